From an optimization exercise on the open Yosys and OpenROAD flow, aimed at a short achievable clock period and few clock cycles; shortcuts taken in it are not production practice.
The RTL was checked by simulation tests, not by an equivalence proof against the original design.
Runs are listed by start time; runs that overlapped did not see each other's results, and the first one shown may already differ from the original design.
Some runs may be left out. An edit can pass the tests and still lose a function that they never use.

==> flow/design.v <==
`default_nettype none
package rv_core_pkg;
    localparam int xlen = 64;
    localparam logic [6:0] opc_op     = 7'b0110011;
    localparam logic [6:0] opc_op_imm = 7'b0010011;
    localparam logic [6:0] opc_load   = 7'b0000011;
endpackage
`default_nettype wire
`default_nettype none
module c_inv   (input wire a, output wire y);                      assign y = ~a;                      endmodule
module c_nand2 (input wire a, input wire b, output wire y);        assign y = ~(a & b);                endmodule
module c_nor2  (input wire a, input wire b, output wire y);        assign y = ~(a | b);                endmodule
module c_nand2b(input wire an, input wire b, output wire y);       assign y = ~(~an & b);              endmodule
module c_nor2b (input wire a, input wire bn, output wire y);       assign y = ~(a | ~bn);              endmodule
module c_nand3 (input wire a, input wire b, input wire c, output wire y); assign y = ~(a & b & c);     endmodule
module c_xor2  (input wire a, input wire b, output wire y);        assign y = a ^ b;                   endmodule
module c_xnor2 (input wire a, input wire b, output wire y);        assign y = ~(a ^ b);                endmodule
module c_aoi21 (input wire a1, input wire a2, input wire b, output wire y); assign y = ~((a1 & a2) | b); endmodule
module c_oai21 (input wire a1, input wire a2, input wire b, output wire y); assign y = ~((a1 | a2) & b); endmodule
module c_aoi22 (input wire a1, input wire a2, input wire b1, input wire b2, output wire y);
    assign y = ~((a1 & a2) | (b1 & b2));
endmodule
module c_mux2i (input wire s, input wire a0, input wire a1, output wire y); assign y = ~(s ? a1 : a0); endmodule
module ks_add64 #(parameter bit SUB = 1'b0) (
    input  wire [63:0] a,
    input  wire [63:0] b,
    output wire [63:0] s,
    output wire        cout_n
);
    wire [63:0] g [0:6];
    wire [63:0] t [0:6];
    wire [63:0] fin_p, fin_n;    
    wire [63:0] p;
    genvar i, l;
    generate
        for (i = 0; i < 64; i++) begin : pg
            if (!SUB) begin : add
                c_nand2 u_g (.a(a[i]), .b(b[i]), .y(g[0][i]));
                c_nor2  u_t (.a(a[i]), .b(b[i]), .y(t[0][i]));
                c_xor2  u_p (.a(a[i]), .b(b[i]), .y(p[i]));
            end else begin : sub
                if (i == 0) begin : c0
                    c_nor2b u_g (.a(a[i]), .bn(b[i]), .y(g[0][i]));
                end else begin : cn
                    c_nand2b u_g (.an(b[i]), .b(a[i]), .y(g[0][i]));
                end
                c_nor2b u_t (.a(a[i]), .bn(b[i]), .y(t[0][i]));
                c_xnor2 u_p (.a(a[i]), .b(b[i]), .y(p[i]));
            end
        end
        for (i = 0; i < 64; i++) begin : fin
            localparam int L = (i == 0) ? 0 : (i < 2) ? 1 : (i < 4) ? 2 : (i < 8) ? 3 : (i < 16) ? 4 : (i < 32) ? 5 : 6;
            if (L % 2 == 0) begin : neg
                assign fin_n[i] = g[L][i];
                c_inv u_i (.a(g[L][i]), .y(fin_p[i]));
            end else begin : pos
                assign fin_p[i] = g[L][i];
                c_inv u_i (.a(g[L][i]), .y(fin_n[i]));
            end
        end
        for (l = 0; l < 6; l++) begin : lv
            for (i = (1 << l); i < 64; i++) begin : bt
                localparam int J = i - (1 << l);
                wire gj;
                if (J < (1 << l)) begin : f
                    assign gj = (l % 2 == 0) ? fin_n[J] : fin_p[J];
                end else begin : m
                    assign gj = g[l][J];
                end
                if (l % 2 == 0) begin : neg_in
                    c_oai21 u_g (.a1(t[l][i]), .a2(gj), .b(g[l][i]), .y(g[l+1][i]));
                    if (J >= (1 << l)) begin : tt
                        c_nor2 u_t (.a(t[l][i]), .b(t[l][J]), .y(t[l+1][i]));
                    end
                end else begin : pos_in
                    c_aoi21 u_g (.a1(t[l][i]), .a2(gj), .b(g[l][i]), .y(g[l+1][i]));
                    if (J >= (1 << l)) begin : tt
                        c_nand2 u_t (.a(t[l][i]), .b(t[l][J]), .y(t[l+1][i]));
                    end
                end
            end
        end
        for (i = 0; i < 64; i++) begin : sm
            if (i == 0) begin : s0
                if (!SUB) begin : add
                    assign s[0] = p[0];
                end else begin : sub
                    c_xor2 u_s (.a(a[0]), .b(b[0]), .y(s[0]));
                end
            end else begin : sn
                c_xnor2 u_s (.a(p[i]), .b(fin_n[i-1]), .y(s[i]));
            end
        end
    endgenerate
    assign cout_n = fin_n[63];
endmodule
module fwd_out (
    input  wire [63:0] sum,
    input  wire [63:0] diff,
    input  wire        ss,
    input  wire        sd,
    input  wire        cmp_n,
    input  wire [63:0] e_n,
    output wire [63:0] y
);
    wire [63:0] ad_n;
    genvar i;
    generate
        for (i = 0; i < 64; i++) begin : b
            c_aoi22 u_ad (.a1(ss), .a2(sum[i]), .b1(sd), .b2(diff[i]), .y(ad_n[i]));
            if (i == 0) begin : b0
                c_nand3 u_o (.a(ad_n[i]), .b(cmp_n), .c(e_n[i]), .y(y[i]));
            end else begin : bn
                c_nand2 u_o (.a(ad_n[i]), .b(e_n[i]), .y(y[i]));
            end
        end
    endgenerate
endmodule
module mux4h #(parameter int N = 4) (
    input  wire [3:0] s,
    input  wire [3:0] d,
    output wire       y
);
    wire n01, n23;
    generate
        if (N == 4) begin : n4
            c_aoi22 u_a (.a1(s[0]), .a2(d[0]), .b1(s[1]), .b2(d[1]), .y(n01));
            c_aoi22 u_b (.a1(s[2]), .a2(d[2]), .b1(s[3]), .b2(d[3]), .y(n23));
            c_nand2 u_o (.a(n01), .b(n23), .y(y));
        end else if (N == 3) begin : n3
            c_aoi22 u_a (.a1(s[0]), .a2(d[0]), .b1(s[1]), .b2(d[1]), .y(n01));
            c_nand2 u_b (.a(s[2]), .b(d[2]), .y(n23));
            c_nand2 u_o (.a(n01), .b(n23), .y(y));
        end else if (N == 2) begin : n2
            c_aoi22 u_a (.a1(s[0]), .a2(d[0]), .b1(s[1]), .b2(d[1]), .y(n01));
            c_inv   u_o (.a(n01), .y(y));
        end else begin : n1
            c_nand2 u_a (.a(s[0]), .b(d[0]), .y(n01));
            c_inv   u_o (.a(n01), .y(y));
        end
    endgenerate
endmodule
module shift64 #(parameter bit LEFT = 1'b1) (
    input  wire [63:0] x,
    input  wire        fill,
    input  wire [3:0]  s1,    
    input  wire [3:0]  s4,    
    input  wire [3:0]  s16,   
    output wire [63:0] y
);
    wire [63:0] st [0:3];
    assign st[0] = x;
    genvar g, i, k;
    generate
        for (g = 0; g < 3; g++) begin : stg
            localparam int D = (g == 0) ? 1 : (g == 1) ? 4 : 16;
            wire [3:0] sel = (g == 0) ? s1 : (g == 1) ? s4 : s16;
            for (i = 0; i < 64; i++) begin : b
                wire [3:0] d;
                if (LEFT) begin : l
                    localparam int N = (i / D + 1 > 4) ? 4 : i / D + 1;
                    for (k = 0; k < 4; k++) begin : t
                        if (k < N) begin : v
                            assign d[k] = st[g][i - k * D];
                        end else begin : z
                            assign d[k] = 1'b0;
                        end
                    end
                    mux4h #(.N(N)) u_m (.s(sel), .d(d), .y(st[g+1][i]));
                end else begin : r
                    for (k = 0; k < 4; k++) begin : t
                        if (i + k * D < 64) begin : v
                            assign d[k] = st[g][i + k * D];
                        end else begin : f
                            assign d[k] = fill;
                        end
                    end
                    mux4h #(.N(4)) u_m (.s(sel), .d(d), .y(st[g+1][i]));
                end
            end
        end
    endgenerate
    assign y = st[3];
endmodule
module or4_64 (
    input  wire [63:0] sh_l,
    input  wire [63:0] sh_r,
    input  wire [63:0] lg,
    input  wire [63:0] ld,
    output wire [63:0] y
);
    wire [63:0] n_sh, n_o;
    genvar i;
    generate
        for (i = 0; i < 64; i++) begin : b
            c_nor2  u_a (.a(sh_l[i]), .b(sh_r[i]), .y(n_sh[i]));
            c_nor2  u_b (.a(lg[i]), .b(ld[i]), .y(n_o[i]));
            c_nand2 u_o (.a(n_sh[i]), .b(n_o[i]), .y(y[i]));
        end
    endgenerate
endmodule
module early_n #(parameter bit ONLY_REST = 1'b0) (
    input  wire [63:0] rest,
    input  wire [63:0] v,
    input  wire        gf,
    input  wire        gv,
    output wire [63:0] e_n
);
    genvar i;
    generate
        for (i = 0; i < 64; i++) begin : b
            if (ONLY_REST) begin : r
                c_inv   u_e (.a(rest[i]), .y(e_n[i]));
            end else begin : m
                c_aoi22 u_e (.a1(gf), .a2(rest[i]), .b1(gv), .b2(v[i]), .y(e_n[i]));
            end
        end
    endgenerate
endmodule
`default_nettype wire
`default_nettype none
import rv_core_pkg::*;
module rv_core_top (
    input  wire         CLK,
    input  wire         reset,
    input  wire         stall,
    input  wire [31:0]  inst,
    output logic [63:0] inst_addr,
    input  wire [63:0]  mem_rdata,
    output logic [63:0] mem_addr,
    output logic        mem_rd_en,
    output logic        retire_valid,
    output logic [4:0]  retire_rd,
    output logic [63:0] retire_value
);
    logic [63:0] pc;
    logic        hold;           
    logic        d_v;
    logic [31:0] d_ir;
    logic        d_op, d_imm, d_ld;
    logic [31:1] d_s1oh, d_s2oh;  
    logic [31:1] d_r1, d_r2;      
    logic        d_f1w, d_f1w2;   
    logic        d_f2w, d_f2w2;
    logic        a_wr, a_ld, a_alu;
    logic [4:0]  a_rd, a_rs1, a_rs2;
    logic [2:0]  a_f3;
    logic        a_op, a_alt;
    logic [63:0] a_op1, a_op2;
    logic        fx1, fx2;       
    logic        x_wr, x_ld;
    logic [4:0]  x_rd;
    logic [63:0] x_a, x_b;
    logic [63:0] x_sa;           
    logic [3:0]  x_l1, x_l4, x_l16;   
    logic [3:0]  x_r1, x_r4, x_r16;   
    logic        x_fill;         
    logic        x_add, x_sub, x_slt, x_sltu, x_xor, x_or, x_and;
    logic [7:0]  x_bsel [0:7];   
    logic [7:0]  x_sfill;        
    logic [7:0]  x_sgsel;        
    logic        w_wr;
    logic [4:0]  w_rd;
    logic [63:0] w_val;
    logic        w2_wr;
    logic [4:0]  w2_rd;
    logic [63:0] w2_val;
    logic [63:0] rf [1:31];
    logic [31:1] rfv;
    assign inst_addr = pc;
    logic [31:1] s1oh_in, s2oh_in;
    always_comb begin
        for (int j = 1; j < 32; j++) begin
            s1oh_in[j] = inst[19:15] == 5'(j);
            s2oh_in[j] = inst[24:20] == 5'(j);
        end
    end
    always_ff @(posedge CLK or negedge reset) begin
        if (!reset) begin
            pc  <= '0;
            d_v <= 1'b0;
        end else if (!hold) begin
            if (!stall) pc <= pc + 64'd4;
            d_v <= !stall;
        end
    end
    always_ff @(posedge CLK) begin
        if (!hold) begin
            d_ir   <= inst;
            d_op   <= inst[6:0] == opc_op;
            d_imm  <= inst[6:0] == opc_op_imm;
            d_ld   <= inst[6:0] == opc_load;
            d_s1oh <= s1oh_in;
            d_s2oh <= inst[6:0] == opc_op ? s2oh_in : '0;
        end
    end
    always_ff @(posedge CLK) begin
        logic [4:0]  r1, r2;
        logic [31:1] s1, s2, v;
        logic        f1w, f1w2, f2w, f2w2;
        r1 = hold ? d_ir[19:15] : inst[19:15];
        r2 = hold ? (d_op ? d_ir[24:20] : 5'd0) : (inst[6:0] == opc_op ? inst[24:20] : 5'd0);
        s1 = hold ? d_s1oh : s1oh_in;
        s2 = hold ? d_s2oh : (inst[6:0] == opc_op ? s2oh_in : '0);
        for (int j = 1; j < 32; j++) v[j] = rfv[j] || (w2_wr && w2_rd == 5'(j));
        f1w  = x_wr && x_rd == r1;
        f1w2 = !f1w && w_wr && w_rd == r1;
        f2w  = x_wr && x_rd == r2;
        f2w2 = !f2w && w_wr && w_rd == r2;
        d_f1w  <= f1w;
        d_f1w2 <= f1w2;
        d_f2w  <= f2w;
        d_f2w2 <= f2w2;
        d_r1   <= (f1w || f1w2) ? '0 : (s1 & v);
        d_r2   <= (f2w || f2w2) ? '0 : (s2 & v);
    end
    logic [4:0]  d_rd, d_rs1, d_rs2;
    logic [2:0]  d_f3;
    logic        d_isop, d_isimm, d_isld, d_known, d_wr, d_alt;
    logic [63:0] d_immv, rf1, rf2, d_op1, d_op2;
    assign d_rd   = d_ir[11:7];
    assign d_f3   = d_ir[14:12];
    assign d_rs1  = d_ir[19:15];
    assign d_isop  = d_v && d_op;
    assign d_isimm = d_v && d_imm;
    assign d_isld  = d_v && d_ld;
    assign d_rs2  = d_op ? d_ir[24:20] : 5'd0;
    assign d_known = d_isop || d_isimm || d_isld;
    assign d_wr   = d_known && d_rd != 5'd0;
    assign d_immv = {{52{d_ir[31]}}, d_ir[31:20]};
    assign d_alt  = d_op ? d_ir[31:25] == 7'b0100000
                         : (d_f3 == 3'b101 && d_ir[31:26] == 6'b010000);
    always_comb begin
        rf1 = '0;
        rf2 = '0;
        for (int j = 1; j < 32; j++) begin
            rf1 = rf1 | ({64{d_r1[j]}} & rf[j]);
            rf2 = rf2 | ({64{d_r2[j]}} & rf[j]);
        end
    end
    assign d_op1 = ({64{d_f1w}} & w_val) | ({64{d_f1w2}} & w2_val) | rf1;
    assign d_op2 = !d_op ? d_immv : ({64{d_f2w}} & w_val) | ({64{d_f2w2}} & w2_val) | rf2;
    logic       n_fx1, hold_n;
    logic [4:0] n_rs1;
    logic       fw1;             
    logic       fw1l;            
    logic [4:0] n_rs2;
    logic       fw2;             
    logic [63:0] nx_a, nx_b, nx_sa, nx_w;    
    assign n_rs1  = hold ? a_rs1 : d_rs1;
    assign n_rs2  = hold ? a_rs2 : d_rs2;
    assign n_fx1  = !hold && a_wr && a_rd == d_rs1;
    assign hold_n = (n_fx1 && d_isld) ||
                    (!hold && a_wr && a_rd == d_rs2 && d_isop && d_f3[1:0] == 2'b01);
    always_ff @(posedge CLK or negedge reset) begin
        if (!reset) begin
            hold  <= 1'b0;
            a_wr  <= 1'b0;
            a_ld  <= 1'b0;
            a_alu <= 1'b0;
        end else begin
            hold <= hold_n;
            if (!hold) begin
                a_wr  <= d_wr;
                a_ld  <= d_isld;
                a_alu <= d_isop || d_isimm;
            end
        end
    end
    always_ff @(posedge CLK) begin
        fx1 <= n_fx1;
        fx2 <= !hold && a_wr && a_rd == d_rs2;
        fw1 <= x_wr && x_rd == n_rs1;
        fw1l <= x_wr && x_rd == n_rs1 && (hold ? a_ld : d_isld);
        fw2 <= x_wr && x_rd == n_rs2;
        if (!hold) begin
            a_rd  <= d_rd;
            a_rs1 <= d_rs1;
            a_rs2 <= d_rs2;
            a_f3  <= d_f3;
            a_op  <= d_op;
            a_alt <= d_alt;
            a_op1 <= d_op1;
            a_op2 <= d_op2;
        end else begin
            if (fw1) a_op1 <= w_val;
            if (fw2) a_op2 <= w_val;
        end
    end
    logic [63:0] ea, v_a, base;
    assign v_a  = fw1 ? w_val : a_op1;
    assign base = fw1l ? w_val : a_op1;
    logic [7:0]  bsel_n [0:7];
    logic [7:0]  sfill_n, sgsel_n;
    ks_add64 #(.SUB(1'b0)) u_ea (.a(base), .b(a_op2), .s(ea), .cout_n());
    always_comb begin
        logic [7:0] dec;      
        logic [3:0] szh;      
        logic       any, sgn;
        dec = 8'd1 << ea[2:0];
        szh = 4'd1 << a_f3[1:0];
        any = a_f3 != 3'b111;
        sgn = any && !a_f3[2];
        for (int k = 0; k < 8; k++) begin
            logic in_size;
            in_size = (k < 1) || (k < 2 && !szh[0]) || (k < 4 && (szh[2] || szh[3])) || szh[3];
            for (int j = 0; j < 8; j++) begin
                bsel_n[k][j] = (j >= k) ? (any && in_size && dec[(j - k) & 7]) : 1'b0;
            end
            sfill_n[k] = sgn && !in_size;
        end
        for (int j = 0; j < 8; j++) begin
            sgsel_n[j] = sgn && ((szh[0] && dec[j]) ||
                                 (szh[1] && j >= 1 && dec[(j - 1) & 7]) ||
                                 (szh[2] && j >= 3 && dec[(j - 3) & 7]) ||
                                 (szh[3] && j >= 7 && dec[(j - 7) & 7]));
        end
    end
    always_ff @(posedge CLK or negedge reset) begin
        if (!reset) begin
            x_wr <= 1'b0;
            x_ld <= 1'b0;
        end else begin
            x_wr <= a_wr && !hold;
            x_ld <= a_ld && !hold;
        end
    end
    logic [5:0] shamt;
    assign shamt = fw2 ? w_val[5:0] : a_op2[5:0];
    always_ff @(posedge CLK) begin
        logic go;
        go = a_alu && !hold;
        x_rd   <= a_rd;
        x_a    <= nx_a;
        x_b    <= nx_b;
        x_sa   <= nx_sa;
        x_l1   <= (go && a_f3 == 3'b001) ? 4'd1 << shamt[1:0] : 4'd0;
        x_l4   <= (go && a_f3 == 3'b001) ? 4'd1 << shamt[3:2] : 4'd0;
        x_l16  <= (go && a_f3 == 3'b001) ? 4'd1 << shamt[5:4] : 4'd0;
        x_r1   <= (go && a_f3 == 3'b101) ? 4'd1 << shamt[1:0] : 4'd0;
        x_r4   <= (go && a_f3 == 3'b101) ? 4'd1 << shamt[3:2] : 4'd0;
        x_r16  <= (go && a_f3 == 3'b101) ? 4'd1 << shamt[5:4] : 4'd0;
        x_fill <= go && a_f3 == 3'b101 && a_alt;
        x_add  <= go && a_f3 == 3'b000 && !(a_op && a_alt);
        x_sub  <= go && a_f3 == 3'b000 && a_op && a_alt;
        x_slt  <= go && a_f3 == 3'b010;
        x_sltu <= go && a_f3 == 3'b011;
        x_xor  <= go && a_f3 == 3'b100;
        x_or   <= go && a_f3 == 3'b110;
        x_and  <= go && a_f3 == 3'b111;
        for (int k = 0; k < 8; k++) x_bsel[k] <= (a_ld && !hold) ? bsel_n[k] : 8'd0;
        x_sfill <= (a_ld && !hold) ? sfill_n : 8'd0;
        x_sgsel <= sgsel_n;
        if (!hold) mem_addr <= {ea[63:3], 3'b000};
    end
    logic [63:0] sum, diff, rest, ldval;
    logic        ltu, s_ab, sign;
    logic [63:0] shl, shr;
    shift64 #(.LEFT(1'b1)) u_shl (.x(x_sa), .fill(1'b0), .s1(x_l1), .s4(x_l4), .s16(x_l16), .y(shl));
    shift64 #(.LEFT(1'b0)) u_shr (.x(x_sa), .fill(x_fill & x_sa[63]), .s1(x_r1), .s4(x_r4), .s16(x_r16), .y(shr));
    ks_add64 #(.SUB(1'b0)) u_sum  (.a(x_a), .b(x_b), .s(sum),  .cout_n());
    ks_add64 #(.SUB(1'b1)) u_diff (.a(x_a), .b(x_b), .s(diff), .cout_n(ltu));
    assign s_ab = x_a[63] ^ x_b[63];  
    logic [63:0] lg;
    assign lg = ({64{x_xor}} & (x_a ^ x_b)) | ({64{x_or}} & (x_a | x_b)) | ({64{x_and}} & (x_a & x_b));
    or4_64 u_rest (.sh_l(shl), .sh_r(shr), .lg(lg), .ld(ldval), .y(rest));
    always_comb begin
        sign = 1'b0;
        for (int j = 0; j < 8; j++) sign = sign | (x_sgsel[j] & mem_rdata[8*j+7]);
        for (int k = 0; k < 8; k++) begin
            logic [7:0] b;
            b = {8{x_sfill[k] & sign}};
            for (int j = 0; j < 8; j++) b = b | ({8{x_bsel[k][j]}} & mem_rdata[8*j +: 8]);
            ldval[8*k +: 8] = b;
        end
    end
    logic go_a, sh_a;
    logic [63:0] v_b;
    assign go_a  = a_alu && !hold;
    assign sh_a  = go_a && a_f3[1:0] == 2'b01;
    assign v_b   = fw2 ? w_val : a_op2;
        logic fa_ss, fa_sd, fa_k0, fa_k1, fa_cn; 
        logic [63:0] fa_en; 
        assign fa_ss = (1'b1) && (fx1) && x_add; 
        assign fa_sd = (1'b1) && (fx1) && x_sub; 
        assign fa_k1 = (1'b1) && (fx1) && (x_sltu || (x_slt && !s_ab)); 
        assign fa_k0 = (1'b1) && (fx1) && x_slt && s_ab; 
        early_n #(.ONLY_REST(1'b0)) u_fa_e (.rest(rest), .v(v_a), .gf((1'b1) && (fx1)), .gv((1'b1) && !(fx1)), .e_n(fa_en)); 
        c_mux2i u_fa_c (.s(ltu), .a0(fa_k0), .a1(fa_k1), .y(fa_cn)); 
        fwd_out u_fa (.sum(sum), .diff(diff), .ss(fa_ss), .sd(fa_sd), 
                          .cmp_n(fa_cn), .e_n(fa_en), .y(nx_a));
        logic fb_ss, fb_sd, fb_k0, fb_k1, fb_cn; 
        logic [63:0] fb_en; 
        assign fb_ss = (1'b1) && (fx2) && x_add; 
        assign fb_sd = (1'b1) && (fx2) && x_sub; 
        assign fb_k1 = (1'b1) && (fx2) && (x_sltu || (x_slt && !s_ab)); 
        assign fb_k0 = (1'b1) && (fx2) && x_slt && s_ab; 
        early_n #(.ONLY_REST(1'b0)) u_fb_e (.rest(rest), .v(v_b), .gf((1'b1) && (fx2)), .gv((1'b1) && !(fx2)), .e_n(fb_en)); 
        c_mux2i u_fb_c (.s(ltu), .a0(fb_k0), .a1(fb_k1), .y(fb_cn)); 
        fwd_out u_fb (.sum(sum), .diff(diff), .ss(fb_ss), .sd(fb_sd), 
                          .cmp_n(fb_cn), .e_n(fb_en), .y(nx_b));
        logic fsa_ss, fsa_sd, fsa_k0, fsa_k1, fsa_cn; 
        logic [63:0] fsa_en; 
        assign fsa_ss = (sh_a) && (fx1) && x_add; 
        assign fsa_sd = (sh_a) && (fx1) && x_sub; 
        assign fsa_k1 = (sh_a) && (fx1) && (x_sltu || (x_slt && !s_ab)); 
        assign fsa_k0 = (sh_a) && (fx1) && x_slt && s_ab; 
        early_n #(.ONLY_REST(1'b0)) u_fsa_e (.rest(rest), .v(v_a), .gf((sh_a) && (fx1)), .gv((sh_a) && !(fx1)), .e_n(fsa_en)); 
        c_mux2i u_fsa_c (.s(ltu), .a0(fsa_k0), .a1(fsa_k1), .y(fsa_cn)); 
        fwd_out u_fsa (.sum(sum), .diff(diff), .ss(fsa_ss), .sd(fsa_sd), 
                          .cmp_n(fsa_cn), .e_n(fsa_en), .y(nx_sa));
        logic fw_ss, fw_sd, fw_k0, fw_k1, fw_cn; 
        logic [63:0] fw_en; 
        assign fw_ss = (1'b1) && (1'b1) && x_add; 
        assign fw_sd = (1'b1) && (1'b1) && x_sub; 
        assign fw_k1 = (1'b1) && (1'b1) && (x_sltu || (x_slt && !s_ab)); 
        assign fw_k0 = (1'b1) && (1'b1) && x_slt && s_ab; 
        early_n #(.ONLY_REST(1'b1)) u_fw_e (.rest(rest), .v(64'd0), .gf((1'b1) && (1'b1)), .gv((1'b1) && !(1'b1)), .e_n(fw_en)); 
        c_mux2i u_fw_c (.s(ltu), .a0(fw_k0), .a1(fw_k1), .y(fw_cn)); 
        fwd_out u_fw (.sum(sum), .diff(diff), .ss(fw_ss), .sd(fw_sd), 
                          .cmp_n(fw_cn), .e_n(fw_en), .y(nx_w));
    assign mem_rd_en = x_ld;
    always_ff @(posedge CLK or negedge reset) begin
        if (!reset) begin
            w_wr  <= 1'b0;
            w2_wr <= 1'b0;
            rfv   <= '0;
        end else begin
            w_wr  <= x_wr;
            w2_wr <= w_wr;
            for (int j = 1; j < 32; j++) begin
                if (w2_wr && w2_rd == 5'(j)) rfv[j] <= 1'b1;
            end
        end
    end
    always_ff @(posedge CLK) begin
        w_rd  <= x_rd;
        w_val <= nx_w;
        w2_rd  <= w_rd;
        w2_val <= w_val;
        for (int j = 1; j < 32; j++) begin
            if (w2_wr && w2_rd == 5'(j)) rf[j] <= w2_val;
        end
    end
    assign retire_valid = w_wr;
    assign retire_rd    = w_rd;
    assign retire_value = w_val;
endmodule
`default_nettype wire
==> flow/run.sh <==
#!/bin/bash
# synth_recipe.tcl (not shown) runs the flow's synth.tcl, then flattens the netlist and writes it again
# the make line also repeats each setting of config.mk as NAME=value (left out here)
make -C /OpenROAD-flow-scripts/flow DESIGN_CONFIG=/design/flow/config.mk WORK_HOME=/design/flow/orfs CLKGATE_MAP_FILE= SYNTH_SCRIPT=/design/flow/synth_recipe.tcl finish
==> flow/config.mk <==
export PLATFORM = sky130hd
export DESIGN_NAME = rv_core_top
export DESIGN_NICKNAME = rv_core_top
export VERILOG_FILES = /design/flow/design.v
export SDC_FILE = /design/flow/constraint.sdc
export NUM_CORES = 8
export LEC_CHECK = 0
export ABC_CLOCK_PERIOD_IN_PS = 1500
export CAP_MARGIN = 20
export CELL_PAD_IN_SITES_DETAIL_PLACEMENT = 2
export CELL_PAD_IN_SITES_GLOBAL_PLACEMENT = 2
export CORE_MARGIN = 2
export CORE_UTILIZATION = 35
export SETUP_SLACK_MARGIN = 3.8
export SLEW_MARGIN = 20
export SYNTH_HIERARCHICAL = 1
export SYNTH_MINIMUM_KEEP_SIZE = 0
==> flow/constraint.sdc <==
create_clock -name core_clock -period 7.0 [get_ports {CLK}]
set_input_delay 1.4000 -clock core_clock [delete_from_list [all_inputs] [get_ports {CLK}]]
set_output_delay 1.4000 -clock core_clock [all_outputs]
set_load 0.01 [all_outputs]
==> results.txt, run 1 <==
Run status
The run finished with no timing, DRC or antenna violations.

Routing
The average wire per standard cell is 51.3 µm. The via count normalized by instance count is 7.16. Before antenna repair, the detailed router went through 10 iterations. The post-route DRC violation count is 0. The final antenna-violating net count is 0. The final route contains 137337 vias. The final wirelength is 984000 µm. The first routing iteration left 22814 violations.

Clock network
The clock-pin slew reported for the worst setup and hold paths after clock tree synthesis is 0.06 ns. The number of buffers added by the clock tree synthesis step is 335. The number of hold buffers added after cts is 0. The number of buffers on the longest clock path is 4. The clock latency of the later-clocked register in the worst-skew pair is 1.03 ns. Clock tree synthesis found a total of 2859 sinks. The level count of the clock H-tree is 5.

The buffer type at the clock tree root is clkbuf_16. The TritonCTS clock tree is done.

Synthesis
The synthesized netlist occupies a cell area of 147000 µm². The number of warning messages in the yosys log is 14. In the synthesized netlist, the number of instances is 12800. A synthesized cell averages 11.5 µm².

Finish
The number of fill cells in the layout is 42515. For this run, the post-layout net count is 13571. Cells fill 41.5% of the core in the end. In the final layout, the share of cells above drive strength 1 is 25.8%. The layout overhead on the synthesized area is 18.4%.

STA
The setup slack of the critical path after layout is 3.70 ns. Across the routed clock network, the largest skew measured is 0.141 ns. The portion of the clock cycle consumed by the worst path in the final layout is 47.2%.

Setup repair after global routing could not meet its margin everywhere. The hold violation count in the final report is 0. The highest clock rate is 0.303 GHz.

The slew at the pin closest to its max-slew limit is 1.37 ns. The count of endpoints failing setup in the final report is 0. Adding up every negative setup slack in the final design gives 0 ns. The normalized max-slew margin is 8.84%. The minimum clock period is 3.30 ns. The final count of pins violating max slew is 0.

Worst setup path
The slowest stage of the critical path is the dfxtp_1 cell. The critical path is of the reg -> reg type. On the worst path, the slowest cell contributes a delay of 0.41 ns. Walking the worst path, the cells encountered are buf_4 -> nor2b_4 -> nor2_1 -> nand2_1 -> nor2_1 -> nand2_1 -> o21ai_2 -> a21oi_2 -> xnor2_2 -> a22oi_2 -> nand2_1. The worst register-to-register path has a depth of 11. The arrival time reported for the critical path endpoint is 4.17 ns.

The critical path startpoint category is a flop. By instance count, the cell type seen most on the critical path is nand2_1. The worst register-to-register path ends at x_b[50]. At the worst endpoint, the required time is 7.87 ns.

The reg-to-reg critical path startpoint is x_b[17]. The sort of element at the end of the critical path is a flop. Across all register-to-register paths, the minimum setup slack is 3.70 ns. The critical path buffer and inverter count is 1.

The maximum fanout along the worst path is 7. The cell class contributing the biggest share of worst-path delay is simple AND/OR/NAND/NOR gates.

GRT
The first-pass GRT wire length is 1290000 µm. The number of global-route vias before repair is 137983. Entering global routing, the biggest net connects 66 pins. The aggregate global routing overflow is 0.

The total routing resource utilization after global routing is 44.6%. The number of antenna violations at the first check in global routing is 102.

Place
The HPWL reported at the end of detailed placement is 623000 µm. The worst setup timing slack at the placement stage is 2.56 ns. The port buffer count is 292. Routability-driven placement finished with a final weighted congestion of 1.01.

Floorplan
The floorplan step defined a die boundary enclosing 425000 µm². The initial cell density of the core is 35.1%. From left edge to right edge, the die measures 652 µm.

In this run the count of I/O pins placed on the die edge is 298. The number of placement rows is 238. The floorplan core area is 419000 µm². The die is 652 µm tall.

Flow run
The number of maximum-capacitance violations is 0.

Worst hold path
The worst-case hold path end point is w2_rd[0]. The hold path startpoint is w_rd[0]. The worst hold path belongs to the class reg -> reg. The worst hold path passes through 0 cells.
[metrics by stage]
stage / area (µm²) / instances / hold slack (ns)
finish: 174000 / 19189 / 0.409
global route: 174000 / 19154 / 0.411
CTS: 173000 / 19113 / 0.405
detailed placement: 159000 / 18419 / 0.425
global placement: 159000 / 18417 / 0.425
floorplan: 147000 / 12804 / 0.329
[routing by layer]
layer	wire length [µm]	track usage, %	vias up
met4	94500	34.5	52
li1	-	-	51532
met2	424000	67.6	10820
met3	111000	12.4	3368
met1	355000	53.6	71565
met5	367	0	-
[how the worst max path moves through the flow]
stage	startpoint	to	slack [ns]	cells after the start
floorplan	w2_wr	d_r2[25]	2.83	6
global placement	w_val[0]	mem_addr[56]	2.56	9
detailed placement	w_val[0]	mem_addr[56]	2.56	9
CTS	fw1l	mem_addr[56]	3.59	11
global route	fw1l	mem_addr[36]	3.77	12
finish	x_b[17]	x_b[50]	3.70	11
[timing repair]
item / 4_1_cts / 5_1_grt
setup endpoints to repair: 691 / 295
setup buffers: 67 / 33
gates cloned: 4 / 2
resized for setup: 746 / 163
pin swaps: 22 / 27
[sequential cells by signal, indices dropped and copies added, names as in the netlist, 8 cells and up]
register / count
w_val: 64
d_r1: 31
a_op1: 64
d_s2oh: 31
x_sgsel: 8
w2_val: 64
d_r2: 31
rfv: 31
a_op2: 64
rf: 1984
x_sa: 64
x_a: 64
mem_addr: 61
x_b: 64
d_ir: 25
pc: 62
x_bsel: 25
d_s1oh: 31
[final cells by class]
type	count	area, µm²	share of cell area (%)
diodes	40	100	0.0575
clock buffers	478	9550	5.49
clock inverters	145	1990	1.14
inverters	361	1380	0.793
multi-input cells	8946	66700	38.3
flip-flops and latches	2859	79200	45.5
well taps	5520	6910	3.97
repair buffers	840	8370	4.81
[placed cells by master (no fill, tap or decap), drive strengths merged, types with 56 or more instances in the layout]
| cell type | count |
|---|---|
| nand2 | 1400 |
| clkdlybuf4s15 | 56 |
| clkbuf | 479 |
| xor2 | 162 |
| a31oi | 67 |
| clkinv | 93 |
| nor2b | 78 |
| nor3 | 130 |
| inv | 368 |
| xnor2 | 314 |
| nand2b | 80 |
| a221oi | 387 |
| a222oi | 77 |
| dfrtp | 102 |
| nor2 | 1013 |
| a22oi | 2528 |
| buf | 560 |
| nand3 | 237 |
| ha | 129 |
| nand4 | 304 |
| nor4 | 82 |
| dfxtp | 674 |
| dlygate4sd2 | 126 |
| a21oi | 567 |
| mux2 | 198 |
| edfxtp | 2083 |
| o21ai | 608 |
| a22o | 430 |
| clkdlybuf4s50 | 97 |
Testbench counts, summed over its fixed seeds: cycles 18,065.
Power of run 1 is not shown: the default activity estimate is doubtful for this run.
==> inputs of run 2 (changes only) <==
--- a/flow/design.v
+++ b/flow/design.v
@@ -147,4 +147,7 @@
     input  wire [3:0]  s4,    
     input  wire [3:0]  s16,   
+    input  wire [3:0]  s1h,   
+    input  wire [3:0]  s4h,
+    input  wire [3:0]  s16h,
     output wire [63:0] y
 );
@@ -155,6 +158,8 @@
         for (g = 0; g < 3; g++) begin : stg
             localparam int D = (g == 0) ? 1 : (g == 1) ? 4 : 16;
-            wire [3:0] sel = (g == 0) ? s1 : (g == 1) ? s4 : s16;
+            wire [3:0] sel_lo = (g == 0) ? s1 : (g == 1) ? s4 : s16;
+            wire [3:0] sel_hi = (g == 0) ? s1h : (g == 1) ? s4h : s16h;
             for (i = 0; i < 64; i++) begin : b
+                wire [3:0] sel = (i < 32) ? sel_lo : sel_hi;
                 wire [3:0] d;
                 if (LEFT) begin : l
@@ -218,4 +223,11 @@
     endgenerate
 endmodule
+module c_dff #(parameter int W = 1) (
+    input  wire          CLK,
+    input  wire  [W-1:0] d,
+    output logic [W-1:0] q
+);
+    always_ff @(posedge CLK) q <= d;
+endmodule
 `default_nettype wire
 `default_nettype none
@@ -255,4 +267,5 @@
     logic [3:0]  x_l1, x_l4, x_l16;   
     logic [3:0]  x_r1, x_r4, x_r16;   
+    logic [11:0] x_lh, x_rh;     
     logic        x_fill;         
     logic        x_add, x_sub, x_slt, x_sltu, x_xor, x_or, x_and;
@@ -344,5 +357,5 @@
     logic [4:0] n_rs1;
     logic       fw1;             
-    logic       fw1l;            
+    logic [3:0] fw1l;            
     logic [4:0] n_rs2;
     logic       fw2;             
@@ -372,5 +385,4 @@
         fx2 <= !hold && a_wr && a_rd == d_rs2;
         fw1 <= x_wr && x_rd == n_rs1;
-        fw1l <= x_wr && x_rd == n_rs1 && (hold ? a_ld : d_isld);
         fw2 <= x_wr && x_rd == n_rs2;
         if (!hold) begin
@@ -390,5 +402,10 @@
     logic [63:0] ea, v_a, base;
     assign v_a  = fw1 ? w_val : a_op1;
-    assign base = fw1l ? w_val : a_op1;
+    logic fw1l_n;
+    assign fw1l_n = x_wr && x_rd == n_rs1 && (hold ? a_ld : d_isld);
+    for (genvar k = 0; k < 4; k++) begin : g_fw1l
+        c_dff u_fw1l (.CLK(CLK), .d(fw1l_n), .q(fw1l[k]));
+        assign base[16*k +: 16] = fw1l[k] ? w_val[16*k +: 16] : a_op1[16*k +: 16];
+    end
     logic [7:0]  bsel_n [0:7];
     logic [7:0]  sfill_n, sgsel_n;
@@ -426,6 +443,13 @@
         end
     end
-    logic [5:0] shamt;
-    assign shamt = fw2 ? w_val[5:0] : a_op2[5:0];
+    logic [5:0]  shamt;
+    logic [11:0] lsel_n, rsel_n;
+    assign shamt  = fw2 ? w_val[5:0] : a_op2[5:0];
+    assign lsel_n = (a_alu && !hold && a_f3 == 3'b001) ?
+                    {4'd1 << shamt[5:4], 4'd1 << shamt[3:2], 4'd1 << shamt[1:0]} : 12'd0;
+    assign rsel_n = (a_alu && !hold && a_f3 == 3'b101) ?
+                    {4'd1 << shamt[5:4], 4'd1 << shamt[3:2], 4'd1 << shamt[1:0]} : 12'd0;
+    c_dff #(.W(12)) u_lsel_hi (.CLK(CLK), .d(lsel_n), .q(x_lh));
+    c_dff #(.W(12)) u_rsel_hi (.CLK(CLK), .d(rsel_n), .q(x_rh));
     always_ff @(posedge CLK) begin
         logic go;
@@ -435,10 +459,6 @@
         x_b    <= nx_b;
         x_sa   <= nx_sa;
-        x_l1   <= (go && a_f3 == 3'b001) ? 4'd1 << shamt[1:0] : 4'd0;
-        x_l4   <= (go && a_f3 == 3'b001) ? 4'd1 << shamt[3:2] : 4'd0;
-        x_l16  <= (go && a_f3 == 3'b001) ? 4'd1 << shamt[5:4] : 4'd0;
-        x_r1   <= (go && a_f3 == 3'b101) ? 4'd1 << shamt[1:0] : 4'd0;
-        x_r4   <= (go && a_f3 == 3'b101) ? 4'd1 << shamt[3:2] : 4'd0;
-        x_r16  <= (go && a_f3 == 3'b101) ? 4'd1 << shamt[5:4] : 4'd0;
+        {x_l16, x_l4, x_l1} <= lsel_n;
+        {x_r16, x_r4, x_r1} <= rsel_n;
         x_fill <= go && a_f3 == 3'b101 && a_alt;
         x_add  <= go && a_f3 == 3'b000 && !(a_op && a_alt);
@@ -452,11 +472,13 @@
         x_sfill <= (a_ld && !hold) ? sfill_n : 8'd0;
         x_sgsel <= sgsel_n;
-        if (!hold) mem_addr <= {ea[63:3], 3'b000};
+        mem_addr <= {ea[63:3], 3'b000};  
     end
     logic [63:0] sum, diff, rest, ldval;
     logic        ltu, s_ab, sign;
     logic [63:0] shl, shr;
-    shift64 #(.LEFT(1'b1)) u_shl (.x(x_sa), .fill(1'b0), .s1(x_l1), .s4(x_l4), .s16(x_l16), .y(shl));
-    shift64 #(.LEFT(1'b0)) u_shr (.x(x_sa), .fill(x_fill & x_sa[63]), .s1(x_r1), .s4(x_r4), .s16(x_r16), .y(shr));
+    shift64 #(.LEFT(1'b1)) u_shl (.x(x_sa), .fill(1'b0), .s1(x_l1), .s4(x_l4), .s16(x_l16),
+                                  .s1h(x_lh[3:0]), .s4h(x_lh[7:4]), .s16h(x_lh[11:8]), .y(shl));
+    shift64 #(.LEFT(1'b0)) u_shr (.x(x_sa), .fill(x_fill & x_sa[63]), .s1(x_r1), .s4(x_r4), .s16(x_r16),
+                                  .s1h(x_rh[3:0]), .s4h(x_rh[7:4]), .s16h(x_rh[11:8]), .y(shr));
     ks_add64 #(.SUB(1'b0)) u_sum  (.a(x_a), .b(x_b), .s(sum),  .cout_n());
     ks_add64 #(.SUB(1'b1)) u_diff (.a(x_a), .b(x_b), .s(diff), .cout_n(ltu));
--- a/flow/config.mk
+++ b/flow/config.mk
@@ -12,5 +12,5 @@
 export CORE_MARGIN = 2
 export CORE_UTILIZATION = 35
-export SETUP_SLACK_MARGIN = 3.8
+export SETUP_SLACK_MARGIN = 4.6
 export SLEW_MARGIN = 20
 export SYNTH_HIERARCHICAL = 1
==> run 2 against run 1 <==
  * Still clean
  * Clock skew shrank 0.026 ns
  * Critical path depth fell by 9
  * Utilization increased by 6.1 points
  * Largest cell class unchanged
  * Highest routed layer unchanged
==> results.txt, run 2 <==
Finish
The flip-flop count of the largest register after layout is 1984. The most common library cell in the layout ignoring fill and taps is edfxtp_1. The finished cells cover 199000 µm². In the layout the commonest cells are edfxtp_1, a22oi_1, a22oi_2.

The number of nets in the final layout is 14625. The post-route netlist has 44.1% of its cells at a drive strength greater than 1. The register with the most flip-flops in the final layout is rf. Compared with the post-synthesis result, the final layout area differs by 35.4%.

Clock network
Clock tree synthesis found a total of 2884 sinks. The number of buffers on the longest clock path is 4. The TritonCTS clock tree is done. After clock tree synthesis, the clock-pin slew on the worst setup and hold paths is 0.07 ns.

The number of buffers added by the clock tree synthesis step is 340. The root buffer cell chosen for the clock tree is clkbuf_16. The clock latency of the later-clocked register in the worst-skew pair is 1.01 ns.

The H-tree generated during clock tree synthesis spans 5 levels.

Floorplan
The initial utilization of the core area, before any placement, comes to 35.2%. The initialized floorplan defines 237 standard-cell rows. The die is 652 µm tall. The floorplan step defined a core boundary enclosing 417000 µm².

The floorplan die area is 425000 µm². The total I/O pin count is 298. The x dimension of the die is 652 µm.

GRT
The first-pass GRT wire length is 1370000 µm. Global routing used 47.8% of the available tracks across all layers. The number of antenna violations at the first check in global routing is 98.

The number of global-route vias before repair was 143865. The aggregate global routing overflow is 0. Entering global routing, the biggest net connects 75 pins.

Place
In this run the tool buffered the top-level ports with 292 buffer cells. The total placed instance area is 159000 µm². The weighted congestion reported at the end of routability-driven placement is 1.01. After legalization and detailed placement, the total HPWL measured 615000 µm.

STA
The hold violation count in the final report was 0. The normalized max-slew margin is 15.6%. Setup repair after global routing could not meet its margin everywhere. The count of endpoints failing setup in the final report is 0.

The final count of pins violating max slew is 0. For the pin with the worst max-slew slack, the measured transition is 1.27 ns. Based on the critical path, the design can be clocked at up to 0.324 GHz. Clock skew on the completed layout was measured at 0.115 ns. The clock period could shrink to 3.09 ns.

The setup TNS is 0 ns. The final critical path takes up 44.2% of the cycle.

Run status
The run finished with no timing, DRC or antenna violations.

Synthesis
The number of warning messages in the yosys log is 16. The number of instances in the synthesized netlist is 12832. The per-instance average area after synthesis is 11.4 µm². In this run the cell area of the synthesized design comes to 147000 µm².

Worst setup path
The worst setup path is captured at an output port. The maximum fanout along the worst path is 4. The worst setup path is launched from a flop. The number of cells on the worst reg-to-reg path is 14.

The launch point of the worst path is w_val[14]. The slack of the worst reg-to-reg path is 3.94 ns. The setup path with the least slack is of type reg -> out. The startpoint identified for the worst register-to-register timing path is w_val[18].

At the worst endpoint, the required time is 5.60 ns. The arrival time reported for the critical path endpoint is 1.69 ns. The worst register-to-register path ends at mem_addr[33].

Routing
The first-pass iteration count of the detailed router is 7. After the first detailed-routing iteration, the DRC count stood at 26079. The via count normalized by instance count is 7.26.

For this block, the via count after detailed routing is 147018. In this run the remaining antenna-violating nets after routing total 0. After detailed routing, the average wire length per cell comes to 53.2 µm. The final wirelength is 1080000 µm. The post-route DRC violation count is 0.

Worst hold path
The worst hold path begins at d_s2oh[24]. Along the worst hold path, the cell count comes to 2. In this run the worst hold path is classified as reg -> reg.

The worst hold path terminates at d_s2oh[24].

Flow run
The number of maximum-capacitance violations is 0.
[run 2: changes by cell type in the layout (fill, tap and decap cells not counted), moves of 192 or more]
cell	change
nor2_1	-387
buf_6	+401
nand2_1	-474
nand2_2	+357
buf_4	+440
nor2_4	+276
o21ai_1	-192
[run 2: stage by stage]
stage	cells	util, %	hold slack, ns	worst slack, ns
after floorplan	12836	-	0.326	3.54
after global placement	18390	38.1	0.441	2.56
after detailed placement	18395	38.1	0.444	2.43
after CTS	19852	45.9	0.456	3.91
after global routing	20189	47.6	0.466	3.92
final	20254	47.7	0.455	3.91
[run 2: cell type report]
cell class                 count  area (µm²)
tap                         5497        6880
antenna                       75         188
sequential                  2884       79500
clock buffer                 479        9760
timing repair buffer        1849       21400
fill                       40178      218000
clock inverter               148        1760
timing repair inverter         1        11.3
multi-input combinational   8964       77800
inverter                     357        1520
[run 2: worst max-delay path, stage by stage, from the launching register on]
cell,delay (ns)
dfxtp_4,0.39
buf_12,0.17
buf_6,0.12
[run 2: routing by layer]
layer / up-vias / track usage [%] / share of wire [%]
met2: 12966 / 69.8 / 42
met1: 76312 / 56.3 / 35
met5: - / 0 / 0.034
met4: 52 / 40.7 / 10
met3: 3973 / 16.0 / 13
li1: 53715 / - / -
[run 2: timing repair]
item                                    4_1_cts  5_1_grt
gates resized for setup                    4042     1013
endpoints found under the setup margin     2061     1733
gates cloned                                 45       19
pin swaps                                   686      663
hold buffers                                  0        0
setup buffers                               785      307
[run 2: how the worst max path moves through the flow]
stage / to / slack (ns) / cells past startpoint
floorplan: x_sa[10] / 3.54 / 4
global placement: x_b[36] / 2.56 / 10
detailed placement: x_b[36] / 2.43 / 10
CTS: retire_value[13] / 3.91 / 2
global route: retire_value[13] / 3.92 / 2
finish: retire_value[14] / 3.91 / 2
Testbench counts for the RTL of run 2, summed over its fixed seeds: cycles 18,065.
Power of run 2 is not shown: the default activity estimate is doubtful for this run.
==> inputs of run 3 (changes only) <==
--- a/flow/design.v
+++ b/flow/design.v
@@ -144,4 +144,5 @@
     input  wire [63:0] x,
     input  wire        fill,
+    input  wire        fillh,   
     input  wire [3:0]  s1,    
     input  wire [3:0]  s4,    
@@ -178,5 +179,5 @@
                             assign d[k] = st[g][i + k * D];
                         end else begin : f
-                            assign d[k] = fill;
+                            assign d[k] = (i < 32) ? fill : fillh;
                         end
                     end
@@ -230,4 +231,15 @@
     always_ff @(posedge CLK) q <= d;
 endmodule
+module c_dffr #(parameter int W = 1) (
+    input  wire          CLK,
+    input  wire          reset,
+    input  wire  [W-1:0] d,
+    output logic [W-1:0] q
+);
+    always_ff @(posedge CLK or negedge reset) begin
+        if (!reset) q <= '0;
+        else        q <= d;
+    end
+endmodule
 `default_nettype wire
 `default_nettype none
@@ -268,5 +280,4 @@
     logic [3:0]  x_r1, x_r4, x_r16;   
     logic [11:0] x_lh, x_rh;     
-    logic        x_fill;         
     logic        x_add, x_sub, x_slt, x_sltu, x_xor, x_or, x_and;
     logic [7:0]  x_bsel [0:7];   
@@ -281,5 +292,7 @@
     logic [63:0] rf [1:31];
     logic [31:1] rfv;
-    assign inst_addr = pc;
+    logic [63:0] pc_n;
+    assign pc_n = (!hold && !stall) ? pc + 64'd4 : pc;
+    c_dffr #(.W(64)) u_pc_o (.CLK(CLK), .reset(reset), .d(pc_n), .q(inst_addr));
     logic [31:1] s1oh_in, s2oh_in;
     always_comb begin
@@ -294,5 +307,5 @@
             d_v <= 1'b0;
         end else if (!hold) begin
-            if (!stall) pc <= pc + 64'd4;
+            if (!stall) pc <= pc_n;
             d_v <= !stall;
         end
@@ -450,4 +463,9 @@
     assign rsel_n = (a_alu && !hold && a_f3 == 3'b101) ?
                     {4'd1 << shamt[5:4], 4'd1 << shamt[3:2], 4'd1 << shamt[1:0]} : 12'd0;
+    logic [1:0] x_fl;
+    logic       fl_n;
+    assign fl_n = a_alu && !hold && a_f3 == 3'b101 && a_alt && nx_sa[63];
+    c_dff u_fl0 (.CLK(CLK), .d(fl_n), .q(x_fl[0]));
+    c_dff u_fl1 (.CLK(CLK), .d(fl_n), .q(x_fl[1]));
     c_dff #(.W(12)) u_lsel_hi (.CLK(CLK), .d(lsel_n), .q(x_lh));
     c_dff #(.W(12)) u_rsel_hi (.CLK(CLK), .d(rsel_n), .q(x_rh));
@@ -461,5 +479,4 @@
         {x_l16, x_l4, x_l1} <= lsel_n;
         {x_r16, x_r4, x_r1} <= rsel_n;
-        x_fill <= go && a_f3 == 3'b101 && a_alt;
         x_add  <= go && a_f3 == 3'b000 && !(a_op && a_alt);
         x_sub  <= go && a_f3 == 3'b000 && a_op && a_alt;
@@ -477,7 +494,7 @@
     logic        ltu, s_ab, sign;
     logic [63:0] shl, shr;
-    shift64 #(.LEFT(1'b1)) u_shl (.x(x_sa), .fill(1'b0), .s1(x_l1), .s4(x_l4), .s16(x_l16),
+    shift64 #(.LEFT(1'b1)) u_shl (.x(x_sa), .fill(1'b0), .fillh(1'b0), .s1(x_l1), .s4(x_l4), .s16(x_l16),
                                   .s1h(x_lh[3:0]), .s4h(x_lh[7:4]), .s16h(x_lh[11:8]), .y(shl));
-    shift64 #(.LEFT(1'b0)) u_shr (.x(x_sa), .fill(x_fill & x_sa[63]), .s1(x_r1), .s4(x_r4), .s16(x_r16),
+    shift64 #(.LEFT(1'b0)) u_shr (.x(x_sa), .fill(x_fl[0]), .fillh(x_fl[1]), .s1(x_r1), .s4(x_r4), .s16(x_r16),
                                   .s1h(x_rh[3:0]), .s4h(x_rh[7:4]), .s16h(x_rh[11:8]), .y(shr));
     ks_add64 #(.SUB(1'b0)) u_sum  (.a(x_a), .b(x_b), .s(sum),  .cout_n());
@@ -542,5 +559,5 @@
         fwd_out u_fw (.sum(sum), .diff(diff), .ss(fw_ss), .sd(fw_sd), 
                           .cmp_n(fw_cn), .e_n(fw_en), .y(nx_w));
-    assign mem_rd_en = x_ld;
+    c_dffr u_rd_en_o (.CLK(CLK), .reset(reset), .d(a_ld && !hold), .q(mem_rd_en));
     always_ff @(posedge CLK or negedge reset) begin
         if (!reset) begin
@@ -565,7 +582,7 @@
         end
     end
-    assign retire_valid = w_wr;
-    assign retire_rd    = w_rd;
-    assign retire_value = w_val;
+    c_dffr u_ret_v_o (.CLK(CLK), .reset(reset), .d(w_wr), .q(retire_valid));
+    c_dff #(.W(5))  u_ret_rd_o (.CLK(CLK), .d(w_rd), .q(retire_rd));
+    c_dff #(.W(64)) u_ret_val_o (.CLK(CLK), .d(w_val), .q(retire_value));
 endmodule
 `default_nettype wire
==> run 3 against run 2 <==
  * Still clean on timing, DRC and antenna
  * Die area is 2.7% higher
  * Sequential share of layout area is 0.22 points lower
  * Critical path depth is 1 lower
  * Worst setup slack better by 0.073 ns
  * Critical path type unchanged
==> results.txt, run 3 <==
Run status
The flow ran to the end and the layout has no timing, DRC or antenna violations.

Synthesis
The cell area after synthesis is 151000 µm². The number of warning messages in the yosys log is 20. The number of instances in the synthesized netlist is 12900.

The per-instance average area after synthesis is 11.7 µm².

Floorplan
After floorplanning, the core was divided into 241 placement rows. The floorplan die area is 436000 µm². During I/O placement, the number of pins put on the boundary was 298.

The x dimension of the die is 660 µm. The chip height is 660 µm. The initial cell density of the core is 35.1%. The floorplan core area is 430000 µm².

Flow run
The number of maximum-capacitance violations is 0.

GRT
The number of antenna violations at the first check in global routing came to 136. Global routing finished with a remaining overflow of 0. The largest net degree at the start of global routing is 135.

The total routing resource utilization after global routing is 49.8%. The number of global-route vias before repair came to 147077. The first-pass GRT wire length is 1450000 µm.

Place
The port buffer count is 294. Routability-driven placement finished with a final weighted congestion of 1.02. Once placement finished, the instance area stood at 164000 µm². Detailed placement finished with a half-perimeter wire length of 626000 µm.

Routing
The average wire per standard cell is 55.9 µm. The total length of routed met3 wires is 157000 µm. Dividing the detail-routed via count by the number of cells gives 7.44. The final wirelength is 1160000 µm. Wire segments on met2 add up to 474000 µm in the final route. Once detail routing completed, the nets flagged for antenna violations numbered 0. The number of DRC markers after the initial detailed-route iteration is 28365.

The post-route DRC violation count is 0. The total via count in the routed design is 154092. Signal routing reaches up to met5. For this block, wires on met1 add up to 387000 µm. The first-pass iteration count of the detailed router is 10.

Clock network
The number of buffers added by the clock tree synthesis step is 355. The number of hold buffers added after cts is 0. In this run the clock root is driven by a clkbuf_16. The clock latency of the later-clocked register in the worst-skew pair is 1.07 ns.

The number of sinks driven by the clock tree is 3019. Clock-pin slew was measured on the worst setup and hold paths at 0.06 ns. CTS built an H-tree with a depth of 5.

TritonCTS built the clock tree. The clock passes through at most 4 buffers.

STA
Setup repair after global routing could not meet its margin everywhere. The portion of the clock cycle consumed by the worst path in the final layout is 43.1%. The setup TNS is 0 ns.

Headroom to the max-slew limit came out at 17.6%. The clock tree skew after final layout is 0.152 ns. Derived from the worst setup path, the maximum achievable clock frequency is 0.331 GHz.

The slew at the pin closest to its max-slew limit is 1.23 ns. The count of endpoints failing setup in the final report is 0. The final count of pins violating max slew is 0. The minimum clock period is 3.02 ns. The hold violation count in the final report is 0.

The minimum hold slack is 0.275 ns.

Worst setup path
The stage delay of the slowest cell on the critical path is 0.47 ns. The endpoint identified for the worst register-to-register timing path is x_b[39]. Together, buffers and inverters on the worst path number 1. The worst setup path is launched from a flop. The maximum fanout along the worst path is 1. The signal on the critical path passes through buf_6.

The worst register-to-register path begins at u_rsel_hi.q[0]. The kind of cell with the highest combined delay along the critical path is flip-flops. The worst path required time is 5.60 ns. For flop-to-flop paths, the worst setup slack is 4.11 ns.

The number of cells on the worst reg-to-reg path is 13. For the worst setup path, the data arrival time is 1.62 ns. The kind of critical path is reg -> out. The master of the slowest instance on the critical path is dfxtp_4. The sort of element at the end of the critical path is an output port.

Worst hold path
The path class of the tightest hold or removal check is in -> async.

Finish
Leaving out fill and tap cells, the most frequent cell in the layout is edfxtp_1. In the final layout, the share of cells above drive strength 1 is 44.6%. In the layout the commonest cells are edfxtp_1, a22oi_2, nand2_1. From synthesis to final layout, the design area changed by 37.6%. The utilization of the core after routing is 48.3%. The final layout contains 14757 nets. Summing all non-filler instances in the final layout gives an area of 207000 µm². The flip-flop count of the largest register after layout is 1984.

The register name with the most flops is rf.
## run 3: final cells by class
class / count / area (µm²)
fillers: 41073 / 223000
flip-flops and latches: 3019 / 82500
multi-input cells: 8892 / 79400
repair buffers: 1904 / 24000
clock buffers: 471 / 9960
well taps: 5710 / 7140
clock inverters: 188 / 2510
inverters: 355 / 1500
diodes: 163 / 408
repair inverters: 2 / 20.0
## run 3: how the worst max path moves through the flow
stage          depth (start not counted)  slack (ns)               end               from
2_1_floorplan                          6        3.46           u_fl1.q                fx1
3_3_place_gp                          12        2.62           u_fl1.q      mem_rdata[63]
3_5_place_dp                          12        2.53           u_fl1.q      mem_rdata[63]
4_1_cts                                1        3.98  retire_value[63]  u_ret_val_o.q[63]
5_1_grt                                1        4.00     inst_addr[61]       u_pc_o.q[61]
6_report                               1        3.98  retire_value[63]  u_ret_val_o.q[63]
## run 3: metal layers
layer | up-vias | global-route usage, %
met5 | - | 0.388
met4 | 52 | 46.8
met2 | 15225 | 71.3
met1 | 78964 | 56.8
li1 | 54538 | -
met3 | 5313 | 19.1
## run 3: per-stage QoR
| stage | instances | worst slack [ns] |
|---|---|---|
| after CTS | 20125 | 3.98 |
| after global placement | 18676 | 2.62 |
| after global routing | 20569 | 4.00 |
| after detailed placement | 18683 | 2.53 |
| final | 20704 | 3.98 |
| after floorplan | 12904 | 3.46 |
## run 3: what timing repair did
item,in CTS,in global routing
gates cloned,106,42
pin swaps,615,703
setup buffers,677,371
endpoints found under the setup margin,1919,1344
gates resized for setup,3874,1037
Testbench counts for the RTL of run 3, summed over its fixed seeds: cycles 18,097.
Power of run 3 is not shown: the default activity estimate is doubtful for this run.
==> inputs of run 4 (changes only) <==
--- a/flow/config.mk
+++ b/flow/config.mk
@@ -8,8 +8,8 @@
 export ABC_CLOCK_PERIOD_IN_PS = 1500
 export CAP_MARGIN = 20
-export CELL_PAD_IN_SITES_DETAIL_PLACEMENT = 2
-export CELL_PAD_IN_SITES_GLOBAL_PLACEMENT = 2
+export CELL_PAD_IN_SITES_DETAIL_PLACEMENT = 1
+export CELL_PAD_IN_SITES_GLOBAL_PLACEMENT = 1
 export CORE_MARGIN = 2
-export CORE_UTILIZATION = 35
+export CORE_UTILIZATION = 42
 export SETUP_SLACK_MARGIN = 4.6
 export SLEW_MARGIN = 20
==> run 4 against run 3 <==
  * Count of clock-buffer cells in the layout is 27 lower
  * Still clean on timing, DRC and antenna
  * Non-clock buffer count is 256 lower
  * Critical path depth stayed put
  * First-iteration DRC count is 3.3% higher
  * Die area is 17% lower
  * Sequential cell count stayed put
==> results.txt, run 4 <==
Routing
The final antenna-violating net count is 0. The average wire per standard cell is 52.3 µm. The total via count in the routed design is 149578. After detailed routing, the number of remaining DRC violations is 0. For this block, the initial DRC count from the detailed router was 29306. The via count normalized by instance count is 7.70. The first-pass iteration count of the detailed router is 13. The final wirelength is 1020000 µm.

Clock network
The clock reaches the later pin of the worst-skew pair after 1.04 ns. The number of hold buffers added after CTS was 0. Clock tree synthesis inserted a total of 332 buffers. CTS saw 3019 sinks. The TritonCTS clock tree is done.

The cell sitting at the root of the clock tree is a clkbuf_16. The H-tree was split into 5 levels. The clock-pin slew reported for the worst setup and hold paths after clock tree synthesis is 0.08 ns. The number of buffers on the longest clock path is 4.

STA
The setup TNS is 0 ns. Setup repair after global routing could not meet its margin everywhere. Setup violations remaining at the end of the flow were counted as 0. The portion of the clock cycle consumed by the worst path in the final layout is 43.1%. The clock tree skew after final layout is 0.113 ns. The hold violation count in the final report is 0. The final count of pins violating max slew is 0.

After layout, the minimum clock period comes to 3.02 ns. The normalized max-slew margin is 5.35%. Timing would allow up to 0.331 GHz. For the pin with the worst max-slew slack, the measured transition is 1.42 ns.

Worst setup path
STA classifies the critical path endpoint as an output port. The arrival time reported for the critical path endpoint is 1.62 ns. The critical path startpoint category is a flop. Traced cell by cell, the critical path runs through buf_6. The kind of critical path is reg -> out. The worst path required time is 5.60 ns. On the worst path, the slowest cell contributes a delay of 0.49 ns. The critical path buffer and inverter count is 1. Along the worst path, the maximum fanout reaches 2. The master of the slowest instance on the critical path is dfxtp_4. Grouping stages by cell kind, the critical path spends the most delay in flip-flops.

Place
Port buffering added 294 buffers. The HPWL reported at the end of detailed placement is 581000 µm. The total placed instance area is 162000 µm². The weighted congestion reported at the end of routability-driven placement is 1.09.

Floorplan
The floorplan core area is 358000 µm². In this run the core area contains 220 standard-cell rows. Measured along the x axis, the die boundary spans 603 µm.

The die covers 364000 µm². For this design the top-level I/O count stands at 298. The chip height is 603 µm. Once the floorplan was initialized, standard cells occupied 42.1% of the core.

Flow run
The tool flagged a number of max-cap violations equal to 0.

Finish
Once layout is done, the placed cells without fillers occupy 200000 µm². The layout cell share with drive strength beyond 1 is 42.8%. The area of combinational cells with multiple inputs is 78600 µm². Across the whole layout, storage elements account for 82600 µm².

Fill cells in the final layout number 35047. The layout overhead on the synthesized area is 32.8%. The register name with the most flops is rf. In the layout the commonest cells are edfxtp_1, a22oi_2, a22oi_1. The flip-flop count of the largest register after layout is 1984.

The library cell used most frequently in the layout, excluding fill and tap cells, is edfxtp_1. The number of nets in the final layout is 14473.

Worst hold path
The worst min-delay path category is in -> async.

GRT
The first-pass GRT wire length is 1300000 µm. The global routing stage identified its most utilized layer as met2. Entering global routing, the biggest net connects 141 pins. For this run, global-route usage on met3 was measured as 21.7%. The number of antenna violations at the first check in global routing is 92.

The number of global-route vias before repair is 141919. The met2 capacity usage during global routing is 75.2%. The routing usage on met1 is 60.1%. Summed over all layers, the global routing overflow is 0. The total routing resource utilization after global routing is 52.8%.

Synthesis
The cell area after synthesis is 151000 µm². During synthesis, Yosys emitted a total of 20 warnings. The number of instances in the synthesized netlist is 12900. After synthesis, the mean cell area works out to 11.7 µm².

Run status
The flow ran to the end and the layout has no timing, DRC or antenna violations.
[run 4: layout make-up]
class	count	area share, %
clock buffers	444	4.66
inverters	355	0.734
flip-flops and latches	3019	41.3
clock inverters	174	1.12
well taps	4773	2.98
diodes	126	0.158
multi-input cells	8889	39.3
repair buffers	1648	9.79
[run 4: routing by layer]
layer / routed length (µm) / up-vias
met1: 331000 / 74681
met2: 412000 / 15635
met5: 1060 / -
li1: - / 53851
met4: 120000 / 62
met3: 151000 / 5349
[run 4: per-stage QoR]
| step | util (%) | setup WS [ns] | std cells | hold slack [ns] |
|---|---|---|---|---|
| 4_1_cts | 53.8 | 4.02 | 19020 | 0.298 |
| 3_5_place_dp | 45.3 | 2.74 | 17736 | 0.439 |
| 2_1_floorplan | - | 3.46 | 12904 | 0.329 |
| 3_3_place_gp | 45.2 | 2.74 | 17731 | 0.436 |
| 6_report | 55.9 | 3.98 | 19428 | 0.271 |
| 5_1_grt | 55.8 | 4.01 | 19321 | 0.322 |
[run 4: repair_timing]
action | in CTS | in global routing
setup endpoints to repair | 1692 | 1196
cloned | 54 | 19
pin swaps | 601 | 644
resized for setup | 3844 | 963
setup buffers | 612 | 258
[run 4: path summary, 6_finish.rpt]
path | from | to | slack [ns] | depth (start not counted)
setup / recovery | mem_addr[37] | mem_addr[37] | 3.98 | 1
setup reg to reg | x_a[12] | x_b[49] | 4.21 | 13
min in group core_clock | a_op | x_add | 0.45 | 1
hold reg to reg | a_op | x_add | 0.45 | 1
max in group asynchronous | reset | pc[60] | 5.39 | 2
hold / removal | reset | rfv[31] | 0.27 | 1
Power of run 4 is not shown: the default activity estimate is doubtful for this run.
==> inputs of run 5 (changes only) <==
--- a/flow/design.v
+++ b/flow/design.v
@@ -292,8 +292,12 @@
     logic [63:0] rf [1:31];
     logic [31:1] rfv;
-    logic [63:0] pc_n;
-    assign pc_n = (!hold && !stall) ? pc + 64'd4 : pc;
-    c_dffr #(.W(64)) u_pc_o (.CLK(CLK), .reset(reset), .d(pc_n), .q(inst_addr));
+    logic [1:0]  qn;                    
+    logic [31:0] q_ir [0:1];
+    logic        q_op [0:1], q_imm [0:1], q_ld [0:1];
+    logic [31:1] q_s1 [0:1], q_s2 [0:1];
+    logic        accept, fetch, dcons, push, pop;
     logic [31:1] s1oh_in, s2oh_in;
+    logic        f_op, f_imm, f_ld;
+    logic [31:1] f_s2;
     always_comb begin
         for (int j = 1; j < 32; j++) begin
@@ -302,21 +306,58 @@
         end
     end
+    assign f_op  = inst[6:0] == opc_op;
+    assign f_imm = inst[6:0] == opc_op_imm;
+    assign f_ld  = inst[6:0] == opc_load;
+    assign f_s2  = f_op ? s2oh_in : '0;
+    assign dcons  = !hold;                   
+    assign accept = qn != 2'd2 || dcons;     
+    assign fetch  = !stall && accept;
+    assign pop    = dcons && qn != 2'd0;
+    assign push   = fetch && !(dcons && qn == 2'd0);
+    logic        n_v, n_op, n_imm, n_ld;
+    logic [31:0] n_ir;
+    logic [31:1] n_s1, n_s2;
+    assign n_v   = qn != 2'd0 || !stall;
+    assign n_ir  = qn != 2'd0 ? q_ir[0]  : inst;
+    assign n_op  = qn != 2'd0 ? q_op[0]  : f_op;
+    assign n_imm = qn != 2'd0 ? q_imm[0] : f_imm;
+    assign n_ld  = qn != 2'd0 ? q_ld[0]  : f_ld;
+    assign n_s1  = qn != 2'd0 ? q_s1[0]  : s1oh_in;
+    assign n_s2  = qn != 2'd0 ? q_s2[0]  : f_s2;
+    logic [63:0] pc_n;
+    assign pc_n = fetch ? pc + 64'd4 : pc;
+    c_dffr #(.W(64)) u_pc_o (.CLK(CLK), .reset(reset), .d(pc_n), .q(inst_addr));
     always_ff @(posedge CLK or negedge reset) begin
         if (!reset) begin
             pc  <= '0;
             d_v <= 1'b0;
-        end else if (!hold) begin
-            if (!stall) pc <= pc_n;
-            d_v <= !stall;
+            qn  <= 2'd0;
+        end else begin
+            pc <= pc_n;
+            if (dcons) d_v <= n_v;
+            qn <= qn + 2'(push) - 2'(pop);
         end
     end
     always_ff @(posedge CLK) begin
-        if (!hold) begin
-            d_ir   <= inst;
-            d_op   <= inst[6:0] == opc_op;
-            d_imm  <= inst[6:0] == opc_op_imm;
-            d_ld   <= inst[6:0] == opc_load;
-            d_s1oh <= s1oh_in;
-            d_s2oh <= inst[6:0] == opc_op ? s2oh_in : '0;
+        if (dcons) begin
+            d_ir   <= n_ir;
+            d_op   <= n_op;
+            d_imm  <= n_imm;
+            d_ld   <= n_ld;
+            d_s1oh <= n_s1;
+            d_s2oh <= n_s2;
+        end
+        if (pop && qn == 2'd2) begin
+            q_ir[0] <= q_ir[1]; q_op[0] <= q_op[1]; q_imm[0] <= q_imm[1]; q_ld[0] <= q_ld[1];
+            q_s1[0] <= q_s1[1]; q_s2[0] <= q_s2[1];
+        end
+        if (push) begin
+            if (qn - 2'(pop) == 2'd0) begin
+                q_ir[0] <= inst; q_op[0] <= f_op; q_imm[0] <= f_imm; q_ld[0] <= f_ld;
+                q_s1[0] <= s1oh_in; q_s2[0] <= f_s2;
+            end else begin
+                q_ir[1] <= inst; q_op[1] <= f_op; q_imm[1] <= f_imm; q_ld[1] <= f_ld;
+                q_s1[1] <= s1oh_in; q_s2[1] <= f_s2;
+            end
         end
     end
@@ -325,8 +366,8 @@
         logic [31:1] s1, s2, v;
         logic        f1w, f1w2, f2w, f2w2;
-        r1 = hold ? d_ir[19:15] : inst[19:15];
-        r2 = hold ? (d_op ? d_ir[24:20] : 5'd0) : (inst[6:0] == opc_op ? inst[24:20] : 5'd0);
-        s1 = hold ? d_s1oh : s1oh_in;
-        s2 = hold ? d_s2oh : (inst[6:0] == opc_op ? s2oh_in : '0);
+        r1 = hold ? d_ir[19:15] : n_ir[19:15];
+        r2 = hold ? (d_op ? d_ir[24:20] : 5'd0) : (n_op ? n_ir[24:20] : 5'd0);
+        s1 = hold ? d_s1oh : n_s1;
+        s2 = hold ? d_s2oh : n_s2;
         for (int j = 1; j < 32; j++) v[j] = rfv[j] || (w2_wr && w2_rd == 5'(j));
         f1w  = x_wr && x_rd == r1;
--- a/flow/config.mk
+++ b/flow/config.mk
@@ -8,8 +8,8 @@
 export ABC_CLOCK_PERIOD_IN_PS = 1500
 export CAP_MARGIN = 20
-export CELL_PAD_IN_SITES_DETAIL_PLACEMENT = 1
-export CELL_PAD_IN_SITES_GLOBAL_PLACEMENT = 1
+export CELL_PAD_IN_SITES_DETAIL_PLACEMENT = 2
+export CELL_PAD_IN_SITES_GLOBAL_PLACEMENT = 2
 export CORE_MARGIN = 2
-export CORE_UTILIZATION = 42
+export CORE_UTILIZATION = 35
 export SETUP_SLACK_MARGIN = 4.6
 export SLEW_MARGIN = 20
==> run 5 against run 4 <==
  * Hold slack better by 0.11 ns
  * Utilization down 9.5 points
  * Design area up 4.1%
  * Worst setup slack better by 0.021 ns
  * Sequential cell count up 182
  * Critical path depth unchanged
  * Still clean on timing, DRC and antenna
  * First-iteration DRC count down 18%
  * Wire length up 8.6%
  * Sequential share of layout area up 0.58 points
  * Global-route usage down 6.6 points
  * Via count up 1.0%
==> results.txt, run 5 <==
Routing
The routed layout has 151138 vias. The detailed router finished its first iteration with 24099 violations. The pre-antenna-repair detailed-routing pass consisted of 8 iterations. The average wire per standard cell is 51.4 µm. The post-route DRC violation count is 0. Using the TritonRoute via totals, the vias-per-cell ratio works out to 7.04.

The final antenna-violating net count is 0. The final wirelength is 1100000 µm.

Place
The total placed instance area is 171000 µm². The port buffer count is 294. The HPWL reported at the end of detailed placement is 647000 µm.

Routability-driven placement finished with a final weighted congestion of 1.01. The worst setup timing slack at the placement stage is 2.32 ns. The placed cell count is 19765.

STA
Based on the critical path, the design can be clocked at up to 0.334 GHz. The setup TNS is 0 ns. The count of endpoints failing setup in the final report is 0. At the pin with the least slew margin, the transition time is 1.35 ns. The normalized max-slew margin is 9.85%. Across the routed clock network, the largest skew measured is 0.0906 ns. The setup slack of the critical path after layout is 4.00 ns. The final count of pins violating max slew was 0. The portion of the clock cycle consumed by the worst path in the final layout is 42.8%. The minimum clock period is 3.00 ns. The hold violation count in the final report came to 0. Setup repair after global routing could not meet its margin everywhere.

Finish
The library cells used most frequently in the layout, excluding fill and tap cells, are edfxtp_1, a22oi_1, a22oi_2. The flip-flop count of the largest register after layout is 1984. The layout cell share with drive strength beyond 1 is 40.8%. The register name with the most flops is rf.

Relative to the synthesized area, the layout overhead comes to 31.9%. For this run, the number of standard cells in the final layout without fillers is 21459. In the final design database the tool counted 15349 nets. The post-layout instance area is 208000 µm². The most common library cell in the layout ignoring fill and taps is edfxtp_1.

The number of fill cells in the layout is 43712.

Floorplan
After floorplanning, the core was sized to cover 449000 µm². The floorplan die area is 457000 µm². The number of placement rows is 246.

Once the floorplan was initialized, standard cells occupied 35.2% of the core. The x dimension of the die is 676 µm. During I/O placement, the number of pins put on the boundary was 298. The chip height is 676 µm.

Worst setup path
The stage delay of the slowest cell on the critical path is 0.46 ns. The critical path startpoint category is a flop. The maximum fanout along the worst path is 1. The largest individual stage delay along the critical path comes from the cell dfxtp_4. Together, buffers and inverters on the worst path number 1. The arrival time reported for the critical path endpoint is 1.60 ns. In this run the number of cells on the critical path is 1.

STA classifies the critical path endpoint as an output port. STA puts the critical path data required time at 5.60 ns. The kind of critical path is reg -> out. The cell class contributing the biggest share of worst-path delay is flip-flops. The number of cells on the worst reg-to-reg path is 13. Traced cell by cell, the critical path runs through buf_6.

Clock network
Clock-pin slew was measured on the worst setup and hold paths at 0.06 ns. The clock latency of the later-clocked register in the worst-skew pair is 1.03 ns. The number of sinks driven by the clock tree is 3201.

The number of buffers on the longest clock path is 4. The number of buffers added by the clock tree synthesis step is 371. CTS placed an instance of clkbuf_16 at the clock tree root. The level count of the clock H-tree is 5. Hold repair after CTS inserted 0 buffers.

TritonCTS built the clock tree.

Synthesis
Summing every instance area after synthesis gives 158000 µm². Synthesis produced a netlist whose cell count is 13788. A synthesized cell averages 11.5 µm². The Yosys step of the flow raised 26 warnings.

GRT
Global routing consumed, over all layers together, 46.2% of the routing resources. The largest net degree at the start of global routing is 86. The number of antenna violations at the first check in global routing is 91. The number of global-route vias before repair is 150382.

The first global-routing pass estimated 1420000 µm of wire. After global routing the overflow that remains totals 0.

Run status
The run finished with no timing, DRC or antenna violations.

Flow run
The number of maximum-capacitance violations is 0.

Worst hold path
The tightest min-delay check is of the in -> async type.
## run 5: cell type report
class,count,area (µm²),area share (%)
Clock buffer,518,10600,5.10
Antenna cell,69,173,0.0829
Timing Repair inverter,1,8.76,0.00420
Inverter,404,1630,0.784
Clock inverter,174,1760,0.846
Timing Repair Buffer,1643,19200,9.22
Multi-Input combinational cell,9497,80300,38.5
Tap cell,5952,7450,3.58
Sequential cell,3201,87200,41.9
## run 5: repair_timing
item / in CTS / in global routing
cloned: 65 / 9
endpoints found under the setup margin: 2149 / 1544
endpoints found under the hold margin: 0 / 0
setup buffers: 601 / 257
gates resized for setup: 4095 / 744
pin swaps: 634 / 476
## run 5: stage by stage
stage | util, % | hold WS [ns]
6_report | 46.4 | 0.378
2_1_floorplan | - | 0.329
5_1_grt | 46.4 | 0.426
3_3_place_gp | 38.0 | 0.426
3_5_place_dp | 38.0 | 0.433
4_1_cts | 45.2 | 0.380
## run 5: final timing paths
path	start	end	slack, ns
min in group core_clock	w_val[32]	w2_val[32]	0.42
setup reg to reg	u_rsel_hi.q[0]	x_b[46]	4.05
max in group asynchronous	reset	hold	5.12
hold / removal	reset	pc[41]	0.38
setup / recovery	u_ret_val_o.q[29]	retire_value[29]	4.00
hold reg to reg	w_val[32]	w2_val[32]	0.42
## run 5: layer usage
| metal | global-route usage, % | up-vias | part of all wire, % |
|---|---|---|---|
| met2 | 68.8 | 12038 | 42 |
| met5 | 0 | - | 0.077 |
| met4 | 38.3 | 36 | 10 |
| li1 | - | 56587 | - |
| met1 | 54.2 | 78779 | 35 |
| met3 | 15.2 | 3698 | 12 |
Testbench counts for the RTL of run 5, summed over its fixed seeds: cycles 17,870.
Power of run 5 is not shown: the default activity estimate is doubtful for this run.
==> inputs of run 6 (changes only) <==
--- a/flow/config.mk
+++ b/flow/config.mk
@@ -8,8 +8,8 @@
 export ABC_CLOCK_PERIOD_IN_PS = 1500
 export CAP_MARGIN = 20
-export CELL_PAD_IN_SITES_DETAIL_PLACEMENT = 2
-export CELL_PAD_IN_SITES_GLOBAL_PLACEMENT = 2
+export CELL_PAD_IN_SITES_DETAIL_PLACEMENT = 1
+export CELL_PAD_IN_SITES_GLOBAL_PLACEMENT = 1
 export CORE_MARGIN = 2
-export CORE_UTILIZATION = 35
+export CORE_UTILIZATION = 42
 export SETUP_SLACK_MARGIN = 4.6
 export SLEW_MARGIN = 20
==> run 6 against run 5 <==
  * Now fails the layout checks on capacitance limit, slew limit
  * Count of clock-buffer cells in the layout down 26
  * Critical path depth is the same
  * Sequential cell count stayed put
  * Sequential share of layout area rose by 0.22 points
  * Hold slack improved by 0.050 ns
  * Utilization up 8.9 points
  * First-iteration DRC count rose by 16%
  * Via count up 0.39%
  * Fmax barely moved
  * Critical path type unchanged
  * Critical endpoint is now inst_addr[49]
  * Highest routed layer unchanged
==> results.txt, run 6 <==
Run status
The flow ran to the end, but the layout failed its checks. The checks that failed: capacitance limit, slew limit.

Routing
The detail route stage leaves a number of antenna-violating nets equal to 0. Using the TritonRoute via totals, the vias-per-cell ratio works out to 7.43. The final wirelength is 1000000 µm.

In the routed design, unresolved DRC markers number 0. For this block, the via count after detailed routing is 151726. The first-pass iteration count of the detailed router is 13.

After detailed routing, the average wire length per cell comes to 49.1 µm. In this run, the number of DRC markers left after iteration 0 of detailed routing was 27837.

Worst setup path
The worst setup path is captured at an output port. For the worst setup path, the data required time is 5.60 ns. Walking the worst path, the cells encountered are buf_2. The reg-to-reg critical path startpoint is qn[0]. Data arrives at the worst endpoint at 1.59 ns. The worst register-to-register path ends at d_r2[27]. The master of the slowest instance on the critical path is dfrtp_1. The kind of cell with the highest combined delay along the critical path is flip-flops. The slack of the worst reg-to-reg path is 4.22 ns.

In this run the number of cells on the critical path is 1. The kind of critical path is reg -> out. The number of buffers and inverters on the critical path is 1. For this run, the slowest stage of the critical path takes 0.42 ns. Tracing the worst setup path back leads to its startpoint at u_pc_o.q[49]. The worst register-to-register path has a depth of 10.

The worst setup path is launched from a flop. The maximum fanout along the worst path is 1. The timing endpoint of the critical path is inst_addr[49].

STA
Dividing the final minimum period by the clock period gives 42.8%. The hold violation count in the final report is 0. The final count of pins violating max slew is 11. The highest clock rate is 0.334 GHz. Setup repair after global routing could not meet its margin everywhere.

For the final routed database, the setup TNS stands at 0 ns. The clock tree skew after final layout is 0.113 ns. Setup violations remaining at the end of the flow were counted as 0. The worst path in the final design needs a cycle of 2.99 ns, including I/O delays and setup.

The normalized max-slew margin is -8.65%. For the pin with the worst max-slew slack, the measured transition is 1.62 ns.

Floorplan
The die covers 381000 µm². The x dimension of the die is 617 µm. During I/O placement, the number of pins put on the boundary was 298. The die is 617 µm tall. Once the floorplan was initialized, standard cells occupied 42.1% of the core. The number of placement rows is 225. The floorplan core area is 375000 µm².

Flow run
The number of maximum-capacitance violations is 1.

Synthesis
Synthesis produced 13788 cells. For this run, the number of Yosys warnings is 26. The per-instance average area after synthesis is 11.5 µm². The cell area that synthesis handed to floorplanning was 158000 µm².

GRT
The number of global-route vias before repair came to 145957. The number of antenna violations at the first check in global routing is 80. Entering global routing, the biggest net connects 93 pins. Across every metal layer, demand over resource in global routing totals 50.0%. The first-pass GRT wire length is 1300000 µm. The aggregate global routing overflow is 0.

Clock network
The level count of the clock H-tree is 5. Counting the buffers created by CTS gives 360. The longest clock path from root to sink contains 4 buffers. The number of sinks driven by the clock tree is 3201.

The clock latency of the later-clocked register in the worst-skew pair is 1.05 ns. The TritonCTS clock tree is done. Buffers inserted to repair hold after CTS numbered 0.

The clock-pin slew reported for the worst setup and hold paths after clock tree synthesis is 0.06 ns. The buffer type at the clock tree root is clkbuf_16.

Place
The count of buffers added on input and output ports is 294. At the end of routability-driven placement, the weighted congestion stood at 1.11. The HPWL reported at the end of detailed placement is 590000 µm.

Finish
The sequential cells in the finished layout cover a total of 87200 µm². Of the cells placed in the final design, the portion with a size suffix greater than 1 is 40.8%. The most common library cell in the layout ignoring fill and taps is edfxtp_1. Compared with the post-synthesis result, the final layout area differs by 31.3%. The layout has 37157 filler cells. The flip-flop count of the largest register after layout is 1984. The register name with the most flops is rf. The area of combinational cells with multiple inputs is 82000 µm². The library cells used most frequently in the layout, excluding fill and tap cells, are edfxtp_1, a22oi_1, a22oi_2. The number of nets in the final layout is 15242.

Worst hold path
The path class of the tightest hold or removal check is in -> async.
==> run 6: per-layer routing <==
metal	wire [µm]	up-vias	share of wire, %	GRT usage (%)
li1	-	56419	-	-
met1	338000	76551	34	58.6
met2	414000	14129	41	72.1
met3	138000	4555	14	17.7
met4	110000	72	11	44.0
met5	1810	-	0.18	2.35
==> run 6: through the flow <==
stage / worst slack [ns] / util [%] / hold slack (ns) / std cells / cell area [µm²]
floorplan: 3.46 / - / 0.329 / 13792 / 158000
global placement: 2.33 / 45.0 / 0.422 / 18775 / 169000
detailed placement: 2.30 / 45.1 / 0.435 / 18781 / 169000
CTS: 3.98 / 53.1 / 0.446 / 20090 / 199000
global route: 3.98 / 55.2 / 0.468 / 20349 / 207000
finish: 4.01 / 55.3 / 0.428 / 20408 / 207000
==> run 6: worst min path at each step <==
| stage | endpoint | slack [ns] | depth (start not counted) |
|---|---|---|---|
| global route | w2_val[32] | 0.47 | 0 |
| detailed placement | d_s2oh[3] | 0.43 | 2 |
| global placement | d_s2oh[31] | 0.42 | 2 |
| CTS | x_add | 0.45 | 1 |
| floorplan | w_rd[3] | 0.33 | 0 |
| finish | u_pc_o.q[0] | 0.43 | 1 |
==> run 6: cell type report <==
type / count / area share (%)
tap: 4994 / 3.01
timing repair inverter: 1 / 0.00423
clock inverter: 183 / 0.914
inverter: 404 / 0.787
antenna: 89 / 0.107
sequential: 3201 / 42.1
timing repair buffer: 1551 / 8.66
multi-input combinational: 9493 / 39.5
clock buffer: 492 / 4.89
==> run 6: repair_timing <==
| action | in CTS | in global routing |
|---|---|---|
| setup endpoints to repair | 1800 | 982 |
| gates cloned | 39 | 12 |
| setup buffers | 595 | 216 |
| resized for setup | 3883 | 1163 |
| pin swaps | 611 | 604 |
Power of run 6 is not shown: the default activity estimate is doubtful for this run.
==> inputs of run 7 (changes only) <==
--- a/flow/config.mk
+++ b/flow/config.mk
@@ -8,8 +8,8 @@
 export ABC_CLOCK_PERIOD_IN_PS = 1500
 export CAP_MARGIN = 20
-export CELL_PAD_IN_SITES_DETAIL_PLACEMENT = 1
-export CELL_PAD_IN_SITES_GLOBAL_PLACEMENT = 1
+export CELL_PAD_IN_SITES_DETAIL_PLACEMENT = 2
+export CELL_PAD_IN_SITES_GLOBAL_PLACEMENT = 2
 export CORE_MARGIN = 2
-export CORE_UTILIZATION = 42
+export CORE_UTILIZATION = 38
 export SETUP_SLACK_MARGIN = 4.6
 export SLEW_MARGIN = 20
==> run 7 against run 6 <==
  * Now clean on timing, DRC and antenna
  * First-iteration DRC count shrank 1.6%
  * Clock skew is 0.012 ns lower
  * Critical path depth increased by 8
  * Fmax shrank 0.90%
  * Count of clock-buffer cells in the layout grew 14
  * Area after synthesis did not move
  * Final cell count up 3.3%
==> results.txt, run 7 <==
Run status
The run finished with no timing, DRC or antenna violations.

STA
Final hold analysis gives a worst-case slack of 0.456 ns. The clock tree skew after final layout is 0.100 ns. Measured against its own limit, the worst slew margin works out to 7.07%. Setup repair after global routing could not meet its margin everywhere. The hold violation count in the final report was 0. The minimum clock period is 3.02 ns. At the pin with the least slew margin, the transition time is 1.39 ns. Setup violations remaining at the end of the flow were counted as 0. The final count of pins violating max slew is 0. In the finished design, the share of the clock period the worst path needs comes to 43.2%. The setup TNS is 0 ns. For this run, the top clock speed supported by timing is 0.331 GHz.

Finish
The net count of the finished layout is 15396. The area of combinational cells with multiple inputs is 80900 µm². The layout overhead on the synthesized area is 32.7%. The finished layout holds 21077 standard cells, fillers aside. After filler insertion, the fill cell instance count of the layout stands at 39251.

The layout cell share with drive strength beyond 1 is 41.3%. The top cell types in the final layout, fill and taps aside, are edfxtp_1, a22oi_1, a22oi_2. More flip-flops sit in one register than any other, and that register is rf. Leaving out fill and tap cells, the most frequent cell in the layout is edfxtp_1. The register cell area after layout is 87300 µm². The register with the most flip-flops in the layout has 1984 of them.

Worst setup path
The sort of element at the end of the critical path is a flop. In this design, the stage delay of the slowest critical-path cell is 0.58 ns. Among the stages of the critical path, the cell type that occurs most often is buf_12. The slowest stage of the critical path belongs to the cell dfrtp_4. Data on the critical path is required at its endpoint by 7.93 ns.

STA classifies the critical path startpoint as a flop. The kind of critical path is reg -> reg. The maximum fanout along the worst path is 77. The arrival time reported for the critical path endpoint is 3.95 ns. The signal on the critical path passes through or2_4 -> buf_12 -> nor4_4 -> buf_6 -> buf_12 -> a32oi_1 -> o21ai_1 -> o21ai_0 -> nor3_4.

GRT
The first-pass GRT wire length is 1410000 µm. The largest net degree at the start of global routing is 99. The total routing resource utilization after global routing is 49.1%.

The aggregate global routing overflow is 0. The number of global-route vias before repair is 152774. The number of antenna violations at the first check in global routing is 126.

Clock network
The number of buffers on the longest clock path is 4. The later pin in the worst-skew pair is clocked with a latency of 1.04 ns. The number of hold buffers added after cts is 0. The TritonCTS clock tree is done. The clock tree synthesis step divided the H-tree into 5 levels. CTS placed an instance of clkbuf_16 at the clock tree root. The number of sinks driven by the clock tree is 3201. Counting the buffers created by CTS gives 365. Clock-pin slew was measured on the worst setup and hold paths at 0.07 ns.

Routing
After detailed routing, the number of remaining DRC violations is 0. The final route contains 155910 vias. Before antenna repair, the detailed router went through 9 iterations. The final wirelength is 1110000 µm. The via count normalized by instance count is 7.40.

Dividing the detail-routed wire length by the instance count gives 52.7 µm. The detail route stage leaves a number of antenna-violating nets equal to 0. The first routing iteration left 27378 violations.

Place
The placed cell count is 19230. Summed over all nets, the half-perimeter wirelength after detailed placement is 633000 µm. The port buffer count is 294. The weighted congestion reported at the end of routability-driven placement is 1.06.

Floorplan
The total I/O pin count is 298. The floorplan die area is 421000 µm². The floorplan core area is 413000 µm². For this configuration, the core starts out at a cell density of 38.2%. The chip height is 649 µm. The number of placement rows is 236. In this run the horizontal extent of the chip is 649 µm.

Synthesis
Synthesis produced a netlist whose cell count is 13788. The per-instance average area after synthesis is 11.5 µm². For this run, the number of Yosys warnings is 26. The cell area after synthesis is 158000 µm².

Worst hold path
The worst min-delay path category is reg -> reg.

Flow run
The tool flagged a number of max-cap violations equal to 0.
run 7: path summary, 6_finish.rpt:
kind,startpoint,end,slack [ns],cells after the start
worst max-delay path,qn[1],d_r2[12],3.98,9
worst min-delay path,d_ir[9],a_rd[2],0.46,0
worst max register to register,qn[1],d_r2[12],3.98,9
worst min register to register,d_ir[9],a_rd[2],0.46,0
max in group asynchronous,reset,u_pc_o.q[63],5.26,2
min in group asynchronous,reset,u_pc_o.q[20],0.50,1
run 7: layer usage:
metal | GRT usage, % | share of wire, % | vias up
li1 | - | - | 56787
met1 | 56.7 | 34 | 79937
met2 | 71.4 | 42 | 14412
met3 | 18.1 | 14 | 4707
met4 | 43.1 | 11 | 67
met5 | 1.29 | 0.12 | -
run 7: area by class of cell:
| cell class | count | area share (%) |
|---|---|---|
| antenna | 125 | 0.149 |
| clock buffer | 506 | 4.90 |
| clock inverter | 173 | 0.877 |
| inverter | 404 | 0.787 |
| multi-input combinational | 9492 | 38.6 |
| sequential | 3201 | 41.6 |
| tap | 5474 | 3.27 |
| timing repair buffer | 1701 | 9.73 |
| timing repair inverter | 1 | 0.00418 |
run 7: per-stage QoR:
stage / util (%) / worst slack [ns] / area (µm²)
after global routing: 50.6 / 3.95 / 209000
after CTS: 48.6 / 4.02 / 201000
after detailed placement: 41.0 / 2.27 / 170000
final: 50.7 / 3.98 / 210000
after global placement: 41.0 / 2.38 / 170000
after floorplan: - / 3.46 / 158000
run 7: timing repair:
| item | CTS | global route |
|---|---|---|
| endpoints found under the setup margin | 2073 | 1714 |
| setup buffers | 606 | 347 |
| pin swaps | 577 | 568 |
| gates resized for setup | 3950 | 975 |
| gates cloned | 57 | 30 |
run 7: worst max-delay path: cells and delay by family, from the launching register on:
family	cells	cell delay (ns)
buffers and inverters	3	0.57
AO/OA/AOI/OAI	3	0.74
flip-flops	1	0.58
AND/OR/NAND/NOR	3	1.05
Power of run 7 is not shown: the default activity estimate is doubtful for this run.

static timing again, ports no longer ideal:
The flow's constraints put no driver on any port. The routed layouts listed below were extracted and timed again, unchanged, in two steps. Step 1 (the two cells are an assumption about what drives the block):
set clk [get_ports {CLK}]
set_driving_cell -lib_cell sky130_fd_sc_hd__clkbuf_16 $clk
set_driving_cell -lib_cell sky130_fd_sc_hd__buf_2 [delete_from_list [all_inputs] $clk]
Step 2 adds t to the input delays and takes it off the output delays; t is the mean of the earliest and latest rising clock arrival at the registers after step 1. Input paths then give back, and output paths get back, about the clock's delay inside the block. a / b / c = ideal ports / drivers / drivers and shift; a / b = the first two.
run | t, ns | setup slack, ns | pins driven straight from the clock port
run 1 | 1.089 | 3.697 / 3.669 / 2.862 | 1
run 2 | 1.083 | 3.909 / 3.779 / 3.194 | 1
run 3 | 1.133 | 3.982 / 3.842 / 3.217 | 1
run 4 | 1.114 | 3.983 / 3.851 / 3.260 | 1
run 5 | 1.113 | 4.003 / 3.877 / 3.159 | 1
run 6 | 1.113 | 4.006 / 3.886 / 3.244 | 1
run 7 | 1.125 | 3.978 / 3.893 / 3.060 | 1
The setup slack of run 7, which loses most, moves by -0.085 ns with the drivers and by -0.918 ns with both steps.
